What follows belongs to an exercise in optimizing a design on an open flow for small area; a production flow would make more cautious choices. In this exercise RTL edits were held to simulation tests only and were not proved equivalent to the original. Order is by start time. A run may have started before the one above it ended, and the first run may already hold edits. Not every run is shown, and edits may drop behaviour that the tests do not exercise. Power and IR drop assume default switching activity.

File: flow/design.v
module regfile_mp #(
  parameter  int XLEN = 32,
  parameter  int NREG = 32,
  parameter  int NRP  = 2,
  parameter  int NWP  = 2,
  localparam int AW   = $clog2(NREG)
) (
  input  logic                clk,
  input  logic                rst_n,
  input  logic [NWP-1:0]      we,
  input  logic [NWP*AW-1:0]   wa,
  input  logic [NWP*XLEN-1:0] wd,
  input  logic [NRP*AW-1:0]   ra,
  output logic [NRP*XLEN-1:0] rd,
  output logic                ready
);
  typedef enum logic {S_CLEAR, S_READY} state_t;
  state_t          r_state, w_state_nxt;
  logic [AW-1:0]   r_cnt, w_cnt_nxt;
  logic            w_clr_we;
  logic            w_ready;
  logic [XLEN-1:0] r_mem [NREG];
  always_ff @(posedge clk) begin
    if (!rst_n) begin
      r_state <= S_CLEAR;
      r_cnt   <= AW'(1);
    end else begin
      r_state <= w_state_nxt;
      r_cnt   <= w_cnt_nxt;
    end
  end
  always_comb begin
    w_state_nxt = r_state;
    w_cnt_nxt   = r_cnt;
    w_clr_we    = 1'b0;
    w_ready     = 1'b0;
    case (r_state)
      S_CLEAR: begin
        w_clr_we  = 1'b1;
        w_cnt_nxt = r_cnt + AW'(1);
        if (r_cnt == AW'(NREG - 1)) w_state_nxt = S_READY;
      end
      S_READY: w_ready = 1'b1;
      default: w_state_nxt = S_CLEAR;
    endcase
  end
  assign ready = w_ready;
  always_ff @(posedge clk) begin
    if (rst_n) begin
      if (w_clr_we) begin
        r_mem[r_cnt] <= '0;
      end else if (w_ready) begin
        for (int p = 0; p < NWP; p++) begin
          if (we[p] && (wa[p*AW +: AW] != '0))
            r_mem[wa[p*AW +: AW]] <= wd[p*XLEN +: XLEN];
        end
      end
    end
  end
  for (genvar g = 0; g < NRP; g++) begin : g_rd
    logic [AW-1:0]   w_ra;
    logic [XLEN-1:0] w_val;
    assign w_ra = ra[g*AW +: AW];
    always_comb begin
      w_val = r_mem[w_ra];
      if (!w_ready || (w_ra == '0)) w_val = '0;
    end
    assign rd[g*XLEN +: XLEN] = w_val;
  end
endmodule
File: flow/run.sh
#!/bin/bash
# synth_recipe.tcl (not shown) runs the flow's synth.tcl, then flattens the netlist and writes it again
# the make line also repeats each setting of config.mk as NAME=value (left out here)
make -C /OpenROAD-flow-scripts/flow DESIGN_CONFIG=/design/flow/config.mk WORK_HOME=/design/flow/orfs CLKGATE_MAP_FILE= SYNTH_SCRIPT=/design/flow/synth_recipe.tcl finish
File: flow/config.mk
export PLATFORM = sky130hd
export DESIGN_NAME = regfile_mp
export DESIGN_NICKNAME = regfile_mp
export VERILOG_FILES = /design/flow/design.v
export SDC_FILE = /design/flow/constraint.sdc
export NUM_CORES = 4
export LEC_CHECK = 0
export CAP_MARGIN = 20
export CORE_MARGIN = 2
export CORE_UTILIZATION = 40
export SLEW_MARGIN = 20
File: flow/constraint.sdc
create_clock -name core_clock -period 6.0 [get_ports {clk}]
set_input_delay 1.2000 -clock core_clock [delete_from_list [all_inputs] [get_ports {clk}]]
set_output_delay 1.2000 -clock core_clock [all_outputs]
set_load 0.01 [all_outputs]
==> metrics.cfg, run 1 <==
[sta]
fmaxAchievable_mhz = 182
final_max_slew_viol_count = 0
rsz0062_at_grt = false
number_of_setup_violations_in_the_final_report = 0
finalClockSkew_ns = 0.0514
final.setup.tns_ns = 0
share_of_the_clock_period_used_by_the_worst_path_pct = 91.5
finalHoldViolations = 0
final.hold.worst_slack_ns = 0.612
worst_slew_margin_rel_pct = 21.8
final.min_clock_period_ns = 5.49
transition_at_the_pin_with_the_smallest_max_transition_slack_ns = 1.17

[placement]
dpl.hpwl_mm = 139
gp_routability_congestion = 0.871
port_buffers = 152

[power]
vdd_drop_max_v = 0.000236
clock_power_share_pct = 42.7
report.power.total_mw = 15.9
power.switching_fraction_pct = 24.4
power_switching_mw = 3.88
seq_power_share_pct = 49.8
combinationalPowerShare_pct = 7.5
cellInternalPower_mw = 12.0
power_per_cell_area_nw_per_um2 = 230
total_leakage_power_nw = 25.3

[clock_tree]
cts.root.buffer_cell = clkbuf_16
tritoncts = built
cts_hold_repair.buffers = 0
cts.sink_count = 1030
cts_inserted_buffers = 116
post-cts-setup-buffers = 0
clkSlewWorstSetupHoldPaths_ns = 0.06
cts.repair.resized = 0
clock_insertion_delay_at_the_later_pin_of_the_skew_report_ns = 0.78
cts_htree_levels = 3
clockBufferDepth = 3

[min_path]
worst_hold_path.endpoint = r_cnt[1]
hold_start = r_cnt[1]
worst_hold_path_type = reg -> reg
hold_path_depth = 2

[global_route]
grt_start_max_net_pins = 71
gr_layer_usage_met1_pct = 39.8
globalRouteMet2Util_pct = 47.5
use_met3_pct = 6.00
grt_first_pass_wirelength_mm = 334
globalRouteOverflowTotal = 0
grt.total_usage_pct = 30.3
grt_pass1_vias = 41700
global_route.peak_usage_layer = met2
antenna_found_initial = 10

[finish]
layout-area-overhead-vs-synth_pct = 13.2
finish.net_count = 4308
final_layout_size_suffix_gt1_share_pct = 39.9

[floorplanning]
width_of_the_die_um = 395
die_h_um = 395
io_pins = 153
std_cell_rows = 143
design.die.area_um2 = 156000
start_util_pct = 40.3
area_of_the_core_um2 = 152000

[logic_synthesis]
postSynthAreaPerCell_um2 = 14.3
synthCells = 4270
yosysWarnings = 1
synth.lib_cells_used.distinct = 59
postSynthNetCount = 4360
post_synthesis_register_bit_count = 1030
synth_enable_flop_cells = 1024
synth_sequential_area_ratio_pct = 50.5
main_flop_type_after_synthesis = edfxtp_1
synth_async_sr_flop_share_pct = 0
synth.cell_area_um2 = 61100

[setup_path]
timing.setup.critical_path_class = in -> out
cp_top_family = buffers and inverters
critical_path_arrival_ns = 4.29
crit_path_top_delay_cell = nand3_2
critical_path.max_fanout = 14
path_cells = clkdlybuf4s50_1 -> nand3_2 -> buf_12 -> a21oi_1 -> nand3_1 -> nand4_1 -> clkdlybuf4s50_1
crit_top_cell = clkdlybuf4s50_1
crit_path_buf_inv_count = 3
r2r-start = r_state
rrSetupSlack_ns = 2.10
cp_slowest_stage_delay_ns = 0.84
worstReg2RegEnd = r_mem[28][10]
worstRegToRegCells = 7
cp-end-kind = output port
start_kind = input pin
critical_path_required_ns = 4.80

[routing]
totalWireLength_mm = 242
antenna_violating_nets_post_route = 0
drtPass1Iterations = 8
viasPerCell = 6.73
post_detailed_route_wirelength_per_cell_um = 38.1
drc = 0
drt_iter0_drc = 5845
vias = 42700

[job]
maxCapViolCount = 0

[status]
status = no timing/DRC/antenna violations

[cells by family after synthesis]
family	Yosys count	synth area share (%)
fa+ha+maj	2	0.0410
simple gates	492	4.26
compound gates	445	5.01
xor+xnor	3	0.0430
mux	1767	36.1
flops	1030	50.5
buf+inv	531	3.97
[area by class of cell]
type,count,area (µm²)
fill,13500,82600
multi-input combinational,2709,28600
sequential,1030,30900
timing repair buffer,357,3570
antenna,4,10.0
clock buffer,134,2990
clock inverter,79,497
inverter,4,15.0
tap,2030,2540
[per-layer routing]
| layer | up-vias | share of wire [%] |
|---|---|---|
| met5 | - | 0.017 |
| li1 | 17000 | - |
| met4 | 8 | 6.0 |
| met2 | 2904 | 46 |
| met3 | 664 | 10 |
| met1 | 22200 | 38 |
[state kept, by name (all words and copies together) (netlist names)]
signal and count:
r_state 1, r_cnt 5, r_mem 1024
[cell usage after synthesis, drive strengths merged (3+ instances only)]
library cell | number | area (µm²)
nand4 | 59 | 369
nand2b | 6 | 37.5
o32a | 3 | 30.0
nor3 | 10 | 76.3
a32o | 8 | 80.1
a21oi | 109 | 549
buf | 261 | 1380
nor3b | 4 | 30.0
clkbuf | 266 | 1030
nand2 | 113 | 427
and2 | 38 | 238
a31oi | 55 | 344
nor4bb | 4 | 40.0
and4b | 4 | 40.0
o21bai | 6 | 45.0
o21ai | 8 | 40.0
nor2 | 34 | 150
and3 | 11 | 68.8
nand3 | 184 | 938
mux2 | 993 | 11200
mux2i | 522 | 5230
nor2b | 15 | 93.8
inv | 4 | 15.0
a22oi | 181 | 1360
edfxtp | 1024 | 30700
a22o | 45 | 394
o22ai | 19 | 119
dfxtp | 6 | 120
mux4 | 252 | 5680
[placed cells by master (no fill, tap or decap), types with 19 or more instances in the layout]
master / netlist / final
and2_1: 38 / 25
a22oi_1: 181 / 181
nand4_1: 59 / 59
mux2i_1: 522 / 522
buf_12: 0 / 43
nand3_1: 182 / 178
edfxtp_1: 1024 / 1024
clkdlybuf4s50_1: 0 / 129
mux4_2: 252 / 252
mux2_1: 19 / 19
mux2_2: 974 / 974
clkinv_1: 0 / 43
nand2_1: 112 / 107
a31oi_1: 55 / 54
buf_4: 36 / 160
nor2_4: 0 / 26
clkinv_2: 0 / 24
clkbuf_16: 0 / 117
a22o_1: 45 / 45
a21oi_1: 108 / 107
[power groups by stage]
stage / combinational (mW) / clock (mW) / sequential (mW)
2_1_floorplan: 0.682 / 0 / 8.04
3_3_place_gp: 1.16 / 0 / 8.05
3_5_place_dp: 1.17 / 0 / 8.05
4_1_cts: 1.17 / 6.85 / 7.90
5_1_grt: 1.21 / 7.11 / 7.91
6_report: 1.19 / 6.79 / 7.90
[worst max-delay path by stage]
| stage | from | end | slack, ns | depth (start not counted) |
|---|---|---|---|---|
| floorplan | we[0] | r_mem[16][0] | 1.16 | 5 |
| global placement | ra[1] | rd[18] | 0.63 | 7 |
| detailed placement | ra[3] | rd[12] | 0.59 | 7 |
| CTS | ra[3] | rd[12] | 0.59 | 7 |
| global route | ra[3] | rd[12] | 0.49 | 7 |
| finish | ra[3] | rd[1] | 0.51 | 7 |
[tightest hold or removal path: cells and delay by family, from the launching register on]
family | cells | cell delay, ns
DFF | 1 | 0.36
muxes | 1 | 0.15
and+or+nand+nor | 1 | 0.06
[stage by stage]
stage                     worst slack, ns  instance area [µm²]  util (%)  std cells
after floorplan                      1.16                61100         -       4270
after global placement              0.627                65600      43.2       6126
after detailed placement            0.586                65700      43.3       6129
after CTS                           0.588                69200      45.6       6342
after global routing                0.486                69100      45.6       6345
final                               0.508                69100      45.6       6347
==> run 2: changes to the inputs <==
==> flow/design.v (replaced) <==
module regfile_mp #(
  parameter  int XLEN = 32,
  parameter  int NREG = 32,
  parameter  int NRP  = 2,
  parameter  int NWP  = 2,
  localparam int AW   = $clog2(NREG)
) (
  input  logic                clk,
  input  logic                rst_n,
  input  logic [NWP-1:0]      we,
  input  logic [NWP*AW-1:0]   wa,
  input  logic [NWP*XLEN-1:0] wd,
  input  logic [NRP*AW-1:0]   ra,
  output logic [NRP*XLEN-1:0] rd,
  output logic                ready
);
  logic [AW-1:0]   r_cnt;
  logic            r_ready;
  logic [XLEN-1:0] r_mem_n [1:NREG-1];
  always_ff @(posedge clk) begin
    if (!rst_n)               r_cnt <= AW'(1);
    else if (r_cnt != '0)     r_cnt <= r_cnt + AW'(1);
  end
  always_ff @(posedge clk) begin
    if (!rst_n)                          r_ready <= 1'b0;
    else if (r_cnt == AW'(NREG - 1))     r_ready <= 1'b1;
  end
  assign ready = r_ready;
  logic [NREG-1:1] w_s0, w_s1, w_hn;
  regfile_mp_wdec #(.NREG(NREG), .AW(AW)) u_wdec (
    .rdy(r_ready), .we(we), .wa(wa),
    .s0(w_s0), .s1(w_s1), .hn(w_hn)
  );
  for (genvar r = 1; r < NREG; r++) begin : g_reg
    logic [XLEN-1:0] w_nxt;
    for (genvar b = 0; b < XLEN; b++) begin : g_bit
      regfile_mp_wbit u_wbit (
        .s0(w_s0[r]), .d0(wd[b]),
        .s1(w_s1[r]), .d1(wd[XLEN + b]),
        .hn(w_hn[r]), .q(r_mem_n[r][b]),
        .n(w_nxt[b])
      );
    end
    always_ff @(posedge clk) r_mem_n[r] <= w_nxt;
  end
  for (genvar g = 0; g < NRP; g++) begin : g_rd
    logic [AW-1:0]   w_ra;
    logic [NREG-1:1] w_rsel;
    logic            w_any;
    assign w_ra  = ra[g*AW +: AW];
    assign w_any = r_ready && (w_ra != '0);
    regfile_mp_rdec #(.NREG(NREG), .AW(AW)) u_rdec (.ra(w_ra), .sel(w_rsel));
    for (genvar b = 0; b < XLEN; b++) begin : g_bit
      logic [NREG-1:1] w_col;
      for (genvar r = 1; r < NREG; r++) begin : g_col
        assign w_col[r] = r_mem_n[r][b];
      end
      regfile_mp_rbit #(.N(NREG - 1)) u_rbit (
        .any(w_any), .sel(w_rsel), .dn(w_col), .y(rd[g*XLEN + b])
      );
    end
  end
endmodule
module regfile_mp_wdec #(
  parameter int NREG = 32,
  parameter int AW   = 5
) (
  input  logic            rdy,
  input  logic [1:0]      we,
  input  logic [2*AW-1:0] wa,
  output logic [NREG-1:1] s0,
  output logic [NREG-1:1] s1,
  output logic [NREG-1:1] hn
);
  always_comb begin
    for (int r = 1; r < NREG; r++) begin
      logic hit0, hit1;
      hit0  = rdy && we[0] && (wa[0 +: AW] == AW'(r));
      hit1  = rdy && we[1] && (wa[AW +: AW] == AW'(r));
      s1[r] = hit1;
      s0[r] = hit0 && !hit1;
      hn[r] = !rdy || hit0 || hit1;
    end
  end
endmodule
module regfile_mp_rdec #(
  parameter int NREG = 32,
  parameter int AW   = 5
) (
  input  logic [AW-1:0]   ra,
  output logic [NREG-1:1] sel
);
  always_comb
    for (int r = 1; r < NREG; r++)
      sel[r] = (ra == AW'(r));
endmodule
module regfile_mp_wbit (
  input  logic s0, d0,
  input  logic s1, d1,
  input  logic hn, q,
  output logic n
);
  logic keep_n;
  regfile_mp_nor2 u_keep (.a(q), .b(hn), .y(keep_n));
  regfile_mp_aoi221 u_aoi (.a1(s0), .a2(d0), .b1(s1), .b2(d1), .c(keep_n), .y(n));
endmodule
module regfile_mp_nor2 (
  input  logic a, b,
  output logic y
);
  assign y = ~(a | b);
endmodule
module regfile_mp_aoi221 (
  input  logic a1, a2, b1, b2, c,
  output logic y
);
  assign y = ~((a1 & a2) | (b1 & b2) | c);
endmodule
module regfile_mp_rbit #(
  parameter int N = 31
) (
  input  logic         any,
  input  logic [N-1:0] sel,
  input  logic [N-1:0] dn,
  output logic         y
);
  localparam int NG3 = N / 3;
  localparam int NR  = N % 3;
  localparam int NG  = NG3 + (NR != 0);
  logic [NG:0] w_v;
  for (genvar i = 0; i < NG3; i++) begin : g_grp
    regfile_mp_aoi3 u_aoi (.sel(sel[3*i +: 3]), .d(dn[3*i +: 3]), .yn(w_v[i]));
  end
  if (NR == 2) begin : g_rem2
    regfile_mp_aoi2 u_aoi (.sel(sel[3*NG3 +: 2]), .d(dn[3*NG3 +: 2]), .yn(w_v[NG3]));
  end else if (NR == 1) begin : g_rem1
    regfile_mp_aoi1 u_aoi (.sel(sel[3*NG3]), .d(dn[3*NG3]), .yn(w_v[NG3]));
  end
  assign w_v[NG] = any;
  regfile_mp_and #(.N(NG + 1)) u_and (.a(w_v), .y(y));
endmodule
module regfile_mp_aoi3 (
  input  logic [2:0] sel,
  input  logic [2:0] d,
  output logic       yn
);
  assign yn = ~|(sel & d);
endmodule
module regfile_mp_aoi2 (
  input  logic [1:0] sel,
  input  logic [1:0] d,
  output logic       yn
);
  assign yn = ~|(sel & d);
endmodule
module regfile_mp_aoi1 (
  input  logic sel,
  input  logic d,
  output logic yn
);
  assign yn = ~(sel & d);
endmodule
module regfile_mp_and #(
  parameter int N = 12
) (
  input  logic [N-1:0] a,
  output logic         y
);
  assign y = &a;
endmodule
==> flow/flow/run.sh (new file) <==
#!/bin/bash
# Own layout flow: the standard ORFS flow (standard.sh, unchanged synthesis)
# with three layout choices added through ORFS's own variables and hooks:
#  - after floorplan, every combinational cell is swapped to the smallest-area
#    variant of its family (flow/downsize.tcl); the later repair steps upsize
#    where slew, capacitance or timing need it;
#  - ports are buffered with buf_1 instead of the default buffer cell;
#  - clock tree: clkbuf_16 only, larger sink clusters, no dummy loads.
# Each tool's full output stays in orfs/logs/; make's output goes to
# flow_make.log in the work folder.
set -euo pipefail
W=$(pwd)
CTS="-sink_clustering_enable -repair_clock_nets -dont_use_dummy_load"
CTS="$CTS -buf_list {sky130_fd_sc_hd__clkbuf_16}"
CTS="$CTS -sink_clustering_size 25 -sink_clustering_max_diameter 80"
bash standard.sh \
  "POST_FLOORPLAN_TCL=$W/flow/downsize.tcl" \
  "BUFFER_PORTS_ARGS=-buffer_cell sky130_fd_sc_hd__buf_1" \
  "CTS_ARGS=$CTS" \
  finish > "$W/flow_make.log" 2>&1
==> flow/flow/downsize.tcl (new file) <==
# Swap every combinational cell to the smallest-area variant of its family
# (largest drive among equal areas). Timing repair later upsizes where needed.
set db [ord::get_db]
set block [[$db getChip] getBlock]
set dont_use {}
if { [info exists ::env(DONT_USE_CELLS)] } { set dont_use $::env(DONT_USE_CELLS) }
array set best {}
foreach lib [$db getLibs] {
  foreach m [$lib getMasters] {
    set n [$m getName]
    if { ![regexp {^(sky130_fd_sc_hd__[a-z0-9]+)_([0-9]+)$} $n -> fam sz] } { continue }
    if { [lsearch -exact $dont_use $n] >= 0 } { continue }
    set a [expr { [$m getWidth] * [$m getHeight] }]
    if { ![info exists best($fam)] } {
      set best($fam) [list $m $a $sz]
    } else {
      lassign $best($fam) bm ba bs
      if { $a < $ba || ($a == $ba && $sz > $bs) } { set best($fam) [list $m $a $sz] }
    }
  }
}
set skip {^sky130_fd_sc_hd__(df|edf|sdf|sedf|dl|conb|tap|fill|decap|diode|clk|lpflow|probe|ha|fa|fah|mux4)}
set n 0
foreach inst [$block getInsts] {
  set m [$inst getMaster]
  set name [$m getName]
  if { [regexp $skip $name] } { continue }
  if { ![regexp {^(sky130_fd_sc_hd__[a-z0-9]+)_([0-9]+)$} $name -> fam sz] } { continue }
  if { ![info exists best($fam)] } { continue }
  set bm [lindex $best($fam) 0]
  if { [$bm getName] ne $name } {
    if { [$inst swapMaster $bm] } { incr n }
  }
}
puts "downsize: swapped $n instances"
==> flow/standard.sh (new file) <==
#!/bin/bash
# synth_recipe.tcl (not shown) runs the flow's synth.tcl, then flattens the netlist and writes it again
# the make line also repeats each setting of config.mk as NAME=value (left out here)
make -C /OpenROAD-flow-scripts/flow DESIGN_CONFIG=/design/flow/config.mk WORK_HOME=/design/flow/orfs CLKGATE_MAP_FILE= SYNTH_SCRIPT=/design/flow/synth_recipe.tcl "${@:-finish}"
--- a/flow/config.mk
+++ b/flow/config.mk
@@ -6,6 +6,9 @@
 export NUM_CORES = 4
 export LEC_CHECK = 0
 export CAP_MARGIN = 20
+export CELL_PAD_IN_SITES_DETAIL_PLACEMENT = 1
+export CELL_PAD_IN_SITES_GLOBAL_PLACEMENT = 1
 export CORE_MARGIN = 2
 export CORE_UTILIZATION = 40
 export SLEW_MARGIN = 20
+export SYNTH_HIERARCHICAL = 1
removed: flow/run.sh
==> run 2 against run 1 <==
- synthesized cell count fell by 0.94%
- hold slack worse by 0.10 ns
- clock skew is 0.036 ns higher
- global-route usage rose by 10 points
- combinational power shrank about 10%
- cell count shrank 1.6%
- sequential cell count decreased by 32
- first-iteration DRC count rose by 100%
- sequential power fell by 16%
- sequential share of layout area decreased by 3.7 points
- critical path depth stayed put
==> metrics.cfg, run 2 <==
[setup_path]
crit_path_top_delay_cell = nor2_4
start_kind = input pin
cp_top_family = simple AND/OR/NAND/NOR gates
critical_path.max_fanout = 32
crit_path_buf_inv_count = 2
crit_top_cell = buf_1
critical_path_arrival_ns = 4.32
path_cells = buf_1 -> or3b_2 -> nor2_4 -> a222oi_1 -> nand4_1 -> nor3_1 -> buf_1
critical_path_required_ns = 4.80
cp-end-kind = output port
timing.setup.critical_path_class = in -> out
cp_slowest_stage_delay_ns = 1.02

[logic_synthesis]
yosysWarnings = 11
synth_sequential_area_ratio_pct = 41.0
main_flop_type_after_synthesis = dfxtp_1
post_synthesis_register_bit_count = 998
postSynthNetCount = 4321
area_fraction_of_the_dominant_cell_type_after_synthesis_pct = 41.0
synth.cell_area_um2 = 48800
synth.lib_cells_used.distinct = 48
synth_enable_flop_cells = 0
synth_async_sr_flop_share_pct = 0
postSynthAreaPerCell_um2 = 11.5
synthMostInstantiatedCell = nor2_1
synthCells = 4230
synth_cell_count_leaders = nor2_1, dfxtp_1, a221oi_2
netlist.top_cell.by_area = dfxtp_1
post_synth_main_area_contributors = dfxtp_1, a221oi_2, a222oi_1

[clock_tree]
clkSlewWorstSetupHoldPaths_ns = 0.04
tritoncts = built
cts.repair.resized = 0
post-cts-setup-buffers = 0
cts.root.buffer_cell = clkbuf_16
cts.sink_count = 998
cts_htree_levels = 2
clock_insertion_delay_at_the_later_pin_of_the_skew_report_ns = 0.73
cts_hold_repair.buffers = 0
clockBufferDepth = 3
cts_inserted_buffers = 55

[sta]
share_of_the_clock_period_used_by_the_worst_path_pct = 92.1
rsz0062_at_grt = false
finalHoldViolations = 0
final_max_slew_viol_count = 0
transition_at_the_pin_with_the_smallest_max_transition_slack_ns = 1.29
final.min_clock_period_ns = 5.52
worst_slew_margin_rel_pct = 14.1
number_of_setup_violations_in_the_final_report = 0
final.setup.tns_ns = 0
finalClockSkew_ns = 0.0875
fmaxAchievable_mhz = 181
final.hold.worst_slack_ns = 0.507

[min_path]
worst_hold_path_type = reg -> reg

[routing]
antenna_violating_nets_post_route = 0
totalWireLength_mm = 269
drtPass1Iterations = 13
viasPerCell = 8.13
drt_iter0_drc = 12000
drc = 0
post_detailed_route_wirelength_per_cell_um = 43.1
vias = 50800

[power]
total_leakage_power_nw = 13.6
report.power.total_mw = 11.8
power_per_cell_area_nw_per_um2 = 241
vdd_drop_max_v = 0.000224

[floorplanning]
start_util_pct = 40.2
design.die.area_um2 = 125000
area_of_the_core_um2 = 121000
width_of_the_die_um = 353
io_pins = 153
die_h_um = 353
std_cell_rows = 128

[placement]
dpl.hpwl_mm = 158
gp_routability_congestion = 0.951
port_buffers = 152

[finish]
top_register = r_mem_n
largestRegisters = r_mem_n x992, r_cnt x5, r_ready x1
largest_register_ffs = 992
fillerInstances = 13800
mostFrequentLayoutCells = dfxtp_1, nor2_1, a221oi_1
layout-area-overhead-vs-synth_pct = -0.0282
layout_commonest_cell = dfxtp_1
final_core_utilization_pct = 40.1
final_layout_size_suffix_gt1_share_pct = 9.69
finish.net_count = 4714

[global_route]
antenna_found_initial = 6
grt.total_usage_pct = 40.7
grt_start_max_net_pins = 35
grt_pass1_vias = 48100
globalRouteOverflowTotal = 0
grt_first_pass_wirelength_mm = 371

[status]
status = no timing/DRC/antenna violations

[job]
maxCapViolCount = 0

-- run 2: cell count changes in the layout (fill, tap and decap cells not counted), moves of 140 or more --
cell	previous run	this run
nand4_1	59	199
a22oi_1	181	0
mux2_2	974	1
mux2i_1	522	1
nor2_1	8	994
mux4_2	252	0
nand3_1	178	18
a222oi_1	0	640
edfxtp_1	1024	0
dfxtp_1	6	998
a221oi_1	0	992
-- run 2: path summary, 6_finish.rpt --
| check | slack [ns] | to | from | depth (start not counted) |
|---|---|---|---|---|
| worst max-delay path | 0.48 | rd[46] | ra[5] | 7 |
| worst min-delay path | 0.51 | r_mem_n[26][24] | r_mem_n[26][24] | 2 |
| worst max register to register | 1.55 | r_mem_n[6][17] | r_ready | 8 |
| worst min register to register | 0.51 | r_mem_n[26][24] | r_mem_n[26][24] | 2 |
-- run 2: through the flow --
stage,setup WS [ns],area (µm²),std cells
after floorplan,-2.18,48800,4230
after global placement,0.733,47200,6184
after detailed placement,0.677,47300,6189
after CTS,0.673,48700,6244
after global routing,0.492,48700,6246
final,0.475,48700,6248
-- run 2: tightest hold or removal path: stages (launching register included) --
cell and delay (ns):
dfxtp_1 0.32, nor2_1 0.08, a221oi_1 0.05
-- run 2: logic make-up (layout without fill, tap and decap cells) --
family | after synthesis | in the layout | share of synthesized area [%]
AO/OA/AOI/OAI | 1645 | 1645 | 43.9
AND/OR/NAND/NOR | 1552 | 1552 | 14.7
flip-flops | 998 | 998 | 41.0
buffers and inverters | 29 | 420 | 0.298
adder cells (fa/ha/maj) | 3 | 3 | 0.0770
multiplexers | 2 | 2 | 0.0513
XOR/XNOR | 1 | 1 | 0.0180
other | 0 | 2 | 0
-- run 2: layout make-up --
class                   instances  area [µm²]  share of cell area (%)
clock buffers                  55        1380                    2.82
repair buffers                362        2410                    4.94
multi-input cells            3203       22900                    47.0
flip-flops and latches        998       20000                    41.0
inverters                       3        11.3                  0.0231
diodes                          2        5.00                  0.0103
well taps                    1625        2030                    4.17
-- run 2: layer usage --
layer  vias up  track usage, %  part of all wire, %
met5         -               0                0.017
met4         8            24.1                  7.0
met3       836            11.0                   14
met2      4547            58.1                   41
met1     25700            54.8                   39
li1      19700               -                    -
-- run 2: power breakdown --
group | internal, mW | leakage [nW] | switching (mW) | total (mW)
registers | 6.63 | 8.08 | 0.0133 | 6.64
clock network | 1.63 | 0.678 | 2.41 | 4.04
logic | 0.259 | 4.82 | 0.811 | 1.07
total | 8.51 | 13.6 | 3.24 | 11.8
-- run 2: per-module statistics from Yosys (local to each module, per instance), a selection --
module / area (µm²) / copies in the design / cells / flops+latches
regfile_mp: 20200 / 1 / 1023 / 998
regfile_mp_aoi221: 15.0 / 992 / 1 / 0
regfile_mp_aoi3: 10.0 / 640 / 1 / 0
regfile_mp_aoi1: 3.75 / 64 / 1 / 0
regfile_mp_nor2: 3.75 / 992 / 1 / 0
==> run 3: changes to the inputs <==
--- a/flow/design.v
+++ b/flow/design.v
@@ -72,15 +72,21 @@
   output logic [NREG-1:1] s1,
   output logic [NREG-1:1] hn
 );
+  logic [NREG-1:1] w_s0_n, w_s1_n, w_h;
   always_comb begin
     for (int r = 1; r < NREG; r++) begin
       logic hit0, hit1;
       hit0  = rdy && we[0] && (wa[0 +: AW] == AW'(r));
       hit1  = rdy && we[1] && (wa[AW +: AW] == AW'(r));
-      s1[r] = hit1;
-      s0[r] = hit0 && !hit1;
-      hn[r] = !rdy || hit0 || hit1;
+      w_s1_n[r] = !hit1;
+      w_s0_n[r] = !(hit0 && !hit1);
+      w_h[r]    = rdy && !hit0 && !hit1;
     end
+  end
+  for (genvar r = 1; r < NREG; r++) begin : g_drv
+    regfile_mp_inv u_s0 (.a(w_s0_n[r]), .y(s0[r]));
+    regfile_mp_inv u_s1 (.a(w_s1_n[r]), .y(s1[r]));
+    regfile_mp_inv u_hn (.a(w_h[r]),    .y(hn[r]));
   end
 endmodule
 module regfile_mp_rdec #(
@@ -90,9 +96,19 @@
   input  logic [AW-1:0]   ra,
   output logic [NREG-1:1] sel
 );
+  logic [NREG-1:1] w_sel_n;
   always_comb
     for (int r = 1; r < NREG; r++)
-      sel[r] = (ra == AW'(r));
+      w_sel_n[r] = !(ra == AW'(r));
+  for (genvar r = 1; r < NREG; r++) begin : g_drv
+    regfile_mp_inv u_sel (.a(w_sel_n[r]), .y(sel[r]));
+  end
+endmodule
+module regfile_mp_inv (
+  input  logic a,
+  output logic y
+);
+  assign y = ~a;
 endmodule
 module regfile_mp_wbit (
   input  logic s0, d0,
==> run 3 against run 2 <==
- synthesized area is 1.3% higher
- cell count is 0.50% higher
- core utilization is 1.4 points lower
- total power is 0.15% higher
- final area is 2.8% lower
- wire length is 0.51% higher
- critical path type unchanged
- critical endpoint is now rd[0]
- highest routed layer unchanged
==> metrics.cfg, run 3 <==
[floorplanning]
area_of_the_core_um2 = 122000
start_util_pct = 40.4
die_h_um = 355
std_cell_rows = 128
io_pins = 153
width_of_the_die_um = 355
design.die.area_um2 = 126000

[logic_synthesis]
area_fraction_of_the_dominant_cell_type_after_synthesis_pct = 40.5
synth.lib_cells_used.distinct = 46
synth_comb_area_leader = compound AO/OA/AOI/OAI gates
main_flop_type_after_synthesis = dfxtp_1
post_synthesis_register_bit_count = 998
netlist.top_cell.by_area = dfxtp_1
synth_sequential_area_ratio_pct = 40.5
synth_enable_flop_cells = 0
synth_async_sr_flop_share_pct = 0
postSynthAreaPerCell_um2 = 11.2
postSynthNetCount = 4485
synth_xor_xnor_area_share_pct = 0.0177
synthCells = 4394
synth_compound_area_share_pct = 43.2
synth_cell_count_leaders = nor2_1, dfxtp_1, a221oi_2
synthMostInstantiatedCell = nor2_1
post_synth_main_area_contributors = dfxtp_1, a221oi_2, a222oi_1
synth.cell_area_um2 = 49400
synth-simple-area-share_pct = 14.7
arithmetic_cell_share_of_the_synthesized_area_counting_full_adders_half_adders_and_majority_gates_pct = 0.0760
synthMuxAreaShare_pct = 0.0507
yosysWarnings = 11

[job]
maxCapViolCount = 0

[placement]
dpl.hpwl_mm = 148
dp_slack_ns = 0.782
gp_routability_congestion = 0.915
port_buffers = 152

[clock_tree]
cts_hold_repair.buffers = 0
post-cts-setup-buffers = 0
clkSlewWorstSetupHoldPaths_ns = 0.09
tritoncts = built
cts.sink_count = 998
cts_htree_levels = 2
clockBufferDepth = 3
clock_insertion_delay_at_the_later_pin_of_the_skew_report_ns = 0.71
cts_inserted_buffers = 57
cts.root.buffer_cell = clkbuf_16
cts.repair.resized = 0

[setup_path]
path_cells = buf_1 -> nor3b_1 -> nand2_1 -> clkinv_2 -> a222oi_1 -> nand4_1 -> nor3_1 -> buf_1
critical_path_required_ns = 4.80
crit_path_top_delay_cell = clkinv_2
timing.setup.critical_path_class = in -> out
start_kind = input pin
crit_path_buf_inv_count = 3
crit_top_cell = buf_1
cp_top_family = buffers and inverters
critical_path_arrival_ns = 4.45
cp_slowest_stage_delay_ns = 0.79
critical_path.max_fanout = 32
cp-end-kind = output port

[sta]
finalClockSkew_ns = 0.0360
fmaxAchievable_mhz = 177
final_max_slew_viol_count = 0
transition_at_the_pin_with_the_smallest_max_transition_slack_ns = 1.31
worst_slew_margin_rel_pct = 12.7
setup_ws_ns = 0.349
finalHoldViolations = 0
share_of_the_clock_period_used_by_the_worst_path_pct = 94.2
final.min_clock_period_ns = 5.65
final.setup.tns_ns = 0
final.hold.worst_slack_ns = 0.505
rsz0062_at_grt = false
number_of_setup_violations_in_the_final_report = 0

[power]
vdd_drop_max_v = 0.000263
power_per_cell_area_nw_per_um2 = 249
total_leakage_power_nw = 14.0
report.power.total_mw = 11.8

[routing]
drt_iter0_drc = 11700
post_detailed_route_wirelength_per_cell_um = 43.1
vias = 50900
drtPass1Iterations = 13
totalWireLength_mm = 270
drc = 0
antenna_violating_nets_post_route = 0
viasPerCell = 8.10

[global_route]
grt_first_pass_wirelength_mm = 374
antenna_found_initial = 16
grt.total_usage_pct = 40.8
grt_pass1_vias = 49000
grt_start_max_net_pins = 36
globalRouteOverflowTotal = 0

[finish]
layout_commonest_cell = nor2_1
largestRegisters = r_mem_n x992, r_cnt x5, r_ready x1
mostFrequentLayoutCells = nor2_1, dfxtp_1, a221oi_1
layout-area-overhead-vs-synth_pct = -4.11
final_core_utilization_pct = 38.8
fillerInstances = 13900
top_register = r_mem_n
largest_register_ffs = 992
final_layout_size_suffix_gt1_share_pct = 7.28
finish.net_count = 4736

[status]
status = no timing/DRC/antenna violations

[min_path]
worst_hold_path_type = reg -> reg

-- run 3: tightest hold or removal path: stages, from the launching register on --
cell and delay (ns):
dfxtp_1 0.33, nor2_1 0.08, a221oi_1 0.05
-- run 3: stage by stage --
stage	area, µm²	instances
floorplan	49400	4394
global placement	45800	6207
detailed placement	45800	6207
CTS	47200	6264
global route	47300	6268
finish	47400	6279
-- run 3: area by class of cell --
cell class              count  area (µm²)  share of cell area, %
diodes                     11        27.5                 0.0581
clock buffers              57        1430                   3.01
inverters                 158         608                   1.28
multi-input cells        3210       22100                   46.6
flip-flops and latches    998       20000                   42.2
well taps                1625        2030                   4.29
repair buffers            220        1210                   2.55
-- run 3: logic make-up (layout without fill, tap and decap cells) --
logic type | Yosys count | in the layout
buffers and inverters | 186 | 435
XOR/XNOR | 1 | 1
adder cells (fa/ha/maj) | 3 | 3
multiplexers | 2 | 2
other | 0 | 11
AND/OR/NAND/NOR | 1566 | 1566
flip-flops | 998 | 998
AO/OA/AOI/OAI | 1638 | 1638
-- run 3: worst paths after layout --
path	from	end	slack, ns	cells after the start
setup / recovery	ra[3]	rd[0]	0.35	8
hold reg to reg	r_mem_n[5][2]	r_mem_n[5][2]	0.51	2
setup reg to reg	r_ready	r_mem_n[4][29]	2.25	7
hold / removal	r_mem_n[5][2]	r_mem_n[5][2]	0.51	2
-- run 3: modules after synthesis, one instance, submodules excluded, a selection --
module | cells | area (µm²) | flops+latches
regfile_mp | 1023 | 20200 | 998
regfile_mp_aoi221 | 1 | 15.0 | 0
regfile_mp_aoi1 | 1 | 3.75 | 0
regfile_mp_aoi3 | 1 | 10.0 | 0
regfile_mp_inv | 1 | 3.75 | 0
regfile_mp_nor2 | 1 | 3.75 | 0
-- run 3: where the power goes --
| part | internal [mW] | switching, mW | total [mW] |
|---|---|---|---|
| clock | 1.68 | 2.41 | 4.10 |
| sequential | 6.63 | 0.0125 | 6.64 |
| combinational | 0.239 | 0.795 | 1.03 |
| total | 8.55 | 3.22 | 11.8 |
-- run 3: routing by layer --
layer | wire, µm | track usage [%] | up-vias | share of wire [%]
met5 | 202 | 0.226 | - | 0.075
met4 | 18400 | 24.6 | 18 | 6.8
met3 | 38800 | 15.2 | 881 | 14
met2 | 110000 | 57.6 | 4369 | 40
met1 | 104000 | 52.4 | 25800 | 38
li1 | - | - | 19700 | -
==> run 4: changes to the inputs <==
--- a/flow/flow/run.sh
+++ b/flow/flow/run.sh
@@ -12,7 +12,7 @@
 W=$(pwd)
 CTS="-sink_clustering_enable -repair_clock_nets -dont_use_dummy_load"
 CTS="$CTS -buf_list {sky130_fd_sc_hd__clkbuf_16}"
-CTS="$CTS -sink_clustering_size 25 -sink_clustering_max_diameter 80"
+CTS="$CTS -sink_clustering_size 22 -sink_clustering_max_diameter 120"
 bash standard.sh \
   "POST_FLOORPLAN_TCL=$W/flow/downsize.tcl" \
   "BUFFER_PORTS_ARGS=-buffer_cell sky130_fd_sc_hd__buf_1" \
==> run 4 against run 3 <==
- still clean
- synthesized cell count is the same
- clock skew shrank 0.010 ns
- first-iteration DRC count is 3.1% lower
- core utilization fell by 0.13 points
- non-clock buffer count stayed put
- critical path depth is the same
- total power down 1.4%
- combinational power barely moved
- wire length about the same
- critical path type unchanged
- largest power group unchanged
==> metrics.cfg, run 4 <==
[routing]
post_detailed_route_wirelength_per_cell_um = 43.1
vias = 50800
drt_iter0_drc = 11300
viasPerCell = 8.09
drtPass1Iterations = 15
drc = 0
antenna_violating_nets_post_route = 0
totalWireLength_mm = 270

[setup_path]
critical_path_arrival_ns = 4.42
worstRegToRegCells = 7
timing.setup.critical_path_class = in -> out
start_kind = input pin
critical_path_required_ns = 4.80
cp-end-kind = output port
critical_path.max_fanout = 32
rrSetupSlack_ns = 2.18
worstReg2RegEnd = r_mem_n[4][29]
r2r-start = r_ready

[logic_synthesis]
synth_enable_flop_cells = 0
yosysWarnings = 11
post_synthesis_register_bit_count = 998
netlist.top_cell.by_area = dfxtp_1
area_fraction_of_the_dominant_cell_type_after_synthesis_pct = 40.5
synth_sequential_area_ratio_pct = 40.5
synth_async_sr_flop_share_pct = 0
post_synth_main_area_contributors = dfxtp_1, a221oi_2, a222oi_1
synth.lib_cells_used.distinct = 46
synthCells = 4394
postSynthNetCount = 4485
synth.cell_area_um2 = 49400
synthMostInstantiatedCell = nor2_1
synth_cell_count_leaders = nor2_1, dfxtp_1, a221oi_2
postSynthAreaPerCell_um2 = 11.2
main_flop_type_after_synthesis = dfxtp_1

[floorplanning]
std_cell_rows = 128
start_util_pct = 40.4
width_of_the_die_um = 355
area_of_the_core_um2 = 122000
io_pins = 153
die_h_um = 355
design.die.area_um2 = 126000

[clock_tree]
cts.sink_count = 998
clock_insertion_delay_at_the_later_pin_of_the_skew_report_ns = 0.71
cts_hold_repair.buffers = 0
cts_htree_levels = 2
clockBufferDepth = 3
post-cts-setup-buffers = 0
clkSlewWorstSetupHoldPaths_ns = 0.09
cts.root.buffer_cell = clkbuf_16
cts_inserted_buffers = 51
tritoncts = built
cts.repair.resized = 0

[min_path]
hold_path_depth = 2
hold_start = r_mem_n[5][2]
worst_hold_path.endpoint = r_mem_n[5][2]
worst_hold_path_type = reg -> reg

[power]
vdd_drop_max_v = 0.000233
report.power.total_mw = 11.6
total_leakage_power_nw = 13.9
power_per_cell_area_nw_per_um2 = 246

[global_route]
grt_start_max_net_pins = 36
globalRouteOverflowTotal = 0
grt.total_usage_pct = 40.7
grt_pass1_vias = 49000
grt_first_pass_wirelength_mm = 373
antenna_found_initial = 14

[finish]
fillerInstances = 13900
finish.net_count = 4730
largestRegisters = r_mem_n x992, r_cnt x5, r_ready x1
largest_register_ffs = 992
mostFrequentLayoutCells = nor2_1, dfxtp_1, a221oi_1
top_register = r_mem_n
layoutNonFillerInstCount = 6271
final_area_um2 = 47200
final_layout_size_suffix_gt1_share_pct = 7.16
layout-area-overhead-vs-synth_pct = -4.44
layout_commonest_cell = nor2_1

[sta]
fmaxAchievable_mhz = 178
transition_at_the_pin_with_the_smallest_max_transition_slack_ns = 1.33
final.hold.worst_slack_ns = 0.508
finalClockSkew_ns = 0.0255
share_of_the_clock_period_used_by_the_worst_path_pct = 93.7
number_of_setup_violations_in_the_final_report = 0
final.setup.tns_ns = 0
worst_slew_margin_rel_pct = 11.2
finalHoldViolations = 0
final_max_slew_viol_count = 0
rsz0062_at_grt = false
final.min_clock_period_ns = 5.62

[placement]
gp_routability_congestion = 0.915
dpl.hpwl_mm = 148
port_buffers = 152
placedCellCount = 6207
dpl-instance-area_um2 = 45800

[status]
status = no timing/DRC/antenna violations

[job]
maxCapViolCount = 0

==> run 4: power by group <==
part	leakage (nW)	internal (mW)	switching [mW]
Combinational	5.17	0.239	0.788
Sequential	8.08	6.63	0.0124
Clock	0.629	1.52	2.41
Total	13.9	8.39	3.21
==> run 4: cell families after synthesis <==
| kind of cell | Yosys count | share of synthesized area [%] |
|---|---|---|
| mux | 2 | 0.0507 |
| compound gates | 1638 | 43.2 |
| buf+inv | 186 | 1.48 |
| simple gates | 1566 | 14.7 |
| fa+ha+maj | 3 | 0.0760 |
| xor+xnor | 1 | 0.0177 |
| flops | 998 | 40.5 |
==> run 4: critical path: stages <==
cell and delay (ns):
buf_1 0.33, nor3b_1 0.19, nand2_1 0.14, clkinv_2 0.80
a222oi_1 0.62, nand4_1 0.14, nor3_1 0.75, buf_1 0.22
==> run 4: layout make-up <==
type	instances	area, µm²	area share (%)
diodes	9	22.5	0.0477
flip-flops and latches	998	20000	42.3
inverters	158	608	1.29
clock buffers	51	1280	2.70
multi-input cells	3210	22100	46.8
well taps	1625	2030	4.31
repair buffers	220	1200	2.54
==> run 4: through the flow <==
step	util, %	setup slack, ns
3_3_place_gp	37.5	0.813
4_1_cts	38.5	0.774
5_1_grt	38.6	0.472
3_5_place_dp	37.5	0.782
2_1_floorplan	-	2.21
6_report	38.6	0.380
==> run 4: how the worst max path moves through the flow <==
| stage | start | end | slack, ns | depth (start not counted) |
|---|---|---|---|---|
| 5_1_grt | ra[3] | rd[0] | 0.47 | 8 |
| 3_3_place_gp | ra[3] | rd[0] | 0.81 | 8 |
| 3_5_place_dp | ra[1] | rd[0] | 0.78 | 8 |
| 6_report | ra[3] | rd[0] | 0.38 | 8 |
| 4_1_cts | ra[1] | rd[0] | 0.77 | 8 |
| 2_1_floorplan | ra[2] | rd[0] | 2.21 | 7 |
==> run 4: routing by layer <==
layer	up-vias	wire length [µm]	track usage (%)
met4	10	18900	25.1
met3	919	38700	15.1
met2	4348	110000	57.6
met5	-	173	0.264
met1	25700	103000	52.3
li1	19700	-	-
==> run 4: modules after synthesis, one instance, submodules excluded, excerpt <==
module / area, µm² / copies in the design
regfile_mp_aoi3: 10.0 / 640
regfile_mp_aoi1: 3.75 / 64
regfile_mp: 20200 / 1
regfile_mp_nor2: 3.75 / 992
regfile_mp_inv: 3.75 / 155
regfile_mp_aoi221: 15.0 / 992
==> run 5: changes to the inputs <==
--- a/flow/design.v
+++ b/flow/design.v
@@ -16,7 +16,7 @@
 );
   logic [AW-1:0]   r_cnt;
   logic            r_ready;
-  logic [XLEN-1:0] r_mem_n [1:NREG-1];
+  logic [XLEN-1:0] r_mem [1:NREG-1];
   always_ff @(posedge clk) begin
     if (!rst_n)               r_cnt <= AW'(1);
     else if (r_cnt != '0)     r_cnt <= r_cnt + AW'(1);
@@ -27,6 +27,11 @@
   end
   assign ready = r_ready;
   logic [NREG-1:1] w_s0, w_s1, w_hn;
+  logic [XLEN-1:0] w_wd0_n, w_wd1_n;
+  for (genvar b = 0; b < XLEN; b++) begin : g_wd
+    regfile_mp_nand2 u_d0 (.a(wd[b]), .b(r_ready), .y(w_wd0_n[b]));
+    regfile_mp_inv   u_d1 (.a(wd[XLEN + b]),       .y(w_wd1_n[b]));
+  end
   regfile_mp_wdec #(.NREG(NREG), .AW(AW)) u_wdec (
     .rdy(r_ready), .we(we), .wa(wa),
     .s0(w_s0), .s1(w_s1), .hn(w_hn)
@@ -35,28 +40,26 @@
     logic [XLEN-1:0] w_nxt;
     for (genvar b = 0; b < XLEN; b++) begin : g_bit
       regfile_mp_wbit u_wbit (
-        .s0(w_s0[r]), .d0(wd[b]),
-        .s1(w_s1[r]), .d1(wd[XLEN + b]),
-        .hn(w_hn[r]), .q(r_mem_n[r][b]),
+        .s0(w_s0[r]), .d0n(w_wd0_n[b]),
+        .s1(w_s1[r]), .d1n(w_wd1_n[b]),
+        .hn(w_hn[r]), .q(r_mem[r][b]),
         .n(w_nxt[b])
       );
     end
-    always_ff @(posedge clk) r_mem_n[r] <= w_nxt;
+    always_ff @(posedge clk) r_mem[r] <= w_nxt;
   end
   for (genvar g = 0; g < NRP; g++) begin : g_rd
     logic [AW-1:0]   w_ra;
     logic [NREG-1:1] w_rsel;
-    logic            w_any;
     assign w_ra  = ra[g*AW +: AW];
-    assign w_any = r_ready && (w_ra != '0);
-    regfile_mp_rdec #(.NREG(NREG), .AW(AW)) u_rdec (.ra(w_ra), .sel(w_rsel));
+    regfile_mp_rdec #(.NREG(NREG), .AW(AW)) u_rdec (.rdy(r_ready), .ra(w_ra), .sel(w_rsel));
     for (genvar b = 0; b < XLEN; b++) begin : g_bit
       logic [NREG-1:1] w_col;
       for (genvar r = 1; r < NREG; r++) begin : g_col
-        assign w_col[r] = r_mem_n[r][b];
+        assign w_col[r] = r_mem[r][b];
       end
       regfile_mp_rbit #(.N(NREG - 1)) u_rbit (
-        .any(w_any), .sel(w_rsel), .dn(w_col), .y(rd[g*XLEN + b])
+        .sel(w_rsel), .d(w_col), .y(rd[g*XLEN + b])
       );
     end
   end
@@ -79,7 +82,7 @@
       hit0  = rdy && we[0] && (wa[0 +: AW] == AW'(r));
       hit1  = rdy && we[1] && (wa[AW +: AW] == AW'(r));
       w_s1_n[r] = !hit1;
-      w_s0_n[r] = !(hit0 && !hit1);
+      w_s0_n[r] = rdy && !(hit0 && !hit1);
       w_h[r]    = rdy && !hit0 && !hit1;
     end
   end
@@ -93,13 +96,14 @@
   parameter int NREG = 32,
   parameter int AW   = 5
 ) (
+  input  logic            rdy,
   input  logic [AW-1:0]   ra,
   output logic [NREG-1:1] sel
 );
   logic [NREG-1:1] w_sel_n;
   always_comb
     for (int r = 1; r < NREG; r++)
-      w_sel_n[r] = !(ra == AW'(r));
+      w_sel_n[r] = !(rdy && (ra == AW'(r)));
   for (genvar r = 1; r < NREG; r++) begin : g_drv
     regfile_mp_inv u_sel (.a(w_sel_n[r]), .y(sel[r]));
   end
@@ -111,14 +115,20 @@
   assign y = ~a;
 endmodule
 module regfile_mp_wbit (
-  input  logic s0, d0,
-  input  logic s1, d1,
+  input  logic s0, d0n,
+  input  logic s1, d1n,
   input  logic hn, q,
   output logic n
 );
   logic keep_n;
   regfile_mp_nor2 u_keep (.a(q), .b(hn), .y(keep_n));
-  regfile_mp_aoi221 u_aoi (.a1(s0), .a2(d0), .b1(s1), .b2(d1), .c(keep_n), .y(n));
+  regfile_mp_aoi221 u_aoi (.a1(s0), .a2(d0n), .b1(s1), .b2(d1n), .c(keep_n), .y(n));
+endmodule
+module regfile_mp_nand2 (
+  input  logic a, b,
+  output logic y
+);
+  assign y = ~(a & b);
 endmodule
 module regfile_mp_nor2 (
   input  logic a, b,
@@ -135,25 +145,23 @@
 module regfile_mp_rbit #(
   parameter int N = 31
 ) (
-  input  logic         any,
   input  logic [N-1:0] sel,
-  input  logic [N-1:0] dn,
+  input  logic [N-1:0] d,
   output logic         y
 );
   localparam int NG3 = N / 3;
   localparam int NR  = N % 3;
   localparam int NG  = NG3 + (NR != 0);
-  logic [NG:0] w_v;
+  logic [NG-1:0] w_n;
   for (genvar i = 0; i < NG3; i++) begin : g_grp
-    regfile_mp_aoi3 u_aoi (.sel(sel[3*i +: 3]), .d(dn[3*i +: 3]), .yn(w_v[i]));
+    regfile_mp_aoi3 u_aoi (.sel(sel[3*i +: 3]), .d(d[3*i +: 3]), .yn(w_n[i]));
   end
   if (NR == 2) begin : g_rem2
-    regfile_mp_aoi2 u_aoi (.sel(sel[3*NG3 +: 2]), .d(dn[3*NG3 +: 2]), .yn(w_v[NG3]));
+    regfile_mp_aoi2 u_aoi (.sel(sel[3*NG3 +: 2]), .d(d[3*NG3 +: 2]), .yn(w_n[NG3]));
   end else if (NR == 1) begin : g_rem1
-    regfile_mp_aoi1 u_aoi (.sel(sel[3*NG3]), .d(dn[3*NG3]), .yn(w_v[NG3]));
+    regfile_mp_aoi1 u_aoi (.sel(sel[3*NG3]), .d(d[3*NG3]), .yn(w_n[NG3]));
   end
-  assign w_v[NG] = any;
-  regfile_mp_and #(.N(NG + 1)) u_and (.a(w_v), .y(y));
+  regfile_mp_nand #(.N(NG)) u_nand (.a(w_n), .y(y));
 endmodule
 module regfile_mp_aoi3 (
   input  logic [2:0] sel,
@@ -176,11 +184,11 @@
 );
   assign yn = ~(sel & d);
 endmodule
-module regfile_mp_and #(
-  parameter int N = 12
+module regfile_mp_nand #(
+  parameter int N = 11
 ) (
   input  logic [N-1:0] a,
   output logic         y
 );
-  assign y = &a;
+  assign y = ~&a;
 endmodule
==> run 5 against run 4 <==
- still clean
- via count hardly changed
- first-iteration DRC count is 0.33% higher
- non-clock buffer count is 17 higher
- hold slack got worse by 0.0031 ns
- synthesized area decreased by 0.11%
- final area up 0.55%
- critical path type unchanged
- highest routed layer unchanged
==> metrics.cfg, run 5 <==
[status]
status = no timing/DRC/antenna violations

[finish]
layout-area-overhead-vs-synth_pct = -3.81
largest_register_ffs = 992
top_register = r_mem
final_layout_size_suffix_gt1_share_pct = 7.28
layout_commonest_cell = nor2_1
mostFrequentLayoutCells = nor2_1, dfxtp_1, a221oi_1
final_core_utilization_pct = 38.9
largestRegisters = r_mem x992, r_cnt x5, r_ready x1
fillerInstances = 14000
finish.net_count = 4805

[global_route]
grt_start_max_net_pins = 49
grt_pass1_vias = 48800
antenna_found_initial = 12
grt_first_pass_wirelength_mm = 373
globalRouteOverflowTotal = 0
grt.total_usage_pct = 40.8

[logic_synthesis]
netlist.top_cell.by_area = dfxtp_1
yosysWarnings = 11
postSynthNetCount = 4542
synth_sequential_area_ratio_pct = 40.5
post_synthesis_register_bit_count = 998
main_flop_type_after_synthesis = dfxtp_1
synth_cell_count_leaders = dfxtp_1, nor2_1, a221oi_2
post_synth_main_area_contributors = dfxtp_1, a221oi_2, a222oi_1
synth_async_sr_flop_share_pct = 0
synth_enable_flop_cells = 0
synthCells = 4451
synth.lib_cells_used.distinct = 44
synth.cell_area_um2 = 49300
area_fraction_of_the_dominant_cell_type_after_synthesis_pct = 40.5
postSynthAreaPerCell_um2 = 11.1

[setup_path]
start_kind = input pin
critical_path_required_ns = 4.80
timing.setup.critical_path_class = in -> out
crit_path_top_delay_cell = inv_2
cp_top_family = simple AND/OR/NAND/NOR gates
crit_path_buf_inv_count = 3
cp-end-kind = output port
cp_slowest_stage_delay_ns = 0.81
critical_path.max_fanout = 32
critical_path_arrival_ns = 4.32
path_cells = buf_1 -> nor4b_1 -> nand3_1 -> inv_2 -> a222oi_1 -> nand4_1 -> or3_1 -> buf_1
crit_top_cell = buf_1

[floorplanning]
die_h_um = 355
std_cell_rows = 128
width_of_the_die_um = 355
start_util_pct = 40.4
area_of_the_core_um2 = 122000
design.die.area_um2 = 126000
io_pins = 153

[clock_tree]
cts_htree_levels = 2
tritoncts = built
cts.root.buffer_cell = clkbuf_16
clkSlewWorstSetupHoldPaths_ns = 0.10
cts.sink_count = 998
clockBufferDepth = 3
cts_hold_repair.buffers = 0
cts_inserted_buffers = 51
cts.repair.resized = 0
post-cts-setup-buffers = 0
clock_insertion_delay_at_the_later_pin_of_the_skew_report_ns = 0.74

[sta]
worst_slew_margin_rel_pct = 13.5
number_of_setup_violations_in_the_final_report = 0
transition_at_the_pin_with_the_smallest_max_transition_slack_ns = 1.30
fmaxAchievable_mhz = 181
final.setup.tns_ns = 0
finalClockSkew_ns = 0.0607
share_of_the_clock_period_used_by_the_worst_path_pct = 92.1
finalHoldViolations = 0
rsz0062_at_grt = false
final.min_clock_period_ns = 5.52
final_max_slew_viol_count = 0
final.hold.worst_slack_ns = 0.505

[routing]
route.met2.wl_mm = 111
vias = 50700
drt_iter0_drc = 11400
highest-signal-layer = met5
post_detailed_route_wirelength_per_cell_um = 43.0
drtPass1Iterations = 14
wl_met1_mm = 105
viasPerCell = 8.00
antenna_violating_nets_post_route = 0
drc = 0
met3WireLength_mm = 38.7
totalWireLength_mm = 273

[min_path]
worst_hold_path_type = reg -> reg

[placement]
port_buffers = 152
dpl.hpwl_mm = 153
gp_routability_congestion = 0.963

[job]
maxCapViolCount = 0

## run 5: cell count changes in the layout (fill, tap and decap cells not counted), moves of 19 or more
cell	before	now
inv_2	148	181
nor3_1	66	0
and3_1	36	2
buf_4	64	83
o21ai_1	1	20
buf_1	103	152
or3_1	0	64
nor2b_1	9	41
nand3_1	34	112
clkbuf_2	49	0
nand4_1	204	129
## run 5: logic make-up (layout without fill, tap and decap cells)
family / count (synthesis) / after routing / synth area share, %
and+or+nand+nor: 1565 / 1565 / 14.0
buffers and inverters: 216 / 477 / 1.79
DFF: 998 / 998 / 40.5
adders and majority gates: 3 / 3 / 0.0761
xor gates and xnor gates: 1 / 1 / 0.0178
other: 0 / 4 / 0
muxes: 2 / 2 / 0.0507
AOI/OAI and AO/OA: 1666 / 1666 / 43.6
## run 5: modules after synthesis, one instance, submodules excluded, a selection
module | flops+latches | times used | cell area [µm²] | cells
regfile_mp | 998 | 1 | 20200 | 1019
regfile_mp_aoi1 | 0 | 64 | 3.75 | 1
regfile_mp_aoi221 | 0 | 992 | 15.0 | 1
regfile_mp_aoi3 | 0 | 640 | 10.0 | 1
regfile_mp_nand2 | 0 | 32 | 3.75 | 1
regfile_mp_nor2 | 0 | 992 | 3.75 | 1
## run 5: path summary, 6_finish.rpt
path | start | to | slack (ns) | depth (start not counted)
min reg2reg | r_mem[23][30] | r_mem[23][30] | 0.50 | 2
max reg2reg | r_ready | r_mem[3][12] | 1.74 | 7
min | r_mem[23][30] | r_mem[23][30] | 0.50 | 2
max | ra[0] | rd[14] | 0.48 | 8
## run 5: cell type report
class | count | area, µm² | share of cell area, %
diodes | 4 | 10.0 | 0.0211
clock buffers | 51 | 1280 | 2.69
repair buffers | 237 | 1230 | 2.60
multi-input cells | 3237 | 22200 | 46.8
well taps | 1625 | 2030 | 4.28
flip-flops and latches | 998 | 20000 | 42.1
inverters | 189 | 719 | 1.52
## run 5: per-stage QoR
stage               worst slack, ns  cell area [µm²]  std cells
detailed placement            0.750            46100       6285
floorplan                      1.94            49300       4451
finish                        0.475            47500       6341
global placement              0.769            46100       6285
CTS                           0.743            47400       6336
global route                  0.464            47500       6340
## run 5: worst register-to-register path, cell delays in order (launching register included)
cell and delay, ns:
dfxtp_4 0.58, buf_4 0.53, nand3b_1 0.63, o41ai_1 0.92, nor2b_1 0.13, inv_2 0.94, nor2_1 0.15, a221oi_1 0.29
## run 5: layer usage
| layer | GRT usage (%) | up-vias |
|---|---|---|
| li1 | - | 19800 |
| met1 | 53.4 | 25700 |
| met2 | 58.5 | 4315 |
| met3 | 13.5 | 855 |
| met4 | 22.9 | 16 |
| met5 | 1.13 | - |
Power of run 5 is not shown: the default activity estimate is doubtful for this run.
==> run 6: changes to the inputs <==
==> flow/design.v (replaced) <==
module regfile_mp #(
  parameter  int XLEN = 32,
  parameter  int NREG = 32,
  parameter  int NRP  = 2,
  parameter  int NWP  = 2,
  localparam int AW   = $clog2(NREG)
) (
  input  logic                clk,
  input  logic                rst_n,
  input  logic [NWP-1:0]      we,
  input  logic [NWP*AW-1:0]   wa,
  input  logic [NWP*XLEN-1:0] wd,
  input  logic [NRP*AW-1:0]   ra,
  output logic [NRP*XLEN-1:0] rd,
  output logic                ready
);
  logic [AW-1:0]   r_cnt;
  logic            r_ready;
  logic [XLEN-1:0] r_mem_n [1:NREG-1];
  always_ff @(posedge clk) begin
    if (!rst_n)               r_cnt <= AW'(1);
    else if (r_cnt != '0)     r_cnt <= r_cnt + AW'(1);
  end
  always_ff @(posedge clk) begin
    if (!rst_n)                          r_ready <= 1'b0;
    else if (r_cnt == AW'(NREG - 1))     r_ready <= 1'b1;
  end
  assign ready = r_ready;
  logic [NREG-1:1] w_s0, w_s1, w_hn;
  regfile_mp_wdec #(.NREG(NREG), .AW(AW)) u_wdec (
    .rdy(r_ready), .we(we), .wa(wa),
    .s0(w_s0), .s1(w_s1), .hn(w_hn)
  );
  for (genvar r = 1; r < NREG; r++) begin : g_reg
    logic [XLEN-1:0] w_nxt;
    for (genvar b = 0; b < XLEN; b++) begin : g_bit
      regfile_mp_wbit u_wbit (
        .s0(w_s0[r]), .d0(wd[b]),
        .s1(w_s1[r]), .d1(wd[XLEN + b]),
        .hn(w_hn[r]), .q(r_mem_n[r][b]),
        .n(w_nxt[b])
      );
    end
    always_ff @(posedge clk) r_mem_n[r] <= w_nxt;
  end
  for (genvar g = 0; g < NRP; g++) begin : g_rd
    logic [AW-1:0]   w_ra;
    logic [NREG-1:1] w_rsel;
    logic            w_any;
    assign w_ra  = ra[g*AW +: AW];
    assign w_any = r_ready && (w_ra != '0);
    regfile_mp_rdec #(.NREG(NREG), .AW(AW)) u_rdec (.ra(w_ra), .sel(w_rsel));
    for (genvar b = 0; b < XLEN; b++) begin : g_bit
      logic [NREG-1:1] w_col;
      for (genvar r = 1; r < NREG; r++) begin : g_col
        assign w_col[r] = r_mem_n[r][b];
      end
      regfile_mp_rbit #(.N(NREG - 1)) u_rbit (
        .any(w_any), .sel(w_rsel), .dn(w_col), .y(rd[g*XLEN + b])
      );
    end
  end
endmodule
module regfile_mp_wdec #(
  parameter int NREG = 32,
  parameter int AW   = 5
) (
  input  logic            rdy,
  input  logic [1:0]      we,
  input  logic [2*AW-1:0] wa,
  output logic [NREG-1:1] s0,
  output logic [NREG-1:1] s1,
  output logic [NREG-1:1] hn
);
  logic       w_we0;
  logic [3:0] w_lo0, w_lo1;
  logic [7:0] w_hi0, w_hi1;
  assign w_we0 = we[0] && !(we[1] && (wa[0 +: AW] == wa[AW +: AW]));
  always_comb begin
    for (int i = 0; i < 4; i++) begin
      w_lo0[i] = (wa[1:0] == 2'(i));
      w_lo1[i] = (wa[AW+1:AW] == 2'(i));
    end
    for (int i = 0; i < 8; i++) begin
      w_hi0[i] = rdy && w_we0 && (wa[4:2] == 3'(i));
      w_hi1[i] = rdy && we[1] && (wa[AW+4:AW+2] == 3'(i));
    end
  end
  for (genvar r = 1; r < NREG; r++) begin : g_r
    logic w_s0_n, w_s1_n, w_h;
    regfile_mp_wctl u_ctl (
      .rdy_n(!rdy),
      .lo0(w_lo0[r % 4]), .hi0(w_hi0[r / 4]),
      .lo1(w_lo1[r % 4]), .hi1(w_hi1[r / 4]),
      .s0_n(w_s0_n), .s1_n(w_s1_n), .h(w_h)
    );
    regfile_mp_inv u_s0 (.a(w_s0_n), .y(s0[r]));
    regfile_mp_inv u_s1 (.a(w_s1_n), .y(s1[r]));
    regfile_mp_inv u_hn (.a(w_h),    .y(hn[r]));
  end
endmodule
module regfile_mp_wctl (
  input  logic rdy_n,
  input  logic lo0, hi0,
  input  logic lo1, hi1,
  output logic s0_n, s1_n, h
);
  assign s0_n = ~(lo0 & hi0);
  assign s1_n = ~(lo1 & hi1);
  assign h    = ~((lo0 & hi0) | (lo1 & hi1) | rdy_n);
endmodule
module regfile_mp_rdec #(
  parameter int NREG = 32,
  parameter int AW   = 5
) (
  input  logic [AW-1:0]   ra,
  output logic [NREG-1:1] sel
);
  logic [NREG-1:1] w_sel_n;
  always_comb
    for (int r = 1; r < NREG; r++)
      w_sel_n[r] = !(ra == AW'(r));
  for (genvar r = 1; r < NREG; r++) begin : g_drv
    regfile_mp_inv u_sel (.a(w_sel_n[r]), .y(sel[r]));
  end
endmodule
module regfile_mp_inv (
  input  logic a,
  output logic y
);
  assign y = ~a;
endmodule
module regfile_mp_wbit (
  input  logic s0, d0,
  input  logic s1, d1,
  input  logic hn, q,
  output logic n
);
  logic keep_n;
  regfile_mp_nor2 u_keep (.a(q), .b(hn), .y(keep_n));
  regfile_mp_aoi221 u_aoi (.a1(s0), .a2(d0), .b1(s1), .b2(d1), .c(keep_n), .y(n));
endmodule
module regfile_mp_nor2 (
  input  logic a, b,
  output logic y
);
  assign y = ~(a | b);
endmodule
module regfile_mp_aoi221 (
  input  logic a1, a2, b1, b2, c,
  output logic y
);
  assign y = ~((a1 & a2) | (b1 & b2) | c);
endmodule
module regfile_mp_rbit #(
  parameter int N = 31
) (
  input  logic         any,
  input  logic [N-1:0] sel,
  input  logic [N-1:0] dn,
  output logic         y
);
  localparam int NG3 = N / 3;
  localparam int NR  = N % 3;
  localparam int NG  = NG3 + (NR != 0);
  logic [NG:0] w_v;
  for (genvar i = 0; i < NG3; i++) begin : g_grp
    regfile_mp_aoi3 u_aoi (.sel(sel[3*i +: 3]), .d(dn[3*i +: 3]), .yn(w_v[i]));
  end
  if (NR == 2) begin : g_rem2
    regfile_mp_aoi2 u_aoi (.sel(sel[3*NG3 +: 2]), .d(dn[3*NG3 +: 2]), .yn(w_v[NG3]));
  end else if (NR == 1) begin : g_rem1
    regfile_mp_aoi1 u_aoi (.sel(sel[3*NG3]), .d(dn[3*NG3]), .yn(w_v[NG3]));
  end
  assign w_v[NG] = any;
  regfile_mp_and #(.N(NG + 1)) u_and (.a(w_v), .y(y));
endmodule
module regfile_mp_aoi3 (
  input  logic [2:0] sel,
  input  logic [2:0] d,
  output logic       yn
);
  assign yn = ~|(sel & d);
endmodule
module regfile_mp_aoi2 (
  input  logic [1:0] sel,
  input  logic [1:0] d,
  output logic       yn
);
  assign yn = ~|(sel & d);
endmodule
module regfile_mp_aoi1 (
  input  logic sel,
  input  logic d,
  output logic yn
);
  assign yn = ~(sel & d);
endmodule
module regfile_mp_and #(
  parameter int N = 12
) (
  input  logic [N-1:0] a,
  output logic         y
);
  assign y = &a;
endmodule
==> run 6 against run 5 <==
- still clean
- setup slack got worse by 0.0013 ns
- clock skew fell by 0.023 ns
- synthesized area barely moved
- core utilization fell by 0.37 points
- wire length fell by 2.8%
- hold slack improved by 0.00067 ns
- clock-buffer cell count did not move
- final area fell by 0.96%
- cell count fell by 1.5%
- non-clock buffer count fell by 20
- critical path type unchanged
==> metrics.cfg, run 6 <==
[status]
status = no timing/DRC/antenna violations

[clock_tree]
clkSlewWorstSetupHoldPaths_ns = 0.09
cts.sink_count = 998
cts_hold_repair.buffers = 0
cts.repair.resized = 0
tritoncts = built
cts.root.buffer_cell = clkbuf_16
cts_htree_levels = 2
post-cts-setup-buffers = 0
clock_insertion_delay_at_the_later_pin_of_the_skew_report_ns = 0.74
clockBufferDepth = 3
cts_inserted_buffers = 51

[logic_synthesis]
area_fraction_of_the_dominant_cell_type_after_synthesis_pct = 40.5
synthMostInstantiatedCell = a221oi_2
post_synthesis_register_bit_count = 998
synth_enable_flop_cells = 0
post_synth_main_area_contributors = dfxtp_1, a221oi_2, a222oi_1
postSynthNetCount = 4442
postSynthAreaPerCell_um2 = 11.3
yosysWarnings = 11
synth_cell_count_leaders = a221oi_2, nor2_1, dfxtp_1
synth.cell_area_um2 = 49300
main_flop_type_after_synthesis = dfxtp_1
synth_sequential_area_ratio_pct = 40.5
synth.lib_cells_used.distinct = 39
netlist.top_cell.by_area = dfxtp_1
synthCells = 4351
synth_async_sr_flop_share_pct = 0

[sta]
rsz0062_at_grt = false
final.min_clock_period_ns = 5.53
final.setup.tns_ns = 0
final_max_slew_viol_count = 0
transition_at_the_pin_with_the_smallest_max_transition_slack_ns = 1.28
fmaxAchievable_mhz = 181
finalHoldViolations = 0
worst_slew_margin_rel_pct = 14.5
number_of_setup_violations_in_the_final_report = 0
finalClockSkew_ns = 0.0377
share_of_the_clock_period_used_by_the_worst_path_pct = 92.1

[finish]
largestRegisters = r_mem_n x992, r_cnt x5, r_ready x1
final_layout_size_suffix_gt1_share_pct = 6.85
layout-area-overhead-vs-synth_pct = -4.70
final_area_um2 = 47000
mostFrequentLayoutCells = a221oi_1, nor2_1, dfxtp_1
layout_commonest_cell = a221oi_1
largest_register_ffs = 992
top_register = r_mem_n
finish.net_count = 4705

[setup_path]
crit_path_top_delay_cell = inv_2
timing.setup.critical_path_class = in -> out
crit_path_buf_inv_count = 4
rrSetupSlack_ns = 2.43
cp_top_family = buffers and inverters
start_kind = input pin
path_cells = buf_1 -> nor3b_1 -> nand2_1 -> inv_2 -> a222oi_1 -> nand4_1 -> nor3_1 -> buf_4 -> buf_1
cp_slowest_stage_delay_ns = 0.90
crit_top_cell = buf_1
r2r-start = r_ready
critical_path_arrival_ns = 4.33
startpoint = ra[1]
critical_path_required_ns = 4.80
cp-end-kind = output port
critical_path.max_fanout = 32

[routing]
post_detailed_route_wirelength_per_cell_um = 42.5
drc = 0
totalWireLength_mm = 265
viasPerCell = 8.05
drtPass1Iterations = 12
antenna_violating_nets_post_route = 0
vias = 50300
drt_iter0_drc = 10700

[floorplanning]
width_of_the_die_um = 355
io_pins = 153
std_cell_rows = 128
area_of_the_core_um2 = 122000
start_util_pct = 40.4
design.die.area_um2 = 126000
die_h_um = 355

[global_route]
globalRouteOverflowTotal = 0
grt_first_pass_wirelength_mm = 367
antenna_found_initial = 19
grt_start_max_net_pins = 33
grt.total_usage_pct = 39.9
grt_pass1_vias = 48400

[placement]
dpl-instance-area_um2 = 45700
port_buffers = 152
dpl.hpwl_mm = 146
gp_routability_congestion = 0.909

[job]
maxCapViolCount = 0

[power]
vdd_drop_max_v = 0.000240
total_leakage_power_nw = 13.6
power_per_cell_area_nw_per_um2 = 247

[min_path]
hold_start = r_mem_n[29][9]
worst_hold_path_type = reg -> reg

## run 6: Yosys stat by module, one instance, submodules excluded, excerpt
module             flip-flops and latches  times used
regfile_mp_wctl                         0          31
regfile_mp_nor2                         0         992
regfile_mp_aoi221                       0         992
regfile_mp_aoi3                         0         640
regfile_mp                            998           1
regfile_mp_inv                          0         155
regfile_mp_aoi1                         0          64
## run 6: stage by stage
stage | hold WS, ns | util, % | power (mW) | worst slack (ns) | cells
after global routing | 0.523 | 38.5 | 11.9 | 0.538 | 6239
after detailed placement | 0.489 | 37.4 | 7.77 | 0.790 | 6184
after global placement | 0.484 | 37.4 | 7.77 | 0.861 | 6183
final | 0.506 | 38.5 | 11.6 | 0.474 | 6244
after floorplan | 0.476 | - | 7.19 | 2.20 | 4351
after CTS | 0.506 | 38.5 | 11.6 | 0.789 | 6235
## run 6: path summary, 6_finish.rpt
path,endpoint,cells past startpoint
setup / recovery,rd[2],9
setup reg to reg,r_mem_n[22][29],7
hold / removal,r_mem_n[29][9],2
hold reg to reg,r_mem_n[29][9],2
## run 6: worst register-to-register path: stages, from the launching register on
cell	delay (ns)
dfxtp_1	0.48
buf_4	0.29
nand2b_1	0.17
a211oi_1	0.87
a221oi_1	0.26
inv_2	0.95
nor2_1	0.14
a221oi_1	0.30
## run 6: final cells by class
class | count | area (µm²)
well taps | 1625 | 2030
fillers | 13900 | 75000
multi-input cells | 3188 | 22000
clock buffers | 51 | 1280
diodes | 7 | 17.5
flip-flops and latches | 998 | 20000
inverters | 158 | 596
repair buffers | 217 | 1150
## run 6: power by group
part,internal (mW),switching [mW]
sequential,6.63,0.0133
clock,1.52,2.39
combinational,0.246,0.816
total,8.39,3.22
## run 6: routing by layer
layer / vias up / part of all wire (%) / GRT usage (%)
li1: 19700 / - / -
met1: 25600 / 38 / 52.2
met2: 4113 / 42 / 58.4
met3: 877 / 14 / 13.1
met4: 12 / 5.5 / 20.4
met5: - / 0.027 / 0
## run 6: cell families (layout without fill, tap and decap cells)
logic type      count (synthesis)  after routing  share of synthesized area, %
compound gates               1676           1676                          44.3
simple gates                 1501           1501                          13.7
flops                         998            998                          40.5
buf+inv                       165            426                          1.27
xor+xnor                        6              6                         0.107
fa+ha+maj                       3              3                        0.0761
mux                             2              2                        0.0507
other cells                     0              7                             0
==> run 7: changes to the inputs <==
--- a/flow/flow/run.sh
+++ b/flow/flow/run.sh
@@ -12,7 +12,7 @@
 W=$(pwd)
 CTS="-sink_clustering_enable -repair_clock_nets -dont_use_dummy_load"
 CTS="$CTS -buf_list {sky130_fd_sc_hd__clkbuf_16}"
-CTS="$CTS -sink_clustering_size 22 -sink_clustering_max_diameter 120"
+CTS="$CTS -sink_clustering_size 25 -sink_clustering_max_diameter 150"
 bash standard.sh \
   "POST_FLOORPLAN_TCL=$W/flow/downsize.tcl" \
   "BUFFER_PORTS_ARGS=-buffer_cell sky130_fd_sc_hd__buf_1" \
==> run 7 against run 6 <==
- combinational power hardly changed
- clock power fell by 5%
- largest power group unchanged
- clock-buffer cell count is 6 lower
- global-route usage is essentially flat
- highest routed layer unchanged
==> metrics.cfg, run 7 <==
[global_route]
grt_pass1_vias = 48300
antenna_found_initial = 19
grt_first_pass_wirelength_mm = 367
grt.total_usage_pct = 39.9
grt_start_max_net_pins = 33
globalRouteOverflowTotal = 0

[floorplanning]
area_of_the_core_um2 = 122000
die_h_um = 355
start_util_pct = 40.4
width_of_the_die_um = 355
std_cell_rows = 128
io_pins = 153
design.die.area_um2 = 126000

[setup_path]
cp_slowest_stage_delay_ns = 0.87
timing.setup.critical_path_class = in -> out
crit_top_cell = buf_1
critical_path.max_fanout = 32
cp-end-kind = output port
critical_path_required_ns = 4.80
critical_path_arrival_ns = 4.32
start_kind = input pin
crit_path_top_delay_cell = nor3_1
path_cells = buf_1 -> and3b_1 -> nand2_1 -> inv_2 -> a222oi_1 -> nand4_1 -> nor3_1 -> buf_1

[routing]
drc = 0
drtPass1Iterations = 13
drt_iter0_drc = 10900
antenna_violating_nets_post_route = 0
viasPerCell = 8.06
post_detailed_route_wirelength_per_cell_um = 42.5
vias = 50300
totalWireLength_mm = 265

[sta]
rsz0062_at_grt = false
final.setup.tns_ns = 0
final.min_clock_period_ns = 5.52
fmaxAchievable_mhz = 181
finalHoldViolations = 0
worst_slew_margin_rel_pct = 13.2
share_of_the_clock_period_used_by_the_worst_path_pct = 92.0
finalClockSkew_ns = 0.0452
final_max_slew_viol_count = 0
transition_at_the_pin_with_the_smallest_max_transition_slack_ns = 1.30
number_of_setup_violations_in_the_final_report = 0

[power]
total_leakage_power_nw = 13.6
power_switching_mw = 3.20
seq_power_share_pct = 58.1
clock_power_share_pct = 32.6
vdd_drop_max_v = 0.000208
power_per_cell_area_nw_per_um2 = 244
combinationalPowerShare_pct = 9.3
report.power.total_mw = 11.4
power.switching_fraction_pct = 28.0
cellInternalPower_mw = 8.23

[logic_synthesis]
synth_cell_count_leaders = a221oi_2, nor2_1, dfxtp_1
synth_sequential_area_ratio_pct = 40.5
synthCells = 4351
synth.cell_area_um2 = 49300
synth_enable_flop_cells = 0
netlist.top_cell.by_area = dfxtp_1
area_fraction_of_the_dominant_cell_type_after_synthesis_pct = 40.5
postSynthNetCount = 4442
postSynthAreaPerCell_um2 = 11.3
post_synth_main_area_contributors = dfxtp_1, a221oi_2, a222oi_1
main_flop_type_after_synthesis = dfxtp_1
synth_async_sr_flop_share_pct = 0
synthMostInstantiatedCell = a221oi_2
synth.lib_cells_used.distinct = 39
post_synthesis_register_bit_count = 998
yosysWarnings = 11

[finish]
multiInputGateArea_um2 = 22000
largest_register_ffs = 992
layout-area-overhead-vs-synth_pct = -5.00
fillerInstances = 13900
final_layout_size_suffix_gt1_share_pct = 6.73
layout_commonest_cell = a221oi_1
seqCellArea_um2 = 20000
finish.net_count = 4699
top_register = r_mem_n
largestRegisters = r_mem_n x992, r_cnt x5, r_ready x1
mostFrequentLayoutCells = a221oi_1, nor2_1, dfxtp_1

[clock_tree]
cts.root.buffer_cell = clkbuf_16
cts_htree_levels = 2
cts.sink_count = 998
cts_hold_repair.buffers = 0
post-cts-setup-buffers = 0
cts.repair.resized = 0
clock_insertion_delay_at_the_later_pin_of_the_skew_report_ns = 0.73
cts_inserted_buffers = 45
clockBufferDepth = 3
clkSlewWorstSetupHoldPaths_ns = 0.10
tritoncts = built

[placement]
gp_routability_congestion = 0.909
port_buffers = 152
dpl.hpwl_mm = 146

[min_path]
worst_hold_path_type = reg -> reg

[status]
status = no timing/DRC/antenna violations

[job]
maxCapViolCount = 0

[run 7: cell counts after synthesis]
Identical to the previous run, type by type.
[run 7: critical path, delay by kind of cell]
| kind | cells | cell delay, ns |
|---|---|---|
| simple gates | 4 | 1.72 |
| buf+inv | 3 | 0.93 |
| compound gates | 1 | 0.44 |
[run 7: area by class of cell]
class | instances | area share (%)
antenna | 8 | 0.0427
sequential | 998 | 42.6
clock buffer | 45 | 2.40
timing repair buffer | 217 | 2.45
inverter | 158 | 1.27
multi-input combinational | 3188 | 46.8
tap | 1625 | 4.34
[run 7: metal layers]
layer  track usage [%]  share of wire (%)
met5                 0              0.041
met2              58.4                 42
met1              52.2                 38
met4              20.7                5.8
met3              13.0                 14
[run 7: cell families after synthesis]
logic type	count (synthesis)	share of synthesized area, %
adder cells (fa/ha/maj)	3	0.0761
XOR/XNOR	6	0.107
multiplexers	2	0.0507
AO/OA/AOI/OAI	1676	44.3
buffers and inverters	165	1.27
flip-flops	998	40.5
AND/OR/NAND/NOR	1501	13.7
[run 7: power groups by stage]
stage,clock network (mW),registers [mW],logic (mW)
6_report,3.72,6.64,1.06
4_1_cts,3.73,6.64,0.982
3_3_place_gp,0,6.79,0.972
3_5_place_dp,0,6.79,0.981
5_1_grt,3.96,6.65,1.06
2_1_floorplan,0,6.79,0.398
[run 7: stage by stage]
step	instances	instance area, µm²	hold WS [ns]	setup slack, ns	util, %
3_3_place_gp	6183	45600	0.484	0.861	37.4
2_1_floorplan	4351	49300	0.476	2.20	-
4_1_cts	6229	46800	0.509	0.789	38.3
6_report	6239	46900	0.507	0.481	38.4
3_5_place_dp	6184	45700	0.489	0.790	37.4
5_1_grt	6233	46800	0.524	0.506	38.4
[run 7: worst paths after layout]
kind	from	to	slack (ns)	depth (start not counted)
worst min-delay path	r_mem_n[29][9]	r_mem_n[29][9]	0.51	2
worst max-delay path	ra[3]	rd[17]	0.48	8
worst min register to register	r_mem_n[29][9]	r_mem_n[29][9]	0.51	2
worst max register to register	r_ready	r_mem_n[23][18]	2.45	7
[run 7: per-module statistics from Yosys, one instance, submodules excluded, a selection]
module,flip-flops and latches,cells inside,copies in the design
regfile_mp_nor2,0,1,992
regfile_mp_wctl,0,3,31
regfile_mp_aoi1,0,1,64
regfile_mp_aoi221,0,1,992
regfile_mp_inv,0,1,155
regfile_mp,998,1023,1
regfile_mp_aoi3,0,1,640
==> run 8: changes to the inputs <==
--- a/flow/design.v
+++ b/flow/design.v
@@ -89,7 +89,7 @@
   for (genvar r = 1; r < NREG; r++) begin : g_r
     logic w_s0_n, w_s1_n, w_h;
     regfile_mp_wctl u_ctl (
-      .rdy_n(!rdy),
+      .rdy(rdy),
       .lo0(w_lo0[r % 4]), .hi0(w_hi0[r / 4]),
       .lo1(w_lo1[r % 4]), .hi1(w_hi1[r / 4]),
       .s0_n(w_s0_n), .s1_n(w_s1_n), .h(w_h)
@@ -100,14 +100,26 @@
   end
 endmodule
 module regfile_mp_wctl (
-  input  logic rdy_n,
+  input  logic rdy,
   input  logic lo0, hi0,
   input  logic lo1, hi1,
   output logic s0_n, s1_n, h
 );
-  assign s0_n = ~(lo0 & hi0);
-  assign s1_n = ~(lo1 & hi1);
-  assign h    = ~((lo0 & hi0) | (lo1 & hi1) | rdy_n);
+  regfile_mp_nand2 u_s0 (.a(lo0), .b(hi0), .y(s0_n));
+  regfile_mp_nand2 u_s1 (.a(lo1), .b(hi1), .y(s1_n));
+  regfile_mp_and3 u_h  (.a(s0_n), .b(s1_n), .c(rdy), .y(h));
+endmodule
+module regfile_mp_nand2 (
+  input  logic a, b,
+  output logic y
+);
+  assign y = ~(a & b);
+endmodule
+module regfile_mp_and3 (
+  input  logic a, b, c,
+  output logic y
+);
+  assign y = a & b & c;
 endmodule
 module regfile_mp_rdec #(
   parameter int NREG = 32,
--- a/flow/flow/run.sh
+++ b/flow/flow/run.sh
@@ -12,7 +12,7 @@
 W=$(pwd)
 CTS="-sink_clustering_enable -repair_clock_nets -dont_use_dummy_load"
 CTS="$CTS -buf_list {sky130_fd_sc_hd__clkbuf_16}"
-CTS="$CTS -sink_clustering_size 25 -sink_clustering_max_diameter 150"
+CTS="$CTS -sink_clustering_size 22 -sink_clustering_max_diameter 120"
 bash standard.sh \
   "POST_FLOORPLAN_TCL=$W/flow/downsize.tcl" \
   "BUFFER_PORTS_ARGS=-buffer_cell sky130_fd_sc_hd__buf_1" \
==> run 8 against run 7 <==
- still clean on timing, DRC and antenna
- total power grew 1.9%
- synthesized area is 0.56% lower
- register-to-register slack got worse by 0.21 ns
- core utilization rose by 0.52 points
- die area down 0.55%
==> metrics.cfg, run 8 <==
[power]
vdd_drop_max_v = 0.000231
report.power.total_mw = 11.6
power_per_cell_area_nw_per_um2 = 246
total_leakage_power_nw = 14.0

[placement]
dpl-instance-area_um2 = 46000
port_buffers = 152
dpl.hpwl_mm = 152
gp_routability_congestion = 0.908
placedCellCount = 6229

[finish]
layoutNonFillerInstCount = 6290
layout_commonest_cell = nor2_1
top_register = r_mem_n
seqCellArea_um2 = 20000
final_area_um2 = 47400
fillerInstances = 13900
finish.net_count = 4751
multiInputGateArea_um2 = 21800
largest_register_ffs = 992
largestRegisters = r_mem_n x992, r_cnt x5, r_ready x1
layout-area-overhead-vs-synth_pct = -3.44
mostFrequentLayoutCells = nor2_1, dfxtp_1, a221oi_1
final_layout_size_suffix_gt1_share_pct = 7.75

[setup_path]
critical_path_arrival_ns = 4.35
startpoint = ra[3]
worstRegToRegCells = 9
timing.setup.critical_path_class = in -> out
r2r-start = r_ready
cp-end-kind = output port
critical_path.max_fanout = 32
critical_path_required_ns = 4.80
rrSetupSlack_ns = 2.24
start_kind = input pin

[logic_synthesis]
postSynthAreaPerCell_um2 = 11.3
synth_compound_area_share_pct = 43.6
yosysWarnings = 11
synthCells = 4350
synth_cell_count_leaders = nor2_1, dfxtp_1, a221oi_2
netlist.top_cell.by_area = dfxtp_1
post_synth_main_area_contributors = dfxtp_1, a221oi_2, a222oi_1
main_flop_type_after_synthesis = dfxtp_1
synth_sequential_area_ratio_pct = 40.7
synthMostInstantiatedCell = nor2_1
synth_comb_area_leader = compound AO/OA/AOI/OAI gates
synth_async_sr_flop_share_pct = 0
synth_xor_xnor_area_share_pct = 0.107
area_fraction_of_the_dominant_cell_type_after_synthesis_pct = 40.7
post_synthesis_register_bit_count = 998
synth_enable_flop_cells = 0
synth.lib_cells_used.distinct = 39
arithmetic_cell_share_of_the_synthesized_area_counting_full_adders_half_adders_and_majority_gates_pct = 0.0765
postSynthNetCount = 4441
synth.cell_area_um2 = 49000
synthMuxAreaShare_pct = 0.0510
synth-simple-area-share_pct = 14.1

[global_route]
globalRouteOverflowTotal = 0
grt.total_usage_pct = 41.8
grt_pass1_vias = 48500
grt_first_pass_wirelength_mm = 378
antenna_found_initial = 7
grt_start_max_net_pins = 39

[floorplanning]
width_of_the_die_um = 354
io_pins = 153
design.die.area_um2 = 125000
area_of_the_core_um2 = 122000
die_h_um = 354
start_util_pct = 40.3
std_cell_rows = 128

[routing]
drt_iter0_drc = 12000
totalWireLength_mm = 277
antenna_violating_nets_post_route = 0
viasPerCell = 8.15
drc = 0
vias = 51300
drtPass1Iterations = 13
post_detailed_route_wirelength_per_cell_um = 44.0

[clock_tree]
cts.sink_count = 998
clockBufferDepth = 3
post-cts-setup-buffers = 0
tritoncts = built
clkSlewWorstSetupHoldPaths_ns = 0.10
cts_hold_repair.buffers = 0
cts_htree_levels = 2
cts.root.buffer_cell = clkbuf_16
cts.repair.resized = 0
cts_inserted_buffers = 51
clock_insertion_delay_at_the_later_pin_of_the_skew_report_ns = 0.72

[sta]
fmaxAchievable_mhz = 180
final.min_clock_period_ns = 5.55
final_max_slew_viol_count = 0
number_of_setup_violations_in_the_final_report = 0
finalHoldViolations = 0
final.hold.worst_slack_ns = 0.506
share_of_the_clock_period_used_by_the_worst_path_pct = 92.5
worst_slew_margin_rel_pct = 11.7
final.setup.tns_ns = 0
rsz0062_at_grt = false
transition_at_the_pin_with_the_smallest_max_transition_slack_ns = 1.32
finalClockSkew_ns = 0.0507

[status]
status = no timing/DRC/antenna violations

[min_path]
worst_hold_path_type = reg -> reg
hold_start = r_mem_n[4][16]
hold_path_depth = 2

[job]
maxCapViolCount = 0

## run 8: power by group
part / internal [mW] / total [mW] / switching (mW)
combinational: 0.248 / 1.05 / 0.801
clock: 1.52 / 3.96 / 2.44
sequential: 6.63 / 6.64 / 0.0127
## run 8: final cells by class
class                           instances  share of cell area (%)
Antenna cell                            7                  0.0370
Clock buffer                           51                    2.69
Inverter                              157                    1.26
Multi-Input combinational cell       3188                    46.1
Sequential cell                       998                    42.2
Tap cell                             1625                    4.29
Timing Repair Buffer                  264                    3.39
## run 8: routing by layer
| metal | global-route usage [%] | up-vias | routed length, µm |
|---|---|---|---|
| li1 | - | 19700 | - |
| met1 | 54.3 | 26100 | 105000 |
| met2 | 59.0 | 4544 | 112000 |
| met3 | 14.3 | 949 | 39800 |
| met4 | 26.1 | 7 | 20000 |
| met5 | 0.868 | - | 108 |
## run 8: final timing paths
path / endpoint
max: rd[30]
min: r_mem_n[4][16]
max reg2reg: r_mem_n[5][21]
min reg2reg: r_mem_n[4][16]
## run 8: kinds of logic (layout without fill, tap and decap cells)
family | count (synthesis) | in the layout
other | 0 | 7
AOI/OAI and AO/OA | 1645 | 1645
and+or+nand+nor | 1532 | 1532
muxes | 2 | 2
adders and majority gates | 3 | 3
buffers and inverters | 164 | 472
xor gates and xnor gates | 6 | 6
DFF | 998 | 998
## run 8: worst max-delay path, cell delays in order
cell	delay (ns)
buf_1	0.27
and3b_1	0.28
nand2_1	0.10
inv_2	0.34
a222oi_1	0.50
nand4_1	0.66
nor3_1	0.74
buf_1	0.23
## run 8: through the flow
step                setup slack, ns  util (%)
floorplan                      2.21         -
global placement              0.750      37.8
detailed placement            0.771      37.8
CTS                           0.765      38.8
global route                  0.538      38.9
finish                        0.453      38.9
## run 8: per-module statistics from Yosys (local to each module, per instance), excerpt
module | flops+latches | area [µm²]
regfile_mp_nand2 | 0 | 3.75
regfile_mp | 998 | 20200
regfile_mp_and3 | 0 | 6.26
regfile_mp_inv | 0 | 3.75
regfile_mp_nor2 | 0 | 3.75
regfile_mp_aoi1 | 0 | 3.75
regfile_mp_aoi3 | 0 | 10.0
regfile_mp_aoi221 | 0 | 15.0
==> run 9: changes to the inputs <==
--- a/flow/flow/run.sh
+++ b/flow/flow/run.sh
@@ -12,7 +12,7 @@
 W=$(pwd)
 CTS="-sink_clustering_enable -repair_clock_nets -dont_use_dummy_load"
 CTS="$CTS -buf_list {sky130_fd_sc_hd__clkbuf_16}"
-CTS="$CTS -sink_clustering_size 22 -sink_clustering_max_diameter 120"
+CTS="$CTS -sink_clustering_size 25 -sink_clustering_max_diameter 150"
 bash standard.sh \
   "POST_FLOORPLAN_TCL=$W/flow/downsize.tcl" \
   "BUFFER_PORTS_ARGS=-buffer_cell sky130_fd_sc_hd__buf_1" \
==> run 9 against run 8 <==
- critical path depth stayed put
- fmax increased by 2.5%
- die area is the same
- clock-buffer cell count is 5 lower
- synthesized area stayed put
- sequential cell count is the same
- first-iteration DRC count is 0.42% lower
- via count down 0.79%
- cell count down 0.13%
- critical path type unchanged
==> metrics.cfg, run 9 <==
[routing]
post_detailed_route_wirelength_per_cell_um = 44.1
drc = 0
viasPerCell = 8.10
antenna_violating_nets_post_route = 0
vias = 50900
totalWireLength_mm = 277
drtPass1Iterations = 12
drt_iter0_drc = 12000

[clock_tree]
clkSlewWorstSetupHoldPaths_ns = 0.11
cts_hold_repair.buffers = 0
tritoncts = built
cts_htree_levels = 2
clock_insertion_delay_at_the_later_pin_of_the_skew_report_ns = 0.73
cts.sink_count = 998
post-cts-setup-buffers = 0
cts_inserted_buffers = 46
cts.repair.resized = 0
clockBufferDepth = 3
cts.root.buffer_cell = clkbuf_16

[logic_synthesis]
synthCells = 4350
postSynthAreaPerCell_um2 = 11.3
area_fraction_of_the_dominant_cell_type_after_synthesis_pct = 40.7
synth.lib_cells_used.distinct = 39
synth_sequential_area_ratio_pct = 40.7
main_flop_type_after_synthesis = dfxtp_1
synth_async_sr_flop_share_pct = 0
synth.cell_area_um2 = 49000
postSynthNetCount = 4441
synth_cell_count_leaders = nor2_1, dfxtp_1, a221oi_2
post_synthesis_register_bit_count = 998
synth_enable_flop_cells = 0
post_synth_main_area_contributors = dfxtp_1, a221oi_2, a222oi_1
synthMostInstantiatedCell = nor2_1
netlist.top_cell.by_area = dfxtp_1
yosysWarnings = 11

[global_route]
grt_pass1_vias = 48300
antenna_found_initial = 9
globalRouteOverflowTotal = 0
grt_start_max_net_pins = 39
grt_first_pass_wirelength_mm = 378
grt.total_usage_pct = 41.8

[setup_path]
critical_path_required_ns = 4.80
cp-end-kind = output port
path_cells = buf_1 -> and3b_1 -> nand2_1 -> inv_2 -> a222oi_1 -> nand4_1 -> nor3_1 -> buf_1
crit_path_top_delay_cell = nor3_1
crit_top_cell = buf_1
cp_slowest_stage_delay_ns = 0.69
critical_path_arrival_ns = 4.21
critical_path.max_fanout = 32
start_kind = input pin
timing.setup.critical_path_class = in -> out
cp_top_family = simple AND/OR/NAND/NOR gates
crit_path_buf_inv_count = 3

[finish]
final_core_utilization_pct = 38.8
finish.net_count = 4746
mostFrequentLayoutCells = nor2_1, dfxtp_1, a221oi_1
largestRegisters = r_mem_n x992, r_cnt x5, r_ready x1
largest_register_ffs = 992
layout_commonest_cell = nor2_1
top_register = r_mem_n
layout-area-overhead-vs-synth_pct = -3.70
final_layout_size_suffix_gt1_share_pct = 7.65

[sta]
final_max_slew_viol_count = 0
rsz0062_at_grt = false
final.min_clock_period_ns = 5.41
worst_slew_margin_rel_pct = 12.7
fmaxAchievable_mhz = 185
share_of_the_clock_period_used_by_the_worst_path_pct = 90.2
finalHoldViolations = 0
finalClockSkew_ns = 0.0808
final.setup.tns_ns = 0
number_of_setup_violations_in_the_final_report = 0
transition_at_the_pin_with_the_smallest_max_transition_slack_ns = 1.31

[floorplanning]
io_pins = 153
die_h_um = 354
std_cell_rows = 128
start_util_pct = 40.3
area_of_the_core_um2 = 122000
design.die.area_um2 = 125000
width_of_the_die_um = 354

[power]
total_leakage_power_nw = 14.0
power_per_cell_area_nw_per_um2 = 243
vdd_drop_max_v = 0.000214

[placement]
port_buffers = 152
gp_routability_congestion = 0.908
dpl.hpwl_mm = 152

[status]
status = no timing/DRC/antenna violations

[job]
maxCapViolCount = 0

[min_path]
worst_hold_path_type = reg -> reg

[run 9: changes by cell type in the layout (fill, tap and decap cells not counted)]
cell,before,now
clkinv_2,6,7
clkbuf_16,51,46
inv_2,151,150
diode_2,7,4
[run 9: worst paths after layout]
path / from / to / slack (ns) / depth (start not counted)
setup / recovery: ra[1] / rd[23] / 0.59 / 8
hold / removal: r_mem_n[4][16] / r_mem_n[4][16] / 0.51 / 2
setup reg to reg: r_ready / r_mem_n[5][23] / 2.22 / 9
hold reg to reg: r_mem_n[4][16] / r_mem_n[4][16] / 0.51 / 2
[run 9: stage by stage]
| step | setup WS, ns | cell area (µm²) | std cells | total power [mW] | hold slack (ns) |
|---|---|---|---|---|---|
| 3_5_place_dp | 0.771 | 46000 | 6229 | 7.77 | 0.488 |
| 3_3_place_gp | 0.750 | 46000 | 6229 | 7.76 | 0.484 |
| 2_1_floorplan | 2.21 | 49000 | 4350 | 7.18 | 0.476 |
| 6_report | 0.588 | 47200 | 6282 | 11.5 | 0.510 |
| 5_1_grt | 0.660 | 47200 | 6279 | 11.7 | 0.522 |
| 4_1_cts | 0.757 | 47100 | 6275 | 11.4 | 0.510 |
[run 9: cells by family after synthesis]
kind of cell	after synthesis	share of synthesized area, %
buffers and inverters	164	1.27
adders and majority gates	3	0.0765
DFF	998	40.7
muxes	2	0.0510
and+or+nand+nor	1532	14.1
xor gates and xnor gates	6	0.107
AOI/OAI and AO/OA	1645	43.6
[run 9: per-module statistics from Yosys (local to each module, per instance), a selection]
| module | cells | times used | flip-flops and latches | area, µm² |
|---|---|---|---|---|
| regfile_mp_aoi3 | 1 | 640 | 0 | 10.0 |
| regfile_mp | 1023 | 1 | 998 | 20200 |
| regfile_mp_and3 | 1 | 31 | 0 | 6.26 |
| regfile_mp_aoi1 | 1 | 64 | 0 | 3.75 |
| regfile_mp_inv | 1 | 155 | 0 | 3.75 |
| regfile_mp_nor2 | 1 | 992 | 0 | 3.75 |
| regfile_mp_aoi221 | 1 | 992 | 0 | 15.0 |
| regfile_mp_nand2 | 1 | 62 | 0 | 3.75 |
[run 9: layer usage]
layer | vias to the layer above | wire (µm) | global-route usage, %
met5 | - | 283 | 0.792
met4 | 15 | 20100 | 25.9
met3 | 958 | 40500 | 14.4
met2 | 4563 | 111000 | 58.7
met1 | 25600 | 105000 | 54.5
li1 | 19700 | - | -
[run 9: power breakdown]
group	switching [mW]	internal, mW
clock network	2.42	1.38
logic	0.795	0.248
registers	0.0127	6.63
[run 9: worst register-to-register path, stage by stage (launching register included)]
cell,delay (ns)
dfxtp_1,0.36
buf_4,0.40
nand2b_1,0.19
a211oi_1,0.84
nand2_1,0.18
and3_1,0.24
inv_2,0.70
buf_4,0.47
nor2_1,0.11
a221oi_1,0.25
[run 9: cell type report]
cell class	count	area, µm²
fill	13900	74500
sequential	998	20000
multi-input combinational	3188	21800
clock buffer	46	1150
timing repair buffer	264	1610
inverter	157	598
tap	1625	2030
antenna	4	10.0

## static timing again, ports no longer ideal
The results above use ideal ports. As a check the final layouts listed here were re-extracted and re-timed, cells and wires unchanged. Step 1 assumes that a clkbuf_16 drives the clock port and a buf_2 every other input. Step 2 moves the port delays by t, midway between the first and last clock arrival at a register: inputs arrive t later, outputs are due t later. That takes back most of the time a late clock gives input paths. Three values: no drivers, after step 1, after step 2; two values: the first two.
| run | shift t [ns] | slack for setup (ns) | worst register clock-pin slew, ns | worst slew at a driven data input, ns |
|---|---|---|---|---|
| run 1 | 0.830 | 0.508 / 0.453 / 0.453 | 0.07 / 0.07 | 0.15 |
| run 2 | 0.773 | 0.475 / 0.451 / 0.451 | 0.11 / 0.11 | 0.07 |
| run 3 | 0.785 | 0.349 / 0.321 / 0.321 | 0.11 / 0.11 | 0.15 |
| run 4 | 0.784 | 0.380 / 0.351 / 0.351 | 0.10 / 0.10 | 0.12 |
| run 5 | 0.788 | 0.475 / 0.433 / 0.433 | 0.11 / 0.11 | 0.09 |
| run 6 | 0.782 | 0.474 / 0.381 / 0.381 | 0.10 / 0.10 | 0.15 |
| run 7 | 0.780 | 0.481 / 0.379 / 0.379 | 0.12 / 0.12 | 0.14 |
| run 8 | 0.782 | 0.453 / 0.406 / 0.406 | 0.11 / 0.11 | 0.09 |
| run 9 | 0.764 | 0.588 / 0.553 / 0.553 | 0.12 / 0.12 | 0.09 |
After both steps every run listed still meets setup and hold. For run 7, which loses most, drivers alone change the setup slack by -0.102 ns; drivers and shift together by -0.102 ns.
